Source: an optimization exercise on an open RTL-to-GDS flow (aim: small area and a short achievable clock period). Production flows keep margins and buffers that such runs may drop. At most, simulation tests tie the RTL to the original design; equivalence was not proved. Runs are listed by start time; runs that overlapped did not see each other's results, and the first one shown may already differ from the original design. Not every run is shown, and edits may drop behaviour that the tests do not exercise. For runs 2 to 4 and 6, only the layout was checked, not whether the RTL still works. Power is estimated from default activity; no workload was simulated.

### flow/run.sh
#!/bin/bash
# synth_recipe.tcl (not shown) runs the flow's synth.tcl, then flattens the netlist and writes it again
# the make line also repeats each setting of config.mk as NAME=value (left out here)
make -C /OpenROAD-flow-scripts/flow DESIGN_CONFIG=/design/flow/config.mk WORK_HOME=/design/flow/orfs CLKGATE_MAP_FILE= SYNTH_SCRIPT=/design/flow/synth_recipe.tcl finish
### flow/config.mk
export PLATFORM = sky130hd
export DESIGN_NAME = result_fifo_reader
export DESIGN_NICKNAME = result_fifo_reader
export VERILOG_FILES = /design/flow/design.v
export SDC_FILE = /design/flow/constraint.sdc
export NUM_CORES = 4
export LEC_CHECK = 0
export CAP_MARGIN = 20
export CORE_MARGIN = 2
export CORE_UTILIZATION = 40
export SETUP_SLACK_MARGIN = 0.3
export SLEW_MARGIN = 20
### flow/constraint.sdc
create_clock -name core_clock -period 5.5 [get_ports {clock}]
set_input_delay 1.1000 -clock core_clock [delete_from_list [all_inputs] [get_ports {clock}]]
set_output_delay 1.1000 -clock core_clock [all_outputs]
set_load 0.01 [all_outputs]
### flow/design.v
module result_fifo_reader #(
  parameter int RESULT_WIDTH = 32,
  parameter int DEPTH_LOG2   = 6,
  parameter int DROP_WIDTH   = 16
) (
  input  logic                    clock,
  input  logic                    resetn,
  input  logic [RESULT_WIDTH-1:0] result_data,
  input  logic                    result_wr_req,
  input  logic                    clear,
  output logic [RESULT_WIDTH-1:0] bus_rd_data,
  output logic                    bus_rd_valid,
  input  logic                    bus_rd_ready,
  output logic [DEPTH_LOG2:0]     fill_count,
  output logic                    full,
  output logic                    overflow,
  output logic [DROP_WIDTH-1:0]   drop_count
);
  localparam int                     DEPTH     = 1 << DEPTH_LOG2;
  localparam logic [DEPTH_LOG2:0]    DEPTH_CNT = {1'b1, {DEPTH_LOG2{1'b0}}};
  localparam logic [DEPTH_LOG2:0]    CNT_ONE   = {{DEPTH_LOG2{1'b0}}, 1'b1};
  localparam logic [DEPTH_LOG2-1:0]  PTR_ONE   = {{(DEPTH_LOG2-1){1'b0}}, 1'b1};
  localparam logic [DROP_WIDTH-1:0]  DROP_ONE  = {{(DROP_WIDTH-1){1'b0}}, 1'b1};
  logic [RESULT_WIDTH-1:0] mem_q [DEPTH];
  logic [DEPTH_LOG2-1:0]   wr_ptr_q, wr_ptr_d;
  logic [DEPTH_LOG2-1:0]   rd_ptr_q, rd_ptr_d;
  logic [DEPTH_LOG2:0]     count_q, count_d;
  logic                    ovf_q, ovf_d;
  logic [DROP_WIDTH-1:0]   drop_q, drop_d;
  logic                    wr_req_q;
  logic push, pop, is_full, accept, discard;
  assign push    = result_wr_req & ~wr_req_q;
  assign is_full = (count_q == DEPTH_CNT);
  assign pop     = bus_rd_valid & bus_rd_ready;
  assign accept  = push & (~is_full | pop);
  assign discard = push & is_full & ~pop;
  always_comb begin
    wr_ptr_d = wr_ptr_q;
    rd_ptr_d = rd_ptr_q;
    count_d  = count_q;
    ovf_d    = ovf_q;
    drop_d   = drop_q;
    if (clear) begin
      wr_ptr_d = '0;
      rd_ptr_d = '0;
      count_d  = '0;
      ovf_d    = 1'b0;
      drop_d   = '0;
    end else begin
      if (accept) wr_ptr_d = wr_ptr_q + PTR_ONE;
      if (pop)    rd_ptr_d = rd_ptr_q + PTR_ONE;
      case ({accept, pop})
        2'b10:   count_d = count_q + CNT_ONE;
        2'b01:   count_d = count_q - CNT_ONE;
        default: count_d = count_q;
      endcase
      if (discard) begin
        ovf_d = 1'b1;
        if (drop_q != '1) drop_d = drop_q + DROP_ONE;
      end
    end
  end
  always_ff @(posedge clock or negedge resetn) begin
    if (!resetn) begin
      wr_ptr_q <= '0;
      rd_ptr_q <= '0;
      count_q  <= '0;
      ovf_q    <= 1'b0;
      drop_q   <= '0;
      wr_req_q <= 1'b1;
    end else begin
      wr_ptr_q <= wr_ptr_d;
      rd_ptr_q <= rd_ptr_d;
      count_q  <= count_d;
      ovf_q    <= ovf_d;
      drop_q   <= drop_d;
      wr_req_q <= result_wr_req;
    end
  end
  always_ff @(posedge clock) begin
    if (accept && !clear) mem_q[wr_ptr_q] <= result_data;
  end
  assign bus_rd_valid = (count_q != '0);
  assign bus_rd_data  = bus_rd_valid ? mem_q[rd_ptr_q] : '0;
  assign fill_count   = count_q;
  assign full         = is_full;
  assign overflow     = ovf_q;
  assign drop_count   = drop_q;
endmodule
==> reports/metrics.cfg, run 1 <==
[outcome]
status=timing/DRC/antenna clean

[worst_setup_path]
worstRegToRegCells=9
r2r_slack_ps=1780
required_ps=4400
critPathKind=reg2out
end_kind=primary output
start_kind=flip-flop
reg2reg_from=count_q[3]
critPathArrivalTime_ps=4080
worstPathMaxFanout=37
startpoint=rd_ptr_q[3]
r2r-end=count_q[6]

[grt]
antenna_found_initial=18
grt_pass1_wl_um=310000
use_met3_pct=3.98
grt_start_max_net_pins=66
busiest_layer=met2
grt_pass1_vias=39700
grt_use_total_pct=21.5
grt_overflow=0
grtUsageMet2_pct=34.0
met1_usage_pct=30.5

[synthesis]
synthCells=3667
yosysSeqAreaShare_pct=77.3
async_flop_share_pct=1.77
yosysTopAreaCellShare_pct=76.2
yosysTopAreaCell=edfxtp_1
post_synth_num_cell_types=69
synth_area_per_cell_um2=22.0
ys_top_cells_by_area=edfxtp_1 76%, mux4_2 13%, mux2i_1 3.2%
synth_edf_count=2048
synth_warnings=1
syn-cell-area_um2=80700
synthFlopType=edfxtp_1
synth-seq-cells=2085
synth_fp_nets=3713

[place]
place.gp.congestion=0.803
hpwlAfterDp_um=125000
io_buffers=94
dp_cells=6418

[timing]
worst_pin_slew_ps=1030
drv_slew=0
period_share_pct=94.1
clock-skew-final_ps=47.7
setup-tns-final_ps=0
rsz0062_at_grt=true
hold_viol_final=0
finalSetupViolations=0
maxSlewHeadroom_pct=30.4
fmax_mhz=193
fin_crit_ps=5180

[run]
max_cap_viol_count=0

[pwr]
ir_worst_vdd_uv=337
powerDensity_nw_per_um2=399
p_leak_nw=28.5

[finish]
register_area_um2=62400
fin_nets=4056
utilization_pct=46.9
multiInputGateArea_um2=18100
final_cells=6837
nFillCells=16500
drive_above_1_share_pct=28.9
syn_to_final_growth_pct=16.3

[hold_path]
hold_class=in2async

[clock_network]
root_buffer=clkbuf_16
clkTransAtPathRegs_ps=60
cts_tree=done
clock-sinks=2085
cts_buffers=204
holdBufCountCts=0
htreeDepth=4
clkLatencyLatePin_ps=850
clk_path_buf_depth=3

[floorplan]
ios=95
die_area_um2=205000
core-area_um2=200000
die_w_um=453
start_util_pct=40.3
die_y_um=453
placementRows=164

[drt]
vias=40200
wl_per_cell_um=32.4
wl_um=221000
via_per_inst=5.88
antenna_left=0
drt-initial-drc-count=5193
drt_pre_antenna_iters=5
drc_errors=0

## worst max-delay path, stage by stage (launching register included)
cell and delay (ps):
dfrtp_2 490, clkinv_2 100, buf_12 390, buf_6 370, mux2_2 430, a221oi_2 330, o32ai_2 190, a32o_1 350
clkdlybuf4s50_1 530
## placed cells by master, fill, tap and decap left out, types with 11 or more instances in the layout
cell type,instances
clkinv_2,24
nor2_4,68
nand3_1,31
nand2_1,55
inv_1,11
buf_4,194
buf_12,36
mux4_2,461
clkbuf_1,56
nor2_1,66
mux2_2,41
clkdlybuf4s50_1,55
a21oi_1,22
buf_16,14
buf_2,24
clkinv_1,59
buf_6,11
dfrtp_1,31
a22oi_1,19
a211oi_1,11
a221oi_1,15
clkbuf_16,205
mux2i_1,248
o21ai_0,12
xnor2_1,17
o221ai_1,37
o22ai_1,34
edfxtp_1,2048
## cell usage after synthesis (all sizes together) (17+ instances only)
cell type	instances
o21ai	23
nand2	56
a21oi	23
xnor2	17
nor2	136
clkbuf	82
mux4	461
dfrtp	36
edfxtp	2048
mux2i	257
nand3	34
a22oi	23
mux2	42
buf	134
o221ai	37
o22ai	39
a221oi	26
## state kept, by name, summed over array words and instances (netlist names)
signal    count
count_q       7
drop_q       16
mem_q      2048
ovf_q         1
rd_ptr_q      6
wr_ptr_q      6
wr_req_q      1
## power breakdown
group	switching (W)	internal, W	leakage, nW	total, W
clock	0.00597	0.00725	3.01	0.0132
combinational	0.00344	0.00326	6.59	0.00670
sequential	0.0000637	0.0175	18.9	0.0175
## how the worst max path moves through the flow
stage | cells after the start | slack, ps | end
after floorplan | 6 | 1090 | mem_q[48][0]
after global placement | 7 | 550 | bus_rd_data[14]
after detailed placement | 8 | 530 | bus_rd_data[18]
after CTS | 8 | 180 | bus_rd_data[12]
after global routing | 9 | 240 | bus_rd_data[21]
final | 8 | 320 | bus_rd_data[3]
## layer usage
| metal | share of wire (%) | vias to the layer above |
|---|---|---|
| met5 | 0.019 | - |
| met4 | 2.5 | 6 |
| met3 | 8.4 | 301 |
| met2 | 48 | 1898 |
| met1 | 41 | 21700 |
| li1 | - | 16200 |
## stage by stage
stage	instance area (um2)	setup WS, ps	power (W)	hold slack [ps]
6_report	93900	325	0.0375	234
5_1_grt	93900	244	0.0387	226
4_1_cts	93600	184	0.0376	407
3_5_place_dp	86400	525	0.0241	514
3_3_place_gp	86400	553	0.0241	502
2_1_floorplan	80800	1090	0.0218	544
## repair_timing
action | CTS | global route
resized for setup | 103 | 28
gates cloned | 8 | 0
setup buffers | 18 | 15
setup endpoints to repair | 32 | 19
pin swaps | 6 | 5
## area by class of cell
type / instances / share of cell area (%)
Antenna cell: 5 / 0.0133
Clock buffer: 261 / 5.69
Clock inverter: 111 / 0.958
Inverter: 12 / 0.0493
Multi-Input combinational cell: 1354 / 19.3
Sequential cell: 2085 / 66.5
Tap cell: 2656 / 3.54
Timing Repair Buffer: 353 / 4.00
## cell families after synthesis
family                   synth area share [%]
adder cells (fa/ha/maj)                 0.149
XOR/XNOR                                0.249
buffers and inverters                    1.43
flip-flops                               77.3
multiplexers                             16.6
AND/OR/NAND/NOR                          1.75
AO/OA/AOI/OAI                            2.47
==> run 2, diff against run 1 <==
==> flow/design.v (replaced) <==
module result_fifo_reader #(
  parameter int RESULT_WIDTH = 32,
  parameter int DEPTH_LOG2   = 6,
  parameter int DROP_WIDTH   = 16
) (
  input  logic                    clock,
  input  logic                    resetn,
  input  logic [RESULT_WIDTH-1:0] result_data,
  input  logic                    result_wr_req,
  input  logic                    clear,
  output logic [RESULT_WIDTH-1:0] bus_rd_data,
  output logic                    bus_rd_valid,
  input  logic                    bus_rd_ready,
  output logic [DEPTH_LOG2:0]     fill_count,
  output logic                    full,
  output logic                    overflow,
  output logic [DROP_WIDTH-1:0]   drop_count
);
  localparam int                     DEPTH     = 1 << DEPTH_LOG2;
  localparam logic [DEPTH_LOG2:0]    CNT_ONE   = {{DEPTH_LOG2{1'b0}}, 1'b1};
  localparam logic [DROP_WIDTH-1:0]  DROP_ONE  = {{(DROP_WIDTH-1){1'b0}}, 1'b1};
  logic [RESULT_WIDTH-1:0] row_q [DEPTH];    
  logic [RESULT_WIDTH-1:0] head_d;
  logic [DEPTH-1:0]        used_q, used_d;   
  logic [DEPTH_LOG2:0]     count_q, count_d;
  logic                    valid_q, valid_d;
  logic                    full_q, full_d;
  logic                    ovf_q, ovf_d;
  logic [DROP_WIDTH-1:0]   drop_q, drop_d;
  logic                    wr_req_q;
  logic push, pop, accept, discard, grow, shrink, head_zero;
  logic [DEPTH:0] used;    
  assign used    = {1'b0, used_q};
  assign push    = result_wr_req & ~wr_req_q;
  assign pop     = valid_q & bus_rd_ready;
  assign accept  = push & (~full_q | pop);
  assign discard = push & full_q & ~pop;
  assign grow    = accept & ~pop;
  assign shrink  = pop & ~accept;
  always_comb begin
    count_d = count_q;
    used_d  = used_q;
    ovf_d   = ovf_q;
    drop_d  = drop_q;
    if (clear) begin
      count_d = '0;
      used_d  = '0;
      ovf_d   = 1'b0;
      drop_d  = '0;
    end else begin
      if (grow) begin
        count_d = count_q + CNT_ONE;
        used_d  = {used_q[DEPTH-2:0], 1'b1};
      end
      if (shrink) begin
        count_d = count_q - CNT_ONE;
        used_d  = {1'b0, used_q[DEPTH-1:1]};
      end
      if (discard) begin
        ovf_d = 1'b1;
        if (drop_q != '1) drop_d = drop_q + DROP_ONE;
      end
    end
  end
  assign valid_d = ~clear & (used_q[1] | (valid_q & ~bus_rd_ready) | push);
  assign full_d  = ~clear & (full_q ? ~shrink : (used_q[DEPTH-2] & grow));
  always_ff @(posedge clock) begin
    for (int i = 1; i < DEPTH; i++) begin
      if (pop) row_q[i] <= used[i+1] ? row_q[(i+1) % DEPTH] : result_data;
      else     row_q[i] <= used[i] ? row_q[i] : result_data;
    end
  end
  assign head_zero = ~valid_d;
  always_comb begin
    if (head_zero)  head_d = '0;
    else if (pop)   head_d = used[1] ? row_q[1] : result_data;
    else            head_d = used[0] ? row_q[0] : result_data;
  end
  always_ff @(posedge clock or negedge resetn) begin
    if (!resetn) begin
      row_q[0] <= '0;
      used_q   <= '0;
      count_q  <= '0;
      valid_q  <= 1'b0;
      full_q   <= 1'b0;
      ovf_q    <= 1'b0;
      drop_q   <= '0;
      wr_req_q <= 1'b1;
    end else begin
      row_q[0] <= head_d;
      used_q   <= used_d;
      count_q  <= count_d;
      valid_q  <= valid_d;
      full_q   <= full_d;
      ovf_q    <= ovf_d;
      drop_q   <= drop_d;
      wr_req_q <= result_wr_req;
    end
  end
  assign bus_rd_valid = valid_q;
  assign bus_rd_data  = row_q[0];
  assign fill_count   = count_q;
  assign full         = full_q;
  assign overflow     = ovf_q;
  assign drop_count   = drop_q;
endmodule
--- a/flow/config.mk
+++ b/flow/config.mk
@@ -7,2 +7,3 @@
 export LEC_CHECK = 0
+export ABC_CLOCK_PERIOD_IN_PS = 2500
 export CAP_MARGIN = 20
@@ -10,3 +11,3 @@
 export CORE_UTILIZATION = 40
-export SETUP_SLACK_MARGIN = 0.3
+export SETUP_SLACK_MARGIN = 3.0
 export SLEW_MARGIN = 20
==> run 2 against run 1 <==
Largest power group unchanged; synthesized cell count rose to 2.6 times the previous value; clock power rose by 11%; via count rose by 63%; highest routed layer is now met4; critical path type unchanged; synthesized area is 2.2% lower.
==> reports/metrics.cfg, run 2 <==
[timing]
hold_viol_final=0  ; unchanged
drv_slew=0  ; unchanged
worst_pin_slew_ps=1070  ; was 1030 ps
holdWs_ps=471  ; was 234 ps
layout_setup_ws_ps=2790  ; was 325 ps
setup-tns-final_ps=0  ; unchanged
maxSlewHeadroom_pct=28.8  ; was 30.4%
rsz0062_at_grt=true  ; unchanged
period_share_pct=49.3  ; was 94.1%
fin_crit_ps=2710  ; was 5180 ps
finalSetupViolations=0  ; unchanged
fmax_mhz=369  ; was 193 MHz
clock-skew-final_ps=39.9  ; was 47.7 ps

[finish]
nFillCells=18900  ; was 16,500
syn_to_final_growth_pct=12.4  ; was 16.3%
reg_top3=row_q: 2048 flops, used_q: 64 flops, drop_q: 16 flops  ; was mem_q: 2048 flops, drop_q: 16 flops, count_q: 7 flops
fin_nets=9330  ; was 4,056
largest_register_ffs=2048  ; unchanged
top_register=row_q  ; was mem_q
utilization_pct=45.1  ; was 46.9%
final_area_um2=88800  ; was 93,900 um2
final_common_cell=nor2_1  ; was edfxtp_1
final_cell_mix=4,040 x nor2_1, 2,016 x dfxtp_1, 1,984 x o22ai_1  ; was 2,048 x edfxtp_1, 461 x mux4_2, 248 x mux2i_1
drive_above_1_share_pct=8.74  ; was 28.9%

[worst_setup_path]
r2r_slack_ps=3090  ; was 1780 ps
slowest_delay_ps=510  ; was 530 ps
cpLargestDelayFamily=flip-flops  ; was buffers and inverters
crit_path_cell_trace=buf_12 -> buf_6  ; was clkinv_2 -> buf_12 -> buf_6 -> mux2_2 -> a221oi_2 -> o32ai_2 -> a32o_1 -> clkdlybuf4s50_1
required_ps=4400  ; about the same
worstPathMaxFanout=3  ; was 37
critPathKind=reg2out  ; unchanged
start_kind=flip-flop  ; unchanged
critPathArrivalTime_ps=1610  ; was 4080 ps
critPathBufInv=2  ; was 4
cpMaxStageDelayCell=dfrtp_4  ; was clkdlybuf4s50_1
end_kind=primary output  ; unchanged

[synthesis]
synthCells=9705  ; was 3,667
synth_warnings=2  ; was 1
synth_fp_nets=9745  ; was 3,713
yosysTopAreaCell=dfxtp_1  ; was edfxtp_1
yosysTopAreaCellShare_pct=51.1  ; was 76.2%
synthFlopType=dfxtp_1  ; was edfxtp_1
post_synth_num_cell_types=51  ; was 69
yosysMostFrequentCell=nor2_1  ; was edfxtp_1
yosysSeqAreaShare_pct=55.0  ; was 77.3%
async_flop_share_pct=5.75  ; was 1.77%
syn-cell-area_um2=79000  ; was 80,700 um2
ys_top_cells_by_area=dfxtp_1 51%, nor2_1 19%, o22ai_1 16%  ; was edfxtp_1 76%, mux4_2 13%, mux2i_1 3.2%
synth_area_per_cell_um2=8.14  ; was 22.0 um2
synthTopCellsByCount=4,040 x nor2_1, 2,016 x dfxtp_1, 1,984 x o22ai_1, 543 x clkbuf_1, 230 x buf_2  ; was 2,048 x edfxtp_1, 461 x mux4_2, 257 x mux2i_1, 135 x nor2_1, 81 x clkbuf_1
synth-seq-cells=2139  ; was 2,085
synth_edf_count=0  ; was 2,048

[drt]
via_per_inst=5.42  ; was 5.88
wl_per_cell_um=17.9  ; was 32.4 um
drt_pre_antenna_iters=6  ; was 5
drc_errors=0  ; unchanged
antenna_left=0  ; unchanged
vias=65700  ; was 40,200
drt-initial-drc-count=4906  ; was 5,193
wl_um=217000  ; was 221,000 um

[floorplan]
core-area_um2=197000  ; was 200,000 um2
die_y_um=448  ; was 453 um
die_w_um=448  ; was 453 um
die_area_um2=201000  ; was 205,000 um2
placementRows=163  ; was 164
start_util_pct=40.1  ; was 40.3%
ios=95  ; unchanged

[grt]
grt_start_max_net_pins=118  ; was 66
grt_pass1_wl_um=350000  ; was 310,000 um
grt_pass1_vias=63900  ; was 39,700
grt_use_total_pct=21.1  ; was 21.5%
antenna_found_initial=2  ; was 18
grt_overflow=0  ; unchanged

[clock_network]
cts_tree=done  ; unchanged
clk_path_buf_depth=3  ; unchanged
cts_buffers=212  ; was 204
htreeDepth=4  ; unchanged
clkTransAtPathRegs_ps=60  ; about the same
clkLatencyLatePin_ps=850  ; about the same
clock-sinks=2139  ; was 2,085
root_buffer=clkbuf_16  ; unchanged

[pwr]
powerDensity_nw_per_um2=397  ; was 399 nW/um2
p_leak_nw=36.5  ; was 28.5 nW
ir_worst_vdd_uv=259  ; was 337 uV

[outcome]
status=timing/DRC/antenna clean  ; unchanged

[place]
place.gp.congestion=0.804  ; was 0.803
hpwlAfterDp_um=136000  ; was 125,000 um
io_buffers=94  ; unchanged
preCtsSetupSlack_ps=1460  ; was 525 ps
placed_cell_area_um2=80400  ; was 86,400 um2

[run]
max_cap_viol_count=0  ; unchanged

[hold_path]
hold_class=reg2reg  ; was in2async

-- run 2: cell count changes in the layout (fill, tap and decap cells not counted), moves of 215 or more --
cell	delta
dfxtp_1	+2016
edfxtp_1	-2048
mux2i_1	-215
mux4_2	-461
nor2_1	+3974
o22ai_1	+1950
-- run 2: power breakdown --
group          leakage [nW]  total (W)  internal, W  switching, W
Clock                  3.53     0.0146      0.00839       0.00621
Combinational          14.3    0.00276      0.00102       0.00174
Sequential             18.7     0.0179       0.0170      0.000931
Total                  36.5     0.0353       0.0264       0.00888
-- run 2: metrics by stage --
stage / std cells / power (W)
finish: 12100 / 0.0353
global route: 12100 / 0.0367
CTS: 12100 / 0.0355
detailed placement: 11600 / 0.0209
global placement: 11600 / 0.0208
floorplan: 9705 / 0.0199
-- run 2: final timing paths --
check / startpoint / to / cells past startpoint
hold reg to reg: row_q[63][6] / row_q[63][6] / 1
max in group asynchronous: resetn / used_q[27] / 3
hold / removal: row_q[63][6] / row_q[63][6] / 1
setup / recovery: valid_q / bus_rd_valid / 2
min in group asynchronous: resetn / row_q[0][11] / 2
setup reg to reg: valid_q / count_q[4] / 10
-- run 2: final cells by class --
type | instances | area, um2 | area share, %
multi-input combinational | 6634 | 32400 | 36.5
sequential | 2139 | 43500 | 48.9
clock inverter | 49 | 589 | 0.663
timing repair buffer | 298 | 2460 | 2.77
clock buffer | 340 | 6570 | 7.40
tap | 2640 | 3300 | 3.72
inverter | 5 | 18.8 | 0.0211
antenna | 3 | 7.51 | 0.00845
-- run 2: timing repair --
action                                   CTS  global route
gates resized for setup                  388            73
cloned                                     2             0
setup buffers                             55            15
hold endpoints to repair                   6             0
endpoints found under the setup margin  2086          1515
pin swaps                                  1             3
hold buffers                               1             0
-- run 2: logic make-up (layout without fill, tap and decap cells) --
group,after synthesis,after routing,synth area share (%)
other cells,0,3,0
flops,2139,2139,55.0
simple gates,4373,4374,21.2
compound gates,2186,2186,17.9
buf+inv,933,692,4.91
mux,70,70,0.946
fa+ha+maj,3,3,0.0475
xor+xnor,1,1,0.0111
-- run 2: worst register-to-register path, stage by stage (launching register included) --
cell	delay [ps]
dfrtp_4	510
buf_6	160
buf_12	130
and2_4	160
nand2_8	70
xnor2_1	60
ha_2	180
or4_1	420
or3_1	340
a21boi_1	170
nor3_2	60
-- run 2: per-layer routing --
metal  wire length, um  part of all wire, %  track usage [%]  vias to the layer above
met5                 0                    0                0                        -
met4              6030                  2.8             7.01                        0
met3              9470                  4.4             2.79                      363
met2            104000                   48             35.7                     1399
met1             97400                   45             27.6                    31300
li1                  -                    -                -                    32600
==> run 3, diff against run 2 <==
--- a/flow/config.mk
+++ b/flow/config.mk
@@ -10,3 +10,3 @@
 export CORE_MARGIN = 2
-export CORE_UTILIZATION = 40
+export CORE_UTILIZATION = 65
 export SETUP_SLACK_MARGIN = 3.0
==> run 3 against run 2 <==
Still clean; via count up 4.7%; design area down 2.2%; sequential share of layout area increased by 1.1 points; synthesized area did not move; register-to-register slack got worse by 70 ps; critical path depth down 1; core utilization increased by 27 points; global-route usage rose by 15 points; largest cell class unchanged; highest routed layer unchanged.
==> reports/metrics.cfg, run 3 <==
[outcome]
status=timing/DRC/antenna clean  ; unchanged

[clock_network]
root_buffer=clkbuf_16  ; unchanged
cts_tree=done  ; unchanged
clock-sinks=2139  ; unchanged
cts_buffers=203  ; was 212
htreeDepth=4  ; unchanged
clkTransAtPathRegs_ps=60  ; about the same
holdBufCountCts=0  ; was 1
clk_path_buf_depth=3  ; unchanged
clkLatencyLatePin_ps=820  ; was 850 ps

[hold_path]
hold_class=in2async  ; was reg2reg

[timing]
fmax_mhz=382  ; was 369 MHz
finalSetupViolations=0  ; unchanged
holdWs_ps=315  ; was 471 ps
period_share_pct=47.6  ; was 49.3%
fin_crit_ps=2620  ; was 2710 ps
maxSlewHeadroom_pct=23.4  ; was 28.8%
setup-tns-final_ps=0  ; unchanged
hold_viol_final=0  ; unchanged
worst_pin_slew_ps=1150  ; was 1070 ps
clock-skew-final_ps=28.3  ; was 39.9 ps
drv_slew=0  ; unchanged
rsz0062_at_grt=true  ; unchanged

[floorplan]
core-area_um2=120000  ; was 197,000 um2
ios=95  ; unchanged
placementRows=127  ; was 163
die_y_um=353  ; was 448 um
die_w_um=353  ; was 448 um
start_util_pct=65.7  ; was 40.1%
die_area_um2=124000  ; was 201,000 um2

[finish]
fin_nets=9334  ; was 9,330
largest_register_ffs=2048  ; unchanged
final_common_cell=nor2_1  ; unchanged
top_register=row_q  ; unchanged
multiInputGateArea_um2=32100  ; was 32,400 um2
register_area_um2=43500  ; about the same
utilization_pct=72.2  ; was 45.1%
nFillCells=9537  ; was 18,900
drive_above_1_share_pct=8.59  ; was 8.74%
final_area_um2=86800  ; was 88,800 um2
syn_to_final_growth_pct=9.92  ; was 12.4%
reg_top3=row_q: 2048 flops, used_q: 64 flops, drop_q: 16 flops  ; unchanged
final_cell_mix=4,040 x nor2_1, 2,016 x dfxtp_1, 1,984 x o22ai_1  ; unchanged

[worst_setup_path]
crit_end=bus_rd_valid  ; unchanged
end_kind=primary output  ; unchanged
cpLargestDelayFamily=flip-flops  ; unchanged
critPathBufInv=1  ; was 2
worstRegToRegCells=7  ; was 10
startpoint=valid_q  ; unchanged
slowest_delay_ps=530  ; was 510 ps
worstPathMaxFanout=5  ; was 3
critPathKind=reg2out  ; unchanged
start_kind=flip-flop  ; unchanged
r2r-end=row_q[0][15]  ; was count_q[4]
reg2reg_from=valid_q  ; unchanged
cpMaxStageDelayCell=dfrtp_4  ; unchanged
crit_path_cell_trace=buf_2  ; was buf_12 -> buf_6
cp.depth=1  ; was 2
required_ps=4400  ; about the same
critPathArrivalTime_ps=1520  ; was 1610 ps
r2r_slack_ps=3020  ; was 3090 ps

[synthesis]
synthFlopType=dfxtp_1  ; unchanged
yosysMostFrequentCell=nor2_1  ; unchanged
synthCells=9705  ; unchanged
synth_edf_count=0  ; unchanged
synth_fp_nets=9745  ; unchanged
synth_area_per_cell_um2=8.14  ; unchanged
synth_warnings=2  ; unchanged
post_synth_num_cell_types=51  ; unchanged
syn-cell-area_um2=79000  ; unchanged
yosysSeqAreaShare_pct=55.0  ; unchanged
ys_top_cells_by_area=dfxtp_1 51%, nor2_1 19%, o22ai_1 16%  ; unchanged
async_flop_share_pct=5.75  ; unchanged
yosysTopAreaCell=dfxtp_1  ; unchanged
yosysTopAreaCellShare_pct=51.1  ; unchanged
synth-seq-cells=2139  ; unchanged
synthTopCellsByCount=4,040 x nor2_1, 2,016 x dfxtp_1, 1,984 x o22ai_1, 543 x clkbuf_1, 230 x buf_2  ; unchanged

[pwr]
power_w=0.0348  ; was 0.0353 W
powerDensity_nw_per_um2=401  ; was 397 nW/um2
ir_worst_vdd_uv=338  ; was 259 uV
p_leak_nw=36.3  ; was 36.5 nW

[grt]
antenna_found_initial=3  ; was 2
grt_start_max_net_pins=98  ; was 118
grt_overflow=0  ; unchanged
grt_pass1_vias=63500  ; was 63,900
grt_use_total_pct=36.4  ; was 21.1%
grt_pass1_wl_um=363000  ; was 350,000 um

[drt]
via_per_inst=6.20  ; was 5.42
vias=68700  ; was 65,700
drt_pre_antenna_iters=6  ; unchanged
wl_um=234000  ; was 217,000 um
antenna_left=0  ; unchanged
drt-initial-drc-count=7107  ; was 4,906
drc_errors=0  ; unchanged
wl_per_cell_um=21.1  ; was 17.9 um

[place]
place.gp.congestion=0.890  ; was 0.804
io_buffers=94  ; unchanged
hpwlAfterDp_um=139000  ; was 136,000 um
placed_cell_area_um2=79300  ; was 80,400 um2

[run]
max_cap_viol_count=0  ; unchanged

run 3: cell count changes in the layout (fill, tap and decap cells not counted), moves of 6 or more:
cell / before / now
clkbuf_16: 215 / 207
clkbuf_1: 53 / 60
buf_4: 223 / 242
nand2_1: 134 / 152
nand2_8: 7 / 1
nand2_4: 53 / 17
nand2_2: 6 / 32
run 3: logic make-up after synthesis:
family,after synthesis,share of synthesized area [%]
fa+ha+maj,3,0.0475
mux,70,0.946
buf+inv,933,4.91
simple gates,4373,21.2
xor+xnor,1,0.0111
compound gates,2186,17.9
flops,2139,55.0
run 3: layer usage:
layer  routed length [um]  vias up  global-route usage [%]
li1                     -    32600                       -
met1                98700    32700                    50.4
met2               104000     2950                    56.3
met3                21100      516                    6.46
met4                 9840        0                    15.5
met5                    0        -                       0
run 3: worst min-delay path by stage:
stage	startpoint	end	slack [ps]
after floorplan	row_q[63][6]	row_q[63][6]	440
after global placement	row_q[63][6]	row_q[63][6]	450
after detailed placement	row_q[63][6]	row_q[63][6]	460
after CTS	resetn	row_q[0][31]	310
after global routing	resetn	row_q[0][9]	350
final	resetn	row_q[0][31]	320
run 3: cell type report:
class,instances,area share [%]
antenna,1,0.00288
tap,1612,2.32
clock inverter,43,0.481
clock buffer,336,7.32
inverter,5,0.0216
sequential,2139,50.1
multi-input combinational,6636,37.0
timing repair buffer,309,2.82
run 3: stage by stage:
step                setup WS (ps)  cells
CTS                          2690  11100
global route                 2850  11100
finish                       2880  11100
detailed placement           1470  10600
floorplan                    2410   9705
global placement             1530  10600
run 3: what timing repair did:
item | 4_1_cts | 5_1_grt
gates resized for setup | 372 | 41
endpoints found under the setup margin | 1802 | 729
pin swaps | 2 | 0
setup buffers | 51 | 10
cloned | 3 | 0
run 3: report_power, final:
part	leakage (nW)	switching (W)	internal, W
clock	3.34	0.00598	0.00802
sequential	18.7	0.00103	0.0170
combinational	14.3	0.00181	0.00101
==> run 4, diff against run 3 <==
--- a/flow/design.v
+++ b/flow/design.v
@@ -66,7 +66,23 @@
   assign full_d  = ~clear & (full_q ? ~shrink : (used_q[DEPTH-2] & grow));
+  logic [RESULT_WIDTH-1:0] stay_n [DEPTH+1];
+  logic                    pop_n;
+  logic [DEPTH-1:0]        used_n;
+  assign pop_n  = ~pop;
+  assign used_n = ~used_q;
+  for (genvar j = 0; j < DEPTH; j++) begin : g_stay
+    result_fifo_stay #(.W(RESULT_WIDTH)) u_stay (
+      .q(row_q[j]), .d(result_data), .used(used_q[j]), .used_n(used_n[j]),
+      .stay_n(stay_n[j])
+    );
+  end
+  assign stay_n[DEPTH] = ~result_data;
+  logic [RESULT_WIDTH-1:0] row_d [DEPTH];
+  for (genvar i = 0; i < DEPTH; i++) begin : g_pick
+    result_fifo_pick #(.W(RESULT_WIDTH)) u_pick (
+      .here_n(stay_n[i]), .above_n(stay_n[i+1]), .pop(pop), .pop_n(pop_n),
+      .next(row_d[i])
+    );
+  end
   always_ff @(posedge clock) begin
-    for (int i = 1; i < DEPTH; i++) begin
-      if (pop) row_q[i] <= used[i+1] ? row_q[(i+1) % DEPTH] : result_data;
-      else     row_q[i] <= used[i] ? row_q[i] : result_data;
-    end
+    for (int i = 1; i < DEPTH; i++) row_q[i] <= row_d[i];
   end
@@ -75,4 +91,3 @@
     if (head_zero)  head_d = '0;
-    else if (pop)   head_d = used[1] ? row_q[1] : result_data;
-    else            head_d = used[0] ? row_q[0] : result_data;
+    else            head_d = row_d[0];
   end
@@ -106 +121,23 @@
 endmodule
+module result_fifo_stay #(
+  parameter int W = 32
+) (
+  input  logic [W-1:0] q,
+  input  logic [W-1:0] d,
+  input  logic         used,
+  input  logic         used_n,
+  output logic [W-1:0] stay_n
+);
+  assign stay_n = ~((q | {W{used_n}}) & (d | {W{used}}));
+endmodule
+module result_fifo_pick #(
+  parameter int W = 32
+) (
+  input  logic [W-1:0] here_n,
+  input  logic [W-1:0] above_n,
+  input  logic         pop,
+  input  logic         pop_n,
+  output logic [W-1:0] next
+);
+  assign next = ~((above_n | {W{pop_n}}) & (here_n | {W{pop}}));
+endmodule
--- a/flow/config.mk
+++ b/flow/config.mk
@@ -13 +13,2 @@
 export SLEW_MARGIN = 20
+export SYNTH_HIERARCHICAL = 1
==> run 4 against run 3 <==
Core utilization down 2.4 points; critical endpoint is now bus_rd_data[21]; via count up 0.45%; clock skew down 9.7 ps; critical path type unchanged; power up 5.2%; register-to-register slack about the same; global-route usage up 0.33 points; clock-buffer cell count down 12; wire length up 3.9%; largest power group unchanged; design area down 3.7%.
==> reports/metrics.cfg, run 4 <==
[place]
preCtsSetupSlack_ps=1260  ; was 1470 ps
hpwlAfterDp_um=129000  ; was 139,000 um
place.gp.congestion=0.827  ; was 0.890
placed_cell_area_um2=76000  ; was 79,300 um2
io_buffers=94  ; unchanged

[finish]
final_common_cell=o22ai_1  ; was nor2_1
register_area_um2=43500  ; about the same
syn_to_final_growth_pct=6.58  ; was 9.92%
diodes=0  ; was 1
multiInputGateArea_um2=28000  ; was 32,100 um2
largest_register_ffs=2048  ; unchanged
fin_nets=7285  ; was 9,334
top_register=row_q  ; unchanged
reg_top3=row_q: 2048 flops, used_q: 64 flops, drop_q: 16 flops  ; unchanged
final_cell_mix=4,096 x o22ai_1, 2,016 x dfxtp_1, 217 x clkbuf_16  ; was 4,040 x nor2_1, 2,016 x dfxtp_1, 1,984 x o22ai_1
final_area_um2=83700  ; was 86,800 um2
drive_above_1_share_pct=9.09  ; was 8.59%
nFillCells=9258  ; was 9,537

[worst_setup_path]
critPathBufInv=1  ; unchanged
slowest_delay_ps=550  ; was 530 ps
cpLargestDelayFamily=flip-flops  ; unchanged
cpMaxStageDelayCell=dfrtp_2  ; was dfrtp_4
critPathArrivalTime_ps=1540  ; was 1520 ps
reg2reg_from=valid_q  ; unchanged
worstPathMaxFanout=2  ; was 5
worstRegToRegCells=5  ; was 7
r2r-end=row_q[61][15]  ; was row_q[0][15]
end_kind=primary output  ; unchanged
start_kind=flip-flop  ; unchanged
crit_path_cell_trace=buf_6  ; was buf_2
critPathKind=reg2out  ; unchanged
required_ps=4400  ; about the same
r2r_slack_ps=3020  ; about the same

[timing]
rsz0062_at_grt=true  ; unchanged
maxSlewHeadroom_pct=17.8  ; was 23.4%
period_share_pct=48.0  ; was 47.6%
drv_slew=0  ; unchanged
hold_viol_final=0  ; unchanged
fmax_mhz=379  ; was 382 MHz
layout_setup_ws_ps=2860  ; was 2880 ps
holdWs_ps=345  ; was 315 ps
clock-skew-final_ps=18.6  ; was 28.3 ps
worst_pin_slew_ps=1230  ; was 1150 ps
finalSetupViolations=0  ; unchanged
fin_crit_ps=2640  ; was 2620 ps

[synthesis]
synth_warnings=12  ; was 2
synth_area_per_cell_um2=10.4  ; was 8.14 um2
synthSimpleGateAreaFrac_pct=1.76  ; was 21.2%
ys_top_cells_by_area=dfxtp_1 51%, o22ai_1 33%, buf_6 5.5%  ; was dfxtp_1 51%, nor2_1 19%, o22ai_1 16%
yosysTopAreaCell=dfxtp_1  ; unchanged
synth-seq-cells=2139  ; unchanged
syn-cell-area_um2=78500  ; was 79,000 um2
synthTopCellsByCount=4,096 x o22ai_1, 2,016 x dfxtp_1, 384 x buf_6, 269 x buf_2  ; was 4,040 x nor2_1, 2,016 x dfxtp_1, 1,984 x o22ai_1, 543 x clkbuf_1, 230 x buf_2
muxShareOfSynthArea_pct=0.0128  ; was 0.946%
synthAdderAreaFrac_pct=0.0478  ; was 0.0475%
synth_comb_area_leader=compound AO/OA/AOI/OAI gates  ; was simple AND/OR/NAND/NOR gates
synth_compound_area_share_pct=33.5  ; was 17.9%
synthFlopType=dfxtp_1  ; unchanged
synth_xor_area_share_pct=0.234  ; was 0.0111%
synth_edf_count=0  ; unchanged
async_flop_share_pct=5.75  ; unchanged
yosysSeqAreaShare_pct=55.3  ; was 55.0%
yosysMostFrequentCell=o22ai_1  ; was nor2_1
synthCells=7556  ; was 9,705
post_synth_num_cell_types=47  ; was 51
yosysTopAreaCellShare_pct=51.4  ; was 51.1%
synth_fp_nets=7596  ; was 9,745

[floorplan]
placementRows=127  ; unchanged
die_area_um2=124000  ; about the same
core-area_um2=120000  ; about the same
die_w_um=351  ; was 353 um
die_y_um=351  ; was 353 um
start_util_pct=65.5  ; was 65.7%
ios=95  ; unchanged

[pwr]
ir_worst_vdd_uv=370  ; was 338 uV
p_leak_nw=31.1  ; was 36.3 nW
powerDensity_nw_per_um2=438  ; was 401 nW/um2

[hold_path]
hold_class=in2async  ; unchanged

[clock_network]
cts_buffers=204  ; was 203
clk_path_buf_depth=3  ; unchanged
holdBufCountCts=0  ; unchanged
htreeDepth=4  ; unchanged
root_buffer=clkbuf_16  ; unchanged
clkLatencyLatePin_ps=820  ; about the same
clock-sinks=2139  ; unchanged
cts_tree=done  ; unchanged
clkTransAtPathRegs_ps=60  ; about the same

[drt]
wl_per_cell_um=26.9  ; was 21.1 um
drc_errors=0  ; unchanged
wl_um=243000  ; was 234,000 um
drt-initial-drc-count=10500  ; was 7,107
drt_pre_antenna_iters=8  ; was 6
antenna_left=0  ; unchanged
via_per_inst=7.65  ; was 6.20
vias=69000  ; was 68,700

[grt]
grt_pass1_vias=60200  ; was 63,500
grt_use_total_pct=36.8  ; was 36.4%
grt_pass1_wl_um=365000  ; was 363,000 um
grt_overflow=0  ; unchanged
grt_start_max_net_pins=240  ; was 98
antenna_found_initial=0  ; was 3

[run]
max_cap_viol_count=0  ; unchanged

[outcome]
status=timing/DRC/antenna clean  ; unchanged

run 4: stage by stage:
step,instances,TNS [ps],util [%],power [W]
after floorplan,7556,-429450,-,0.0213
after global placement,8587,0,63.4,0.0222
after detailed placement,8592,0,63.5,0.0224
after CTS,9007,0,69.5,0.0365
after global routing,9026,0,69.8,0.0378
final,9026,0,69.8,0.0366
run 4: final cells by class:
cell class	count	area share [%]
clock inverters	51	0.655
clock buffers	324	7.59
inverters	103	0.495
well taps	1612	2.41
repair buffers	286	3.35
flip-flops and latches	2139	52.0
multi-input cells	4509	33.5
repair inverters	2	0.0209
run 4: how the worst max path moves through the flow:
stage / startpoint / to / cells after the start
after detailed placement: bus_rd_ready / count_q[6] / 11
final: row_q[0][21] / bus_rd_data[21] / 1
after floorplan: bus_rd_ready / count_q[6] / 12
after global routing: valid_q / bus_rd_valid / 1
after CTS: valid_q / bus_rd_valid / 1
after global placement: bus_rd_ready / count_q[6] / 11
run 4: cells by family (layout without fill, tap and decap cells):
group           after synthesis  after routing
buf+inv                     913            766
fa+ha+maj                     3              3
flops                      2139           2139
mux                           1              1
simple gates                304            309
compound gates             4175           4175
xor+xnor                     21             21
run 4: where the power goes:
part / internal [W] / switching [W]
sequential: 0.0174 / 0.000527
clock: 0.00834 / 0.00593
combinational: 0.00146 / 0.00299
run 4: layer usage:
layer	track usage, %	vias to the layer above	share of wire, %
li1	-	30200	-
met1	57.1	34500	45
met2	49.8	3876	41
met3	8.35	437	11
met4	11.8	0	2.8
met5	0	-	0
run 4: timing repair:
action | 4_1_cts | 5_1_grt
resized for setup | 331 | 28
setup endpoints to repair | 1979 | 1271
gates cloned | 7 | 6
pin swaps | 1 | 3
setup buffers | 33 | 10
==> run 5, diff against run 4 <==
--- a/flow/design.v
+++ b/flow/design.v
@@ -31,6 +31,5 @@
   logic push, pop, accept, discard, grow, shrink, head_zero;
-  logic [DEPTH:0] used;    
-  assign used    = {1'b0, used_q};
+  logic                    empty_q;          
   assign push    = result_wr_req & ~wr_req_q;
-  assign pop     = valid_q & bus_rd_ready;
+  assign pop     = ~empty_q & bus_rd_ready;
   assign accept  = push & (~full_q | pop);
@@ -39,4 +38,16 @@
   assign shrink  = pop & ~accept;
+  logic [DEPTH_LOG2:0]   count_up, count_dn;
+  logic [DROP_WIDTH-1:0] drop_up;
+  logic                  sel_up, sel_dn, sel_keep;
+  result_fifo_step #(.W(DEPTH_LOG2 + 1)) u_count_step (
+    .q(count_q), .up(count_up), .dn(count_dn)
+  );
+  result_fifo_sat_inc #(.W(DROP_WIDTH)) u_drop_inc (.q(drop_q), .up(drop_up));
+  assign sel_up   = ~clear & grow;
+  assign sel_dn   = ~clear & shrink;
+  assign sel_keep = ~(clear | grow | shrink);
   always_comb begin
-    count_d = count_q;
+    count_d = ({(DEPTH_LOG2+1){sel_up}}   & count_up)
+            | ({(DEPTH_LOG2+1){sel_dn}}   & count_dn)
+            | ({(DEPTH_LOG2+1){sel_keep}} & count_q);
     used_d  = used_q;
@@ -45,3 +56,2 @@
     if (clear) begin
-      count_d = '0;
       used_d  = '0;
@@ -50,13 +60,7 @@
     end else begin
-      if (grow) begin
-        count_d = count_q + CNT_ONE;
-        used_d  = {used_q[DEPTH-2:0], 1'b1};
-      end
-      if (shrink) begin
-        count_d = count_q - CNT_ONE;
-        used_d  = {1'b0, used_q[DEPTH-1:1]};
-      end
+      if (grow)    used_d = {used_q[DEPTH-2:0], 1'b1};
+      if (shrink)  used_d = {1'b0, used_q[DEPTH-1:1]};
       if (discard) begin
-        ovf_d = 1'b1;
-        if (drop_q != '1) drop_d = drop_q + DROP_ONE;
+        ovf_d  = 1'b1;
+        drop_d = drop_up;
       end
@@ -64,3 +68,3 @@
   end
-  assign valid_d = ~clear & (used_q[1] | (valid_q & ~bus_rd_ready) | push);
+  assign valid_d = ~clear & (used_q[1] | (~empty_q & ~bus_rd_ready) | push);
   assign full_d  = ~clear & (full_q ? ~shrink : (used_q[DEPTH-2] & grow));
@@ -99,2 +103,3 @@
       valid_q  <= 1'b0;
+      empty_q  <= 1'b1;
       full_q   <= 1'b0;
@@ -108,2 +113,3 @@
       valid_q  <= valid_d;
+      empty_q  <= ~valid_d;
       full_q   <= full_d;
@@ -143 +149,19 @@
 endmodule
+module result_fifo_step #(
+  parameter int W = 7
+) (
+  input  logic [W-1:0] q,
+  output logic [W-1:0] up,
+  output logic [W-1:0] dn
+);
+  assign up = q + {{(W-1){1'b0}}, 1'b1};
+  assign dn = q - {{(W-1){1'b0}}, 1'b1};
+endmodule
+module result_fifo_sat_inc #(
+  parameter int W = 16
+) (
+  input  logic [W-1:0] q,
+  output logic [W-1:0] up
+);
+  assign up = (q == '1) ? q : q + {{(W-1){1'b0}}, 1'b1};
+endmodule
--- a/flow/config.mk
+++ b/flow/config.mk
@@ -10,3 +10,6 @@
 export CORE_MARGIN = 2
-export CORE_UTILIZATION = 65
+export CORE_UTILIZATION = 75
+export CTS_BUF_LIST = sky130_fd_sc_hd__clkbuf_8
+export CTS_CLUSTER_DIAMETER = 40
+export CTS_CLUSTER_SIZE = 20
 export SETUP_SLACK_MARGIN = 3.0
==> run 5 against run 4 <==
Power shrank 18%; die area decreased by 13%; largest cell class unchanged; hold slack worse by 110 ps; sequential share of layout area is 2.0 points higher; register-to-register slack improved by 50 ps; flip-flop and latch count is 1 higher; setup slack got worse by 24 ps; global-route usage is 2.4 points higher; core utilization rose by 7.9 points; wire length shrank 7.7%.
==> reports/metrics.cfg, run 5 <==
[worst_setup_path]
critPathKind=reg2out  ; unchanged
crit_path_cell_trace=buf_6  ; unchanged
critPathBufInv=1  ; unchanged
cpLargestDelayFamily=flip-flops  ; unchanged
critPathArrivalTime_ps=1570  ; was 1540 ps
crit_end=overflow  ; was bus_rd_data[21]
required_ps=4400  ; about the same
end_kind=primary output  ; unchanged
cpMaxStageDelayCell=dfrtp_2  ; unchanged
r2r-end=row_q[39][13]  ; was row_q[61][15]
cp.depth=1  ; unchanged
r2r_slack_ps=3070  ; was 3020 ps
reg2reg_from=used_q[39]  ; was valid_q
slowest_delay_ps=500  ; was 550 ps
startpoint=ovf_q  ; was row_q[0][21]
worstRegToRegCells=4  ; was 5
start_kind=flip-flop  ; unchanged
worstPathMaxFanout=2  ; unchanged

[pwr]
ir_worst_vdd_uv=383  ; was 370 uV
sw_frac_of_total_pct=26.8  ; was 25.8%
power_w=0.0300  ; was 0.0366 W
powerDensity_nw_per_um2=372  ; was 438 nW/um2
clockPowerShare_pct=34.2  ; was 39.0%
p_leak_nw=29.8  ; was 31.1 nW
p_int_w=0.0219  ; was 0.0272 W
p_sw_w=0.00803  ; was 0.00945 W
combPwrFrac_pct=8.9  ; was 12.1%
seqPwrFrac_pct=56.9  ; was 48.9%

[synthesis]
syn-cell-area_um2=78600  ; was 78,500 um2
synth_area_per_cell_um2=10.5  ; was 10.4 um2
synth_edf_count=0  ; unchanged
synthFlopType=dfxtp_1  ; unchanged
yosysSeqAreaShare_pct=55.3  ; about the same
yosysTopAreaCell=dfxtp_1  ; unchanged
ys_top_cells_by_area=dfxtp_1 51%, o22ai_1 33%, buf_6 5.6%  ; was dfxtp_1 51%, o22ai_1 33%, buf_6 5.5%
yosysMostFrequentCell=o22ai_1  ; unchanged
yosysTopAreaCellShare_pct=51.4  ; about the same
synth_fp_nets=7539  ; was 7,596
synthCells=7499  ; was 7,556
post_synth_num_cell_types=47  ; unchanged
synth_warnings=12  ; unchanged
synthTopCellsByCount=4,096 x o22ai_1, 2,016 x dfxtp_1, 394 x buf_6, 271 x buf_2, 131 x buf_4  ; was 4,096 x o22ai_1, 2,016 x dfxtp_1, 384 x buf_6, 269 x buf_2
async_flop_share_pct=5.79  ; was 5.75%
synth-seq-cells=2140  ; was 2,139

[grt]
antenna_found_initial=3  ; was 0
grt_pass1_vias=59700  ; was 60,200
grt_use_total_pct=39.1  ; was 36.8%
grt_pass1_wl_um=345000  ; was 365,000 um
grt_overflow=0  ; unchanged
grt_start_max_net_pins=259  ; was 240

[finish]
final_common_cell=o22ai_1  ; unchanged
final_cell_mix=4,096 x o22ai_1, 2,016 x dfxtp_1, 204 x clkbuf_8  ; was 4,096 x o22ai_1, 2,016 x dfxtp_1, 217 x clkbuf_16
drive_above_1_share_pct=8.98  ; was 9.09%
top_register=row_q  ; unchanged
reg_top3=row_q: 2048 flops, used_q: 64 flops, drop_q: 16 flops  ; unchanged
fin_nets=7183  ; was 7,285
register_area_um2=43500  ; about the same
syn_to_final_growth_pct=2.59  ; was 6.58%
multiInputGateArea_um2=27900  ; was 28,000 um2
largest_register_ffs=2048  ; unchanged
nFillCells=7177  ; was 9,258

[drt]
drc_errors=0  ; unchanged
drt_pre_antenna_iters=6  ; was 8
drt-initial-drc-count=11300  ; was 10,500
antenna_left=0  ; unchanged
wl_per_cell_um=25.8  ; was 26.9 um
vias=68400  ; was 69,000
wl_um=224000  ; was 243,000 um
via_per_inst=7.88  ; was 7.65

[floorplan]
placementRows=118  ; was 127
die_area_um2=107000  ; was 124,000 um2
die_w_um=328  ; was 351 um
ios=95  ; unchanged
core-area_um2=104000  ; was 120,000 um2
start_util_pct=75.8  ; was 65.5%
die_y_um=328  ; was 351 um

[clock_network]
clock-sinks=2140  ; was 2,139
htreeDepth=4  ; unchanged
clkLatencyLatePin_ps=920  ; was 820 ps
cts_tree=done  ; unchanged
clk_path_buf_depth=3  ; unchanged
clkTransAtPathRegs_ps=120  ; was 60 ps
cts_buffers=184  ; was 204
root_buffer=clkbuf_8  ; was clkbuf_16
holdBufCountCts=0  ; unchanged

[timing]
clock-skew-final_ps=33.9  ; was 18.6 ps
fin_crit_ps=2670  ; was 2640 ps
maxSlewHeadroom_pct=19.6  ; was 17.8%
drv_slew=0  ; unchanged
worst_pin_slew_ps=1210  ; was 1230 ps
finalSetupViolations=0  ; unchanged
period_share_pct=48.5  ; was 48.0%
hold_viol_final=0  ; unchanged
fmax_mhz=375  ; was 379 MHz
setup-tns-final_ps=0  ; unchanged
rsz0062_at_grt=true  ; unchanged

[place]
place.gp.congestion=0.827  ; about the same
hpwlAfterDp_um=116000  ; was 129,000 um
io_buffers=94  ; unchanged

[outcome]
status=timing/DRC/antenna clean  ; unchanged

[hold_path]
hold_class=in2async  ; unchanged

[run]
max_cap_viol_count=0  ; unchanged

[run 5: changes by cell type after synthesis, sizes merged, moves of 6 or more]
cell / before / now
buf: 790 / 798
nand4: 11 / 4
o21ai: 1 / 7
a21oi: 5 / 77
a311oi: 62 / 0
nor2: 91 / 10
clkbuf: 20 / 9
a22o: 0 / 16
a22oi: 1 / 69
nand2: 136 / 75
[run 5: routing by layer]
metal,routed length (um),GRT usage [%],vias up
li1,-,-,29900
met5,0,0,-
met2,92400,52.3,4406
met1,98800,62.9,33600
met3,26500,7.43,407
met4,6200,12.2,0
[run 5: cell type report]
class	count	area share [%]
repair buffers	259	3.33
inverters	102	0.517
well taps	1380	2.14
diodes	2	0.00621
multi-input cells	4455	34.7
repair inverters	1	0.0202
flip-flops and latches	2140	54.0
clock inverters	136	1.87
clock buffers	204	3.48
[run 5: worst min path at each step]
stage,cells after the start,from,endpoint
CTS,1,resetn,drop_q[11]
detailed placement,2,row_q[5][3],row_q[5][3]
global placement,2,row_q[29][19],row_q[29][19]
finish,1,resetn,drop_q[7]
floorplan,2,row_q[10][30],row_q[10][30]
global route,1,resetn,drop_q[7]
[run 5: per-stage QoR]
| stage | cell area (um2) | setup slack, ps | std cells | util (%) | hold slack (ps) |
|---|---|---|---|---|---|
| after CTS | 80300 | 2810 | 8660 | 77.4 | 205 |
| after detailed placement | 75400 | 1360 | 8275 | 72.8 | 530 |
| after global placement | 75400 | 1390 | 8274 | 72.8 | 521 |
| final | 80600 | 2830 | 8679 | 77.8 | 236 |
| after global routing | 80600 | 2790 | 8679 | 77.8 | 237 |
| after floorplan | 78600 | 1900 | 7499 | - | 510 |
[run 5: power groups by stage]
stage	clock network, W	logic [W]	registers, W
floorplan	0	0.00180	0.0173
global placement	0	0.00238	0.0173
detailed placement	0	0.00248	0.0174
CTS	0.0103	0.00253	0.0170
global route	0.0109	0.00284	0.0171
finish	0.0102	0.00268	0.0170
[run 5: repair_timing]
item,4_1_cts,5_1_grt
setup buffers,33,9
cloned,12,4
endpoints found under the setup margin,1982,1286
resized for setup,305,15
[run 5: logic make-up (layout without fill, tap and decap cells)]
logic type / after synthesis / count (layout) / share of synthesized area (%)
compound gates: 4269 / 4269 / 34.1
flops: 2140 / 2140 / 55.3
buf+inv: 909 / 702 / 9.19
simple gates: 155 / 160 / 1.02
xor+xnor: 18 / 18 / 0.201
mux: 5 / 5 / 0.0860
fa+ha+maj: 3 / 3 / 0.0478
other cells: 0 / 2 / 0
==> run 6, diff against run 5 <==
--- a/flow/design.v
+++ b/flow/design.v
@@ -22,9 +22,9 @@
   logic [RESULT_WIDTH-1:0] row_q [DEPTH];    
-  logic [RESULT_WIDTH-1:0] head_d;
+  logic [RESULT_WIDTH-1:0] head_d, head_q;   
   logic [DEPTH-1:0]        used_q, used_d;   
-  logic [DEPTH_LOG2:0]     count_q, count_d;
+  logic [DEPTH_LOG2:0]     count_q, count_d, count_nq;   
   logic                    valid_q, valid_d;
-  logic                    full_q, full_d;
+  logic                    full_q, full_d, full_nq;      
   logic                    ovf_q, ovf_d;
-  logic [DROP_WIDTH-1:0]   drop_q, drop_d;
+  logic [DROP_WIDTH-1:0]   drop_q, drop_d, drop_nq;      
   logic                    wr_req_q;
@@ -34,4 +34,4 @@
   assign pop     = ~empty_q & bus_rd_ready;
-  assign accept  = push & (~full_q | pop);
-  assign discard = push & full_q & ~pop;
+  assign accept  = push & (full_nq | pop);
+  assign discard = push & ~full_nq & ~pop;
   assign grow    = accept & ~pop;
@@ -42,5 +42,5 @@
   result_fifo_step #(.W(DEPTH_LOG2 + 1)) u_count_step (
-    .q(count_q), .up(count_up), .dn(count_dn)
+    .q(~count_nq), .up(count_up), .dn(count_dn)
   );
-  result_fifo_sat_inc #(.W(DROP_WIDTH)) u_drop_inc (.q(drop_q), .up(drop_up));
+  result_fifo_sat_inc #(.W(DROP_WIDTH)) u_drop_inc (.q(~drop_nq), .up(drop_up));
   assign sel_up   = ~clear & grow;
@@ -51,6 +51,6 @@
             | ({(DEPTH_LOG2+1){sel_dn}}   & count_dn)
-            | ({(DEPTH_LOG2+1){sel_keep}} & count_q);
+            | ({(DEPTH_LOG2+1){sel_keep}} & ~count_nq);
     used_d  = used_q;
     ovf_d   = ovf_q;
-    drop_d  = drop_q;
+    drop_d  = ~drop_nq;
     if (clear) begin
@@ -69,3 +69,3 @@
   assign valid_d = ~clear & (used_q[1] | (~empty_q & ~bus_rd_ready) | push);
-  assign full_d  = ~clear & (full_q ? ~shrink : (used_q[DEPTH-2] & grow));
+  assign full_d  = ~clear & (~full_nq ? ~shrink : (used_q[DEPTH-2] & grow));
   logic [RESULT_WIDTH-1:0] stay_n [DEPTH+1];
@@ -90,3 +90,3 @@
   always_ff @(posedge clock) begin
-    for (int i = 1; i < DEPTH; i++) row_q[i] <= row_d[i];
+    for (int i = 0; i < DEPTH; i++) row_q[i] <= (i == 0) ? head_d : row_d[i];
   end
@@ -99,5 +99,6 @@
     if (!resetn) begin
-      row_q[0] <= '0;
+      head_q   <= '0;
       used_q   <= '0;
       count_q  <= '0;
+      count_nq <= '1;
       valid_q  <= 1'b0;
@@ -105,9 +106,12 @@
       full_q   <= 1'b0;
+      full_nq  <= 1'b1;
       ovf_q    <= 1'b0;
       drop_q   <= '0;
+      drop_nq  <= '1;
       wr_req_q <= 1'b1;
     end else begin
-      row_q[0] <= head_d;
+      head_q   <= head_d;
       used_q   <= used_d;
       count_q  <= count_d;
+      count_nq <= ~count_d;
       valid_q  <= valid_d;
@@ -115,4 +119,6 @@
       full_q   <= full_d;
+      full_nq  <= ~full_d;
       ovf_q    <= ovf_d;
       drop_q   <= drop_d;
+      drop_nq  <= ~drop_d;
       wr_req_q <= result_wr_req;
@@ -121,3 +127,3 @@
   assign bus_rd_valid = valid_q;
-  assign bus_rd_data  = row_q[0];
+  assign bus_rd_data  = head_q;
   assign fill_count   = count_q;
--- a/flow/config.mk
+++ b/flow/config.mk
@@ -10,6 +10,6 @@
 export CORE_MARGIN = 2
-export CORE_UTILIZATION = 75
+export CORE_UTILIZATION = 65
 export CTS_BUF_LIST = sky130_fd_sc_hd__clkbuf_8
-export CTS_CLUSTER_DIAMETER = 40
-export CTS_CLUSTER_SIZE = 20
+export CTS_CLUSTER_DIAMETER = 50
+export CTS_CLUSTER_SIZE = 16
 export SETUP_SLACK_MARGIN = 3.0
==> run 6 against run 5 <==
Global-route usage is 2.9 points lower; core utilization fell by 11 points; maximum frequency is 1.0% lower.
==> reports/metrics.cfg, run 6 <==
[outcome]
status=timing/DRC/antenna clean  ; unchanged

[place]
place.gp.congestion=0.805  ; was 0.827
dp_cells=8678  ; was 8,275
hpwlAfterDp_um=130000  ; was 116,000 um
placed_cell_area_um2=77900  ; was 75,400 um2
io_buffers=94  ; unchanged

[clock_network]
clkLatencyLatePin_ps=950  ; was 920 ps
cts_tree=done  ; unchanged
clkTransAtPathRegs_ps=100  ; was 120 ps
clock-sinks=2196  ; was 2,140
root_buffer=clkbuf_8  ; unchanged
clk_path_buf_depth=3  ; unchanged
htreeDepth=4  ; unchanged
cts_buffers=173  ; was 184

[worst_setup_path]
worstPathMaxFanout=1  ; was 2
end_kind=primary output  ; unchanged
start_kind=flip-flop  ; unchanged
r2r_slack_ps=3020  ; was 3070 ps
r2r-end=row_q[54][1]  ; was row_q[39][13]
critPathKind=reg2out  ; unchanged
slowest_delay_ps=500  ; about the same
required_ps=4400  ; about the same
cpMaxStageDelayCell=dfrtp_2  ; unchanged
reg2reg_from=empty_q  ; was used_q[39]
crit_path_cell_trace=buf_6  ; unchanged
worstRegToRegCells=5  ; was 4
critPathBufInv=1  ; unchanged
cpLargestDelayFamily=flip-flops  ; unchanged
critPathArrivalTime_ps=1590  ; was 1570 ps

[floorplan]
start_util_pct=65.3  ; was 75.8%
placementRows=129  ; was 118
ios=95  ; unchanged
die_area_um2=127000  ; was 107,000 um2
core-area_um2=123000  ; was 104,000 um2
die_w_um=356  ; was 328 um
die_y_um=356  ; was 328 um

[pwr]
ir_worst_vdd_uv=307  ; was 383 uV
powerDensity_nw_per_um2=394  ; was 372 nW/um2
p_sw_w=0.00902  ; was 0.00803 W
clockPowerShare_pct=28.9  ; was 34.2%
combPwrFrac_pct=14.2  ; was 8.9%
sw_frac_of_total_pct=27.9  ; was 26.8%
p_leak_nw=30.4  ; was 29.8 nW
power_w=0.0323  ; was 0.0300 W
seqPwrFrac_pct=56.9  ; about the same
p_int_w=0.0233  ; was 0.0219 W

[grt]
grt_start_max_net_pins=255  ; was 259
grt_use_total_pct=36.3  ; was 39.1%
antenna_found_initial=5  ; was 3
grt_pass1_vias=59900  ; was 59,700
grt_pass1_wl_um=368000  ; was 345,000 um
grt_overflow=0  ; unchanged

[timing]
clock-skew-final_ps=39.7  ; was 33.9 ps
finalSetupViolations=0  ; unchanged
fmax_mhz=371  ; was 375 MHz
drv_slew=0  ; unchanged
period_share_pct=49.0  ; was 48.5%
fin_crit_ps=2690  ; was 2670 ps
rsz0062_at_grt=true  ; unchanged
hold_viol_final=0  ; unchanged
holdWs_ps=537  ; was 236 ps
worst_pin_slew_ps=1270  ; was 1210 ps
maxSlewHeadroom_pct=15.5  ; was 19.6%

[finish]
utilization_pct=66.6  ; was 77.8%
fin_nets=7288  ; was 7,183
final_cell_mix=4,096 x o22ai_1, 2,048 x dfxtp_1, 196 x clkbuf_8  ; was 4,096 x o22ai_1, 2,016 x dfxtp_1, 204 x clkbuf_8
drive_above_1_share_pct=8.78  ; was 8.98%
reg_top3=row_q: 2048 flops, used_q: 64 flops, head_q: 32 flops  ; was row_q: 2048 flops, used_q: 64 flops, drop_q: 16 flops
multiInputGateArea_um2=28400  ; was 27,900 um2
final_common_cell=o22ai_1  ; unchanged
final_cells=9006  ; was 8,679
final_area_um2=82000  ; was 80,600 um2
syn_to_final_growth_pct=1.99  ; was 2.59%
largest_register_ffs=2048  ; unchanged
top_register=row_q  ; unchanged
register_area_um2=44800  ; was 43,500 um2
nFillCells=10000  ; was 7,177

[synthesis]
ys_top_cells_by_area=dfxtp_1 51%, o22ai_1 32%, buf_6 5.4%  ; was dfxtp_1 51%, o22ai_1 33%, buf_6 5.6%
async_flop_share_pct=6.74  ; was 5.79%
synth-seq-cells=2196  ; was 2,140
synth_edf_count=0  ; unchanged
synthFlopType=dfxtp_1  ; unchanged
yosysSeqAreaShare_pct=55.6  ; was 55.3%
synth_fp_nets=7668  ; was 7,539
synthTopCellsByCount=4,096 x o22ai_1, 2,048 x dfxtp_1, 387 x buf_6, 270 x buf_2, 138 x buf_4  ; was 4,096 x o22ai_1, 2,016 x dfxtp_1, 394 x buf_6, 271 x buf_2, 131 x buf_4
syn-cell-area_um2=80400  ; was 78,600 um2
yosysTopAreaCellShare_pct=51.0  ; was 51.4%
yosysTopAreaCell=dfxtp_1  ; unchanged
synth_area_per_cell_um2=10.5  ; about the same
post_synth_num_cell_types=50  ; was 47
yosysMostFrequentCell=o22ai_1  ; unchanged
synthCells=7628  ; was 7,499
synth_warnings=12  ; unchanged

[drt]
drt-initial-drc-count=10900  ; was 11,300
antenna_left=0  ; unchanged
wl_um=244000  ; was 224,000 um
drt_pre_antenna_iters=6  ; unchanged
drc_errors=0  ; unchanged
vias=69000  ; was 68,400
via_per_inst=7.66  ; was 7.88
wl_per_cell_um=27.1  ; was 25.8 um

[hold_path]
hold_class=reg2reg  ; was in2async
worstHoldPathCells=2
worstHoldStart=row_q[49][30]
hold_end=row_q[49][30]

[run]
max_cap_viol_count=0  ; unchanged

-- run 6: power by group through the flow --
stage,registers [W],clock network [W],logic (W)
after global placement,0.0187,0,0.00421
final,0.0184,0.00932,0.00459
after global routing,0.0185,0.0100,0.00490
after CTS,0.0184,0.00941,0.00439
after detailed placement,0.0187,0,0.00434
after floorplan,0.0186,0,0.00332
-- run 6: worst max-delay path by stage --
| stage | startpoint | to | slack (ps) | cells past startpoint |
|---|---|---|---|---|
| final | drop_q[6] | drop_count[6] | 2810 | 1 |
| after global routing | drop_q[6] | drop_count[6] | 2740 | 1 |
| after CTS | drop_q[7] | drop_count[7] | 2710 | 1 |
| after detailed placement | bus_rd_ready | used_q[62] | 1470 | 6 |
| after global placement | bus_rd_ready | used_q[62] | 1470 | 6 |
| after floorplan | bus_rd_ready | head_q[0] | -700 | 6 |
-- run 6: through the flow --
step | setup WS, ps | setup TNS [ps]
2_1_floorplan | -696 | -1067020
5_1_grt | 2740 | 0
3_3_place_gp | 1470 | 0
6_report | 2810 | 0
4_1_cts | 2710 | 0
3_5_place_dp | 1470 | 0
-- run 6: per-layer routing --
layer / track usage (%) / wire length, um
met3: 6.70 / 25700
met4: 11.3 / 6420
met1: 59.4 / 113000
met2: 47.1 / 98700
met5: 0 / 0
-- run 6: cell families (layout without fill, tap and decap cells) --
group	after synthesis	after routing	share of synthesized area (%)
AO/OA/AOI/OAI	4288	4288	33.8
other	0	2	0
XOR/XNOR	18	18	0.196
adder cells (fa/ha/maj)	3	3	0.0467
buffers and inverters	949	683	9.17
flip-flops	2196	2196	55.6
AND/OR/NAND/NOR	169	174	1.06
multiplexers	5	5	0.0685
-- run 6: what timing repair did --
action                                   CTS  global route
gates cloned                              11             3
hold buffers                               1             0
endpoints found under the setup margin  2116           707
endpoints found under the hold margin     14             0
resized for setup                        282            29
pin swaps                                  4             0
setup buffers                              9             2
-- run 6: area by class of cell --
type,count,area share (%)
flip-flops and latches,2196,54.6
repair buffers,262,3.31
clock buffers,195,3.27
clock inverters,99,1.06
repair inverters,1,0.00915
inverters,126,0.595
multi-input cells,4488,34.7
well taps,1637,2.50
diodes,2,0.00610
==> run 7, diff against run 6 <==
--- a/flow/design.v
+++ b/flow/design.v
@@ -27,3 +27,3 @@
   logic                    full_q, full_d, full_nq;      
-  logic                    ovf_q, ovf_d;
+  logic                    ovf_q, ovf_d, ovf_nq;         
   logic [DROP_WIDTH-1:0]   drop_q, drop_d, drop_nq;      
@@ -53,3 +53,3 @@
     used_d  = used_q;
-    ovf_d   = ovf_q;
+    ovf_d   = ~ovf_nq;
     drop_d  = ~drop_nq;
@@ -108,2 +108,3 @@
       ovf_q    <= 1'b0;
+      ovf_nq   <= 1'b1;
       drop_q   <= '0;
@@ -121,2 +122,3 @@
       ovf_q    <= ovf_d;
+      ovf_nq   <= ~ovf_d;
       drop_q   <= drop_d;
--- a/flow/config.mk
+++ b/flow/config.mk
@@ -14,3 +14,3 @@
 export CTS_CLUSTER_SIZE = 16
-export SETUP_SLACK_MARGIN = 3.0
+export SETUP_SLACK_MARGIN = 2.95
 export SLEW_MARGIN = 20
==> run 7 against run 6 <==
Critical path type is now in2reg; core utilization increased by 0.45 points; design area decreased by 0.23%; critical endpoint is now row_q[15][30]; largest cell class unchanged; non-clock buffer count increased by 6; power increased by 0.62%; highest routed layer is now met5.
==> reports/metrics.cfg, run 7 <==
[outcome]
status=timing/DRC/antenna clean  ; unchanged

[synthesis]
synth_warnings=12  ; unchanged
synth-seq-cells=2197  ; was 2,196
yosysTopAreaCell=dfxtp_1  ; unchanged
async_flop_share_pct=6.78  ; was 6.74%
synth_area_per_cell_um2=10.5  ; about the same
synth_edf_count=0  ; unchanged
yosysSeqAreaShare_pct=55.8  ; was 55.6%
ys_top_cells_by_area=dfxtp_1 51%, o22ai_1 32%, buf_6 5.4%  ; unchanged
synthCells=7636  ; was 7,628
synthTopCellsByCount=4,096 x o22ai_1, 2,048 x dfxtp_1, 387 x buf_6, 279 x buf_2, 130 x buf_4  ; was 4,096 x o22ai_1, 2,048 x dfxtp_1, 387 x buf_6, 270 x buf_2, 138 x buf_4
yosysTopAreaCellShare_pct=51.1  ; was 51.0%
synth_fp_nets=7676  ; was 7,668
synthFlopType=dfxtp_1  ; unchanged
syn-cell-area_um2=80200  ; was 80,400 um2
yosysMostFrequentCell=o22ai_1  ; unchanged
post_synth_num_cell_types=42  ; was 50

[grt]
antenna_found_initial=2  ; was 5
grt_start_max_net_pins=228  ; was 255
grt_pass1_wl_um=357000  ; was 368,000 um
grt_pass1_vias=60700  ; was 59,900
grt_overflow=0  ; unchanged
grt_use_total_pct=34.4  ; was 36.3%

[timing]
setup-tns-final_ps=0  ; unchanged
fin_crit_ps=2710  ; was 2690 ps
layout_setup_ws_ps=2790  ; was 2810 ps
fmax_mhz=370  ; was 371 MHz
clock-skew-final_ps=34.8  ; was 39.7 ps
maxSlewHeadroom_pct=25.5  ; was 15.5%
rsz0062_at_grt=true  ; unchanged
finalSetupViolations=0  ; unchanged
worst_pin_slew_ps=1120  ; was 1270 ps
drv_slew=0  ; unchanged
hold_viol_final=0  ; unchanged
period_share_pct=49.2  ; was 49.0%

[floorplan]
start_util_pct=65.7  ; was 65.3%
ios=95  ; unchanged
core-area_um2=122000  ; was 123,000 um2
die_area_um2=126000  ; was 127,000 um2
die_w_um=355  ; was 356 um
die_y_um=355  ; was 356 um
placementRows=128  ; was 129

[clock_network]
clkLatencyLatePin_ps=950  ; about the same
cts_tree=done  ; unchanged
cts_buffers=172  ; was 173
clkTransAtPathRegs_ps=90  ; was 100 ps
root_buffer=clkbuf_8  ; unchanged
holdBufCountCts=0  ; was 1
htreeDepth=4  ; unchanged
clk_path_buf_depth=3  ; unchanged
clock-sinks=2197  ; was 2,196

[finish]
top_register=row_q  ; unchanged
fin_nets=7305  ; was 7,288
largest_register_ffs=2048  ; unchanged
drive_above_1_share_pct=8.03  ; was 8.78%
reg_top3=row_q: 2048 flops, used_q: 64 flops, head_q: 32 flops  ; unchanged
final_common_cell=o22ai_1  ; unchanged
syn_to_final_growth_pct=2.04  ; was 1.99%
final_cell_mix=4,096 x o22ai_1, 2,048 x dfxtp_1, 198 x clkbuf_8  ; was 4,096 x o22ai_1, 2,048 x dfxtp_1, 196 x clkbuf_8

[drt]
drt_pre_antenna_iters=9  ; was 6
drt-initial-drc-count=9943  ; was 10,900
via_per_inst=7.58  ; was 7.66
vias=68200  ; was 69,000
wl_per_cell_um=26.0  ; was 27.1 um
antenna_left=0  ; unchanged
drc_errors=0  ; unchanged
wl_um=234000  ; was 244,000 um

[worst_setup_path]
crit_end=row_q[15][30]  ; was drop_count[6]
critPathKind=in2reg  ; was reg2out
worstRegToRegCells=5  ; unchanged
start_kind=primary input  ; was flip-flop
r2r_slack_ps=3050  ; was 3020 ps
startpoint=bus_rd_ready  ; was drop_q[6]
reg2reg_from=empty_q  ; unchanged
critPathArrivalTime_ps=3480  ; was 1590 ps
required_ps=6270  ; was 4400 ps
r2r-end=row_q[40][2]  ; was row_q[54][1]
worstPathMaxFanout=209  ; was 1
end_kind=flip-flop  ; was primary output

[place]
preCtsSetupSlack_ps=1210  ; was 1470 ps
hpwlAfterDp_um=124000  ; was 130,000 um
place.gp.congestion=0.802  ; was 0.805
io_buffers=94  ; unchanged

[run]
max_cap_viol_count=0  ; unchanged

[pwr]
powerDensity_nw_per_um2=397  ; was 394 nW/um2
ir_worst_vdd_uv=293  ; was 307 uV
p_leak_nw=30.3  ; was 30.4 nW

[hold_path]
hold_class=in2async  ; was reg2reg

-- run 7: changes by cell type in the layout (fill, tap and decap cells not counted), moves of 13 or more --
cell | before | now
a221oi_2 | 20 | 0
nand2_1 | 65 | 82
a221oi_1 | 42 | 62
dfrtp_2 | 18 | 2
a21oi_2 | 20 | 1
buf_4 | 150 | 163
dfrtp_1 | 104 | 120
a21oi_1 | 46 | 65
clkinvlp_4 | 24 | 8
-- run 7: power by group --
part           switching, W  internal (W)  total, W  leakage (nW)
sequential         0.000519        0.0179    0.0184          19.2
clock               0.00533       0.00424   0.00957          2.00
combinational       0.00302       0.00151   0.00453          9.09
-- run 7: area by class of cell --
class | instances | area (um2)
clock buffers | 196 | 2700
clock inverters | 89 | 961
well taps | 1625 | 2030
multi-input cells | 4500 | 28300
repair buffers | 268 | 2590
fillers | 9959 | 40200
diodes | 3 | 7.51
inverters | 126 | 503
flip-flops and latches | 2197 | 44800
-- run 7: worst min path at each step --
stage                       start            end  slack (ps)
finish                     resetn     head_q[26]         200
floorplan           row_q[10][30]  row_q[10][30]         490
global placement    row_q[62][30]  row_q[62][30]         500
global route               resetn     head_q[26]         240
detailed placement         ovf_nq         ovf_nq         510
CTS                        resetn     head_q[26]         180
-- run 7: cell families (layout without fill, tap and decap cells) --
kind of cell / after synthesis / count (layout) / synth area share, %
compound gates: 4283 / 4283 / 33.7
mux: 4 / 4 / 0.0562
buf+inv: 948 / 679 / 9.10
fa+ha+maj: 3 / 3 / 0.0468
xor+xnor: 18 / 18 / 0.197
flops: 2197 / 2197 / 55.8
other cells: 0 / 3 / 0
simple gates: 183 / 192 / 1.11
-- run 7: timing repair --
action | CTS | global route
setup buffers | 5 | 5
gates resized for setup | 270 | 36
cloned | 5 | 10
endpoints found under the setup margin | 1787 | 1332
pin swaps | 3 | 3
-- run 7: per-layer routing --
| metal | routed length [um] | vias up | part of all wire [%] | track usage [%] |
|---|---|---|---|---|
| met5 | 11 | - | 0.0047 | 0 |
| met4 | 5760 | 2 | 2.5 | 10.3 |
| met3 | 20400 | 316 | 8.7 | 5.29 |
| met1 | 107000 | 34200 | 46 | 52.8 |
| li1 | - | 30300 | - | - |
| met2 | 101000 | 3403 | 43 | 49.9 |
-- run 7: worst max-delay path, stage by stage --
cell and delay, ps:
clkdlybuf4s50_1 760, nand2b_4 100, buf_12 170, clkinv_16 190
buf_12 550, o22ai_1 210
-- run 7: stage by stage --
stage                     total power, W  utilization [%]  std cells  hold WS, ps  instance area (um2)
after detailed placement          0.0230             63.7       8688          515                77800
after global routing              0.0337             67.0       9003          239                81800
final                             0.0325             67.1       9004          196                81800
after global placement            0.0228             63.7       8685          503                77700
after CTS                         0.0323             66.7       8983          179                81400
after floorplan                   0.0219                -       7636          491                80200
==> run 8, diff against run 7 <==
==> flow/design.v: back to that of run 5 <==
--- a/flow/config.mk
+++ b/flow/config.mk
@@ -14,3 +14,3 @@
 export CTS_CLUSTER_SIZE = 16
-export SETUP_SLACK_MARGIN = 2.95
+export SETUP_SLACK_MARGIN = 3.0
 export SLEW_MARGIN = 20
==> run 8 against run 7 <==
Via count decreased by 1.5%; design area decreased by 1.7%; critical endpoint is now overflow; largest power group unchanged; combinational power down 43%; clock power decreased by 4.0%; cell count is 1.4% lower.
==> reports/metrics.cfg, run 8 <==
[outcome]
status=timing/DRC/antenna clean  ; unchanged

[finish]
final_cell_mix=4,096 x o22ai_1, 2,016 x dfxtp_1, 198 x clkbuf_8  ; was 4,096 x o22ai_1, 2,048 x dfxtp_1, 198 x clkbuf_8
top_register=row_q  ; unchanged
largest_register_ffs=2048  ; unchanged
fin_nets=7195  ; was 7,305
final_common_cell=o22ai_1  ; unchanged
nFillCells=9776  ; was 9,959
drive_above_1_share_pct=8.48  ; was 8.03%
syn_to_final_growth_pct=2.33  ; was 2.04%
final_area_um2=80400  ; was 81,800 um2
reg_top3=row_q: 2048 flops, used_q: 64 flops, drop_q: 16 flops  ; was row_q: 2048 flops, used_q: 64 flops, head_q: 32 flops

[worst_setup_path]
critPathBufInv=1  ; was 4
r2r_slack_ps=3140  ; was 3050 ps
critPathKind=reg2out  ; was in2reg
r2r-end=row_q[46][27]  ; was row_q[40][2]
cpMaxStageDelayCell=dfrtp_2  ; was clkdlybuf4s50_1
end_kind=primary output  ; was flip-flop
cpLargestDelayFamily=flip-flops  ; was buffers and inverters
critPathArrivalTime_ps=1590  ; was 3480 ps
worstPathMaxFanout=2  ; was 209
worstRegToRegCells=4  ; was 5
crit_path_cell_trace=buf_6  ; was clkdlybuf4s50_1 -> nand2b_4 -> buf_12 -> clkinv_16 -> buf_12 -> o22ai_1
required_ps=4400  ; was 6270 ps
slowest_delay_ps=500  ; was 760 ps
reg2reg_from=used_q[46]  ; was empty_q
start_kind=flip-flop  ; was primary input

[timing]
finalSetupViolations=0  ; unchanged
drv_slew=0  ; unchanged
fin_crit_ps=2690  ; was 2710 ps
setup-tns-final_ps=0  ; unchanged
maxSlewHeadroom_pct=25.3  ; was 25.5%
hold_viol_final=0  ; unchanged
rsz0062_at_grt=true  ; unchanged
period_share_pct=48.8  ; was 49.2%
fmax_mhz=372  ; was 370 MHz
clock-skew-final_ps=26.3  ; was 34.8 ps
worst_pin_slew_ps=1120  ; about the same
holdWs_ps=113  ; was 196 ps

[synthesis]
synth_fp_nets=7539  ; was 7,676
synth_edf_count=0  ; unchanged
async_flop_share_pct=5.79  ; was 6.78%
yosysTopAreaCellShare_pct=51.4  ; was 51.1%
synth-seq-cells=2140  ; was 2,197
synthCells=7499  ; was 7,636
synth_warnings=12  ; unchanged
post_synth_num_cell_types=47  ; was 42
synthFlopType=dfxtp_1  ; unchanged
yosysTopAreaCell=dfxtp_1  ; unchanged
synthTopCellsByCount=4,096 x o22ai_1, 2,016 x dfxtp_1, 394 x buf_6, 271 x buf_2, 131 x buf_4  ; was 4,096 x o22ai_1, 2,048 x dfxtp_1, 387 x buf_6, 279 x buf_2, 130 x buf_4
yosysMostFrequentCell=o22ai_1  ; unchanged
yosysSeqAreaShare_pct=55.3  ; was 55.8%
syn-cell-area_um2=78600  ; was 80,200 um2
ys_top_cells_by_area=dfxtp_1 51%, o22ai_1 33%, buf_6 5.6%  ; was dfxtp_1 51%, o22ai_1 32%, buf_6 5.4%
synth_area_per_cell_um2=10.5  ; about the same

[floorplan]
ios=95  ; unchanged
start_util_pct=65.5  ; was 65.7%
core-area_um2=120000  ; was 122,000 um2
die_y_um=352  ; was 355 um
placementRows=127  ; was 128
die_w_um=352  ; was 355 um
die_area_um2=124000  ; was 126,000 um2

[pwr]
clockPowerShare_pct=31.9  ; was 29.5%
p_leak_nw=29.7  ; was 30.3 nW
seqPwrFrac_pct=59.1  ; was 56.6%
combPwrFrac_pct=9.0  ; was 13.9%
p_sw_w=0.00724  ; was 0.00887 W
ir_worst_vdd_uv=360  ; was 293 uV
p_int_w=0.0216  ; was 0.0236 W
powerDensity_nw_per_um2=358  ; was 397 nW/um2
sw_frac_of_total_pct=25.1  ; was 27.3%

[drt]
wl_per_cell_um=25.0  ; was 26.0 um
vias=67200  ; was 68,200
drc_errors=0  ; unchanged
antenna_left=0  ; unchanged
drt-initial-drc-count=9386  ; was 9,943
drt_pre_antenna_iters=6  ; was 9
via_per_inst=7.57  ; was 7.58
wl_um=222000  ; was 234,000 um

[grt]
grt_overflow=0  ; unchanged
use_met3_pct=4.32  ; was 5.29%
grt_pass1_wl_um=345000  ; was 357,000 um
grt_pass1_vias=60200  ; was 60,700
antenna_found_initial=1  ; was 2
grt_use_total_pct=33.8  ; was 34.4%
grtUsageMet2_pct=50.6  ; was 49.9%
busiest_layer=met2  ; was met1
grt_start_max_net_pins=262  ; was 228
met1_usage_pct=50.2  ; was 52.8%

[place]
io_buffers=94  ; unchanged
place.gp.congestion=0.805  ; was 0.802
hpwlAfterDp_um=116000  ; was 124,000 um
placed_cell_area_um2=75900  ; was 77,800 um2

[run]
max_cap_viol_count=0  ; unchanged

[clock_network]
clkTransAtPathRegs_ps=100  ; was 90 ps
clk_path_buf_depth=3  ; unchanged
root_buffer=clkbuf_8  ; unchanged
cts_buffers=171  ; was 172
clock-sinks=2140  ; was 2,197
htreeDepth=4  ; unchanged
clkLatencyLatePin_ps=940  ; was 950 ps
cts_tree=done  ; unchanged
holdBufCountCts=0  ; unchanged

[hold_path]
hold_class=in2async  ; unchanged

-- run 8: cell count changes after synthesis, sizes merged, moves of 17 or more --
cell,before,now
a22oi,0,69
a221oi,62,0
dfxtp,2048,2016
dfstp,27,2
inv,126,102
a211oi,18,0
clkbuf,26,9
-- run 8: per-layer routing --
layer	vias up	routed length (um)
li1	29900	-
met1	33700	101000
met2	3264	98200
met3	367	16400
met4	0	6730
met5	-	0
-- run 8: how the worst max path moves through the flow --
stage | start | end | slack [ps] | depth (start not counted)
after global placement | bus_rd_ready | drop_q[5] | 1630 | 6
final | ovf_q | overflow | 2810 | 1
after detailed placement | bus_rd_ready | drop_q[1] | 1560 | 6
after floorplan | bus_rd_ready | used_q[63] | 1900 | 7
after global routing | ovf_q | overflow | 2770 | 1
after CTS | ovf_q | overflow | 2740 | 1
-- run 8: layout make-up --
type / count / area, um2 / share of cell area, %
multi-input cells: 4450 / 27900 / 34.7
flip-flops and latches: 2140 / 43500 / 54.1
repair buffers: 289 / 3000 / 3.74
diodes: 2 / 5.00 / 0.00622
repair inverters: 1 / 16.3 / 0.0202
clock inverters: 84 / 811 / 1.01
inverters: 102 / 432 / 0.537
clock buffers: 198 / 2730 / 3.39
well taps: 1612 / 2020 / 2.51
-- run 8: per-stage QoR --
stage	worst slack (ps)	instances	power, W	util, %
final	2810	8878	0.0288	67.0
after global routing	2770	8878	0.0298	67.0
after CTS	2740	8845	0.0288	66.6
after detailed placement	1560	8527	0.0198	63.2
after global placement	1630	8523	0.0197	63.2
after floorplan	1900	7499	0.0191	-
-- run 8: cell families after synthesis --
logic type      after synthesis  share of synthesized area [%]
fa+ha+maj                     3                         0.0478
compound gates             4269                           34.1
buf+inv                     909                           9.19
xor+xnor                     18                          0.201
simple gates                155                           1.02
mux                           5                         0.0860
flops                      2140                           55.3
-- run 8: what timing repair did --
item / CTS / global route
pin swaps: 0 / 0
setup buffers: 28 / 19
gates cloned: 8 / 4
resized for setup: 317 / 14
endpoints found under the setup margin: 1637 / 1696
-- run 8: power groups by stage --
stage / Combinational, W / Sequential (W) / Clock, W
after floorplan: 0.00180 / 0.0173 / 0
after global placement: 0.00236 / 0.0173 / 0
after detailed placement: 0.00243 / 0.0174 / 0
after CTS: 0.00248 / 0.0170 / 0.00928
after global routing: 0.00279 / 0.0171 / 0.00987
final: 0.00260 / 0.0170 / 0.00919
==> run 9, diff against run 8 <==
==> flow/design.v: back to that of run 7 <==
==> flow/flow/run.sh (new file) <==
#!/bin/bash
# The standard layout (standard.sh, standard synthesis included), with one
# change: the port buffers that buffer_ports inserts are buf_4 cells instead of the
# slow delay cell it picks by itself, so the resizer starts from a fast buffer.
set -euo pipefail
export BUFFER_PORTS_ARGS="-buffer_cell sky130_fd_sc_hd__buf_4"
bash standard.sh > standard.log 2>&1
==> flow/standard.sh (new file) <==
#!/bin/bash
# synth_recipe.tcl (not shown) runs the flow's synth.tcl, then flattens the netlist and writes it again
# the make line also repeats each setting of config.mk as NAME=value (left out here)
make -C /OpenROAD-flow-scripts/flow DESIGN_CONFIG=/design/flow/config.mk WORK_HOME=/design/flow/orfs CLKGATE_MAP_FILE= SYNTH_SCRIPT=/design/flow/synth_recipe.tcl "${@:-finish}"
--- a/flow/config.mk
+++ b/flow/config.mk
@@ -14,3 +14,3 @@
 export CTS_CLUSTER_SIZE = 16
-export SETUP_SLACK_MARGIN = 3.0
+export SETUP_SLACK_MARGIN = 2.95
 export SLEW_MARGIN = 20
removed: flow/run.sh
==> run 9 against run 8 <==
Critical path type unchanged; sequential share of layout area is 0.62 points higher; setup slack better by 83 ps; clock skew is 5.8 ps higher; non-clock buffer count is 22 lower; wire length is 3.9% higher; flip-flop and latch count is 57 higher; cell count is 1.4% higher; synthesized area is 2.1% higher; synthesized cell count is 1.8% higher; via count is 1.7% higher; sequential power is 8% higher.
==> reports/metrics.cfg, run 9 <==
[synthesis]
synthCells=7636  ; was 7,499
async_flop_share_pct=6.78  ; was 5.79%
synth_comb_area_leader=compound AO/OA/AOI/OAI gates  ; unchanged
synth_xor_area_share_pct=0.197  ; was 0.201%
synthFlopType=dfxtp_1  ; unchanged
synthSimpleGateAreaFrac_pct=1.11  ; was 1.02%
yosysSeqAreaShare_pct=55.8  ; was 55.3%
synth_warnings=12  ; unchanged
muxShareOfSynthArea_pct=0.0562  ; was 0.0860%
synth-seq-cells=2197  ; was 2,140
syn-cell-area_um2=80200  ; was 78,600 um2
ys_top_cells_by_area=dfxtp_1 51%, o22ai_1 32%, buf_6 5.4%  ; was dfxtp_1 51%, o22ai_1 33%, buf_6 5.6%
yosysMostFrequentCell=o22ai_1  ; unchanged
yosysTopAreaCellShare_pct=51.1  ; was 51.4%
synthTopCellsByCount=4,096 x o22ai_1, 2,048 x dfxtp_1, 387 x buf_6, 279 x buf_2, 130 x buf_4  ; was 4,096 x o22ai_1, 2,016 x dfxtp_1, 394 x buf_6, 271 x buf_2, 131 x buf_4
synth_area_per_cell_um2=10.5  ; about the same
synth_fp_nets=7676  ; was 7,539
synthAdderAreaFrac_pct=0.0468  ; was 0.0478%
post_synth_num_cell_types=42  ; was 47
synth_edf_count=0  ; unchanged
synth_compound_area_share_pct=33.7  ; was 34.1%
yosysTopAreaCell=dfxtp_1  ; unchanged

[floorplan]
ios=95  ; unchanged
die_w_um=355  ; was 352 um
core-area_um2=122000  ; was 120,000 um2
die_y_um=355  ; was 352 um
placementRows=128  ; was 127
die_area_um2=126000  ; was 124,000 um2
start_util_pct=65.7  ; was 65.5%

[clock_network]
root_buffer=clkbuf_8  ; unchanged
clkLatencyLatePin_ps=960  ; was 940 ps
clk_path_buf_depth=3  ; unchanged
holdBufCountCts=0  ; unchanged
clock-sinks=2197  ; was 2,140
cts_buffers=174  ; was 171
clkTransAtPathRegs_ps=90  ; was 100 ps
cts_tree=done  ; unchanged
htreeDepth=4  ; unchanged

[drt]
via_per_inst=7.59  ; was 7.57
drt-initial-drc-count=10000  ; was 9,386
wl_um=231000  ; was 222,000 um
drt_pre_antenna_iters=5  ; was 6
antenna_left=0  ; unchanged
vias=68300  ; was 67,200
drc_errors=0  ; unchanged
wl_per_cell_um=25.6  ; was 25.0 um

[worst_setup_path]
slowest_delay_ps=420  ; was 500 ps
r2r-end=used_q[34]  ; was row_q[46][27]
end_kind=primary output  ; unchanged
start_kind=flip-flop  ; unchanged
r2r_slack_ps=2980  ; was 3140 ps
worstRegToRegCells=5  ; was 4
cpLargestDelayFamily=flip-flops  ; unchanged
cpMaxStageDelayCell=dfrtp_1  ; was dfrtp_2
worstPathMaxFanout=1  ; was 2
critPathArrivalTime_ps=1500  ; was 1590 ps
reg2reg_from=empty_q  ; was used_q[46]
required_ps=4400  ; about the same
crit_path_cell_trace=buf_6  ; unchanged
critPathBufInv=1  ; unchanged
critPathKind=reg2out  ; unchanged

[finish]
top_register=row_q  ; unchanged
final_cell_mix=4,096 x o22ai_1, 2,048 x dfxtp_1, 196 x clkbuf_8  ; was 4,096 x o22ai_1, 2,016 x dfxtp_1, 198 x clkbuf_8
utilization_pct=67.0  ; about the same
largest_register_ffs=2048  ; unchanged
syn_to_final_growth_pct=2.02  ; was 2.33%
final_common_cell=o22ai_1  ; unchanged
fin_nets=7297  ; was 7,195
drive_above_1_share_pct=8.11  ; was 8.48%
reg_top3=row_q: 2048 flops, used_q: 64 flops, head_q: 32 flops  ; was row_q: 2048 flops, used_q: 64 flops, drop_q: 16 flops
final_area_um2=81800  ; was 80,400 um2

[pwr]
powerDensity_nw_per_um2=393  ; was 358 nW/um2
ir_worst_vdd_uv=288  ; was 360 uV
p_leak_nw=30.2  ; was 29.7 nW
power_w=0.0322  ; was 0.0288 W

[timing]
fmax_mhz=384  ; was 372 MHz
rsz0062_at_grt=true  ; unchanged
setup-tns-final_ps=0  ; unchanged
clock-skew-final_ps=32.1  ; was 26.3 ps
hold_viol_final=0  ; unchanged
finalSetupViolations=0  ; unchanged
worst_pin_slew_ps=1090  ; was 1120 ps
maxSlewHeadroom_pct=27.2  ; was 25.3%
fin_crit_ps=2600  ; was 2690 ps
period_share_pct=47.3  ; was 48.8%
drv_slew=0  ; unchanged

[grt]
antenna_found_initial=2  ; was 1
grt_start_max_net_pins=233  ; was 262
grt_pass1_vias=62100  ; was 60,200
grt_overflow=0  ; unchanged
grt_use_total_pct=34.5  ; was 33.8%
grt_pass1_wl_um=359000  ; was 345,000 um

[place]
io_buffers=94  ; unchanged
place.gp.congestion=0.804  ; was 0.805
placed_cell_area_um2=77600  ; was 75,900 um2
hpwlAfterDp_um=126000  ; was 116,000 um

[run]
max_cap_viol_count=0  ; unchanged

[outcome]
status=timing/DRC/antenna clean  ; unchanged

[hold_path]
hold_class=in2async  ; unchanged

[run 9: cell count changes after synthesis, moves of 17 or more]
cell      delta
a221oi_1    +62
a22oi_1     -60
dfxtp_1     +32
dfstp_2     +25
inv_1       +24
clkbuf_1    +17
[run 9: power breakdown]
group	switching [W]	internal, W
sequential	0.000523	0.0179
combinational	0.00300	0.00152
clock	0.00540	0.00385
total	0.00892	0.0232
[run 9: routing by layer]
metal  global-route usage [%]  vias to the layer above  share of wire (%)
li1                         -                    30300                  -
met4                     10.9                        2                2.8
met5                    0.453                        -              0.035
met2                     50.2                     3297                 43
met3                     5.96                      332                8.9
met1                     52.2                    34400                 45
[run 9: cell type report]
cell class	count	area [um2]
Clock inverter	101	840
Multi-Input combinational cell	4491	28200
Fill cell	9883	40200
Sequential cell	2197	44800
Timing Repair Buffer	267	2800
Inverter	126	507
Antenna cell	2	5.00
Clock buffer	196	2700
Tap cell	1625	2030
[run 9: worst max-delay path by stage]
| stage | startpoint | endpoint | slack (ps) | depth (start not counted) |
|---|---|---|---|---|
| 2_1_floorplan | bus_rd_ready | drop_nq[10] | 1790 | 7 |
| 3_3_place_gp | bus_rd_ready | row_q[19][24] | 2070 | 5 |
| 3_5_place_dp | bus_rd_ready | row_q[19][2] | 2050 | 5 |
| 4_1_cts | drop_q[4] | drop_count[4] | 2830 | 1 |
| 5_1_grt | drop_q[8] | drop_count[8] | 2850 | 1 |
| 6_report | drop_q[4] | drop_count[4] | 2900 | 1 |
[run 9: logic make-up after synthesis]
kind of cell / Yosys count
AND/OR/NAND/NOR: 183
buffers and inverters: 948
multiplexers: 4
XOR/XNOR: 18
flip-flops: 2197
AO/OA/AOI/OAI: 4283
adder cells (fa/ha/maj): 3
[run 9: what timing repair did]
action	in CTS	in global routing
gates cloned	3	1
pin swaps	0	1
gates resized for setup	65	12
endpoints found under the setup margin	779	1207
setup buffers	0	2
[run 9: stage by stage]
stage | instances | hold WS [ps] | setup WS [ps]
floorplan | 7636 | 491 | 1790
global placement | 8691 | 503 | 2070
detailed placement | 8691 | 512 | 2050
CTS | 8991 | 163 | 2830
global route | 9005 | 216 | 2850
finish | 9005 | 186 | 2900
==> run 10, diff against run 9 <==
--- a/flow/config.mk
+++ b/flow/config.mk
@@ -14,3 +14,3 @@
 export CTS_CLUSTER_SIZE = 16
-export SETUP_SLACK_MARGIN = 2.95
+export SETUP_SLACK_MARGIN = 3.15
 export SLEW_MARGIN = 20
==> run 10 against run 9 <==
Design area is 0.59% higher; core utilization is 0.39 points higher; non-clock buffer count rose by 21; highest routed layer unchanged; power is 0.24% higher; maximum frequency hardly changed; clock power hardly changed; largest cell class unchanged; synthesized cell count unchanged; first-iteration DRC count up 1.4%; setup slack is essentially flat; flip-flop and latch count stayed put; sequential power hardly changed; critical path depth is the same.
==> reports/metrics.cfg, run 10 <==
[outcome]
status=timing/DRC/antenna clean  ; unchanged

[worst_setup_path]
worstRegToRegCells=4  ; was 5
required_ps=4400  ; about the same
cp.depth=1  ; unchanged
startpoint=drop_q[4]  ; unchanged
start_kind=flip-flop  ; unchanged
slowest_delay_ps=420  ; about the same
cpMaxStageDelayCell=dfrtp_1  ; unchanged
end_kind=primary output  ; unchanged
critPathArrivalTime_ps=1500  ; about the same
crit_end=drop_count[4]  ; unchanged
reg2reg_from=used_q[26]  ; was empty_q
r2r-end=row_q[26][13]  ; was used_q[34]
critPathKind=reg2out  ; unchanged
critPathBufInv=1  ; unchanged
worstPathMaxFanout=1  ; unchanged
r2r_slack_ps=3210  ; was 2980 ps
crit_path_cell_trace=buf_6  ; unchanged
cpLargestDelayFamily=flip-flops  ; unchanged

[synthesis]
yosysTopAreaCell=dfxtp_1  ; unchanged
synthCells=7636  ; unchanged
synth_area_per_cell_um2=10.5  ; unchanged
post_synth_num_cell_types=42  ; unchanged
synth_fp_nets=7676  ; unchanged
async_flop_share_pct=6.78  ; unchanged
synthFlopType=dfxtp_1  ; unchanged
yosysSeqAreaShare_pct=55.8  ; unchanged
ys_top_cells_by_area=dfxtp_1 51%, o22ai_1 32%, buf_6 5.4%  ; unchanged
synthTopCellsByCount=4,096 x o22ai_1, 2,048 x dfxtp_1, 387 x buf_6, 279 x buf_2, 130 x buf_4  ; unchanged
synth-seq-cells=2197  ; unchanged
yosysTopAreaCellShare_pct=51.1  ; unchanged
syn-cell-area_um2=80200  ; unchanged
yosysMostFrequentCell=o22ai_1  ; unchanged
synth_edf_count=0  ; unchanged
synth_warnings=12  ; unchanged

[clock_network]
htreeDepth=4  ; unchanged
clk_path_buf_depth=3  ; unchanged
root_buffer=clkbuf_8  ; unchanged
clkLatencyLatePin_ps=960  ; about the same
clock-sinks=2197  ; unchanged
cts_buffers=174  ; unchanged
cts_tree=done  ; unchanged
clkTransAtPathRegs_ps=90  ; about the same

[timing]
finalSetupViolations=0  ; unchanged
setup-tns-final_ps=0  ; unchanged
clock-skew-final_ps=33.5  ; was 32.1 ps
fin_crit_ps=2600  ; about the same
period_share_pct=47.3  ; about the same
fmax_mhz=384  ; about the same
rsz0062_at_grt=true  ; unchanged
drv_slew=0  ; unchanged
holdWs_ps=179  ; was 186 ps
worst_pin_slew_ps=1130  ; was 1090 ps
hold_viol_final=0  ; unchanged
maxSlewHeadroom_pct=24.9  ; was 27.2%

[floorplan]
start_util_pct=65.7  ; unchanged
core-area_um2=122000  ; unchanged
die_y_um=355  ; unchanged
placementRows=128  ; unchanged
die_area_um2=126000  ; unchanged
ios=95  ; unchanged
die_w_um=355  ; unchanged

[grt]
grt_pass1_vias=62500  ; was 62,100
grt_overflow=0  ; unchanged
grt_use_total_pct=35.0  ; was 34.5%
antenna_found_initial=3  ; was 2
grt_pass1_wl_um=362000  ; was 359,000 um
grt_start_max_net_pins=161  ; was 233

[drt]
wl_per_cell_um=26.2  ; was 25.6 um
antenna_left=0  ; unchanged
drt-initial-drc-count=10200  ; was 10,000
vias=69100  ; was 68,300
drc_errors=0  ; unchanged
drt_pre_antenna_iters=9  ; was 5
wl_um=237000  ; was 231,000 um
via_per_inst=7.64  ; was 7.59

[finish]
final_area_um2=82300  ; was 81,800 um2
final_cells=9035  ; was 9,005
fin_nets=7327  ; was 7,297
multiInputGateArea_um2=28300  ; was 28,200 um2
reg_top3=row_q: 2048 flops, used_q: 64 flops, head_q: 32 flops  ; unchanged
final_cell_mix=4,093 x o22ai_1, 2,048 x dfxtp_1, 196 x clkbuf_8  ; was 4,096 x o22ai_1, 2,048 x dfxtp_1, 196 x clkbuf_8
largest_register_ffs=2048  ; unchanged
final_common_cell=o22ai_1  ; unchanged
nFillCells=9830  ; was 9,883
top_register=row_q  ; unchanged
drive_above_1_share_pct=8.61  ; was 8.11%
register_area_um2=44800  ; unchanged
syn_to_final_growth_pct=2.62  ; was 2.02%

[hold_path]
hold_class=in2async  ; unchanged

[place]
place.gp.congestion=0.804  ; unchanged
io_buffers=94  ; unchanged
hpwlAfterDp_um=126000  ; unchanged
dp_cells=8691  ; unchanged
placed_cell_area_um2=77600  ; unchanged

[pwr]
ir_worst_vdd_uv=292  ; was 288 uV
powerDensity_nw_per_um2=392  ; was 393 nW/um2
p_leak_nw=30.5  ; was 30.2 nW
power_w=0.0322  ; about the same

[run]
max_cap_viol_count=0  ; unchanged

-- run 10: how the worst min path moves through the flow --
stage	from	to	cells after the start	slack (ps)
floorplan	row_q[10][30]	row_q[10][30]	2	490
global placement	row_q[63][30]	row_q[63][30]	2	500
detailed placement	row_q[55][30]	row_q[55][30]	2	510
CTS	resetn	head_q[26]	1	160
global route	resetn	head_q[29]	1	220
finish	resetn	head_q[26]	1	180
-- run 10: cell families after synthesis --
| kind of cell | after synthesis | share of synthesized area [%] |
|---|---|---|
| AND/OR/NAND/NOR | 183 | 1.11 |
| AO/OA/AOI/OAI | 4283 | 33.7 |
| XOR/XNOR | 18 | 0.197 |
| flip-flops | 2197 | 55.8 |
| multiplexers | 4 | 0.0562 |
| adder cells (fa/ha/maj) | 3 | 0.0468 |
| buffers and inverters | 948 | 9.10 |
-- run 10: routing by layer --
metal / track usage, % / wire, um / vias up
li1: - / - / 30400
met5: 0.453 / 81 / -
met1: 52.8 / 105000 / 34700
met3: 6.06 / 23000 / 366
met4: 11.2 / 6620 / 2
met2: 50.7 / 102000 / 3607
-- run 10: layout make-up --
class                           count  share of cell area, %
Antenna cell                        2                0.00608
Timing Repair Buffer              288                   3.81
Timing Repair inverter              4                 0.0487
Multi-Input combinational cell   4496                   34.3
Clock inverter                    101                   1.02
Tap cell                         1625                   2.47
Sequential cell                  2197                   54.4
Clock buffer                      196                   3.28
Inverter                          126                  0.634
-- run 10: power breakdown --
part | internal, W | leakage, nW | switching (W)
Sequential | 0.0179 | 19.2 | 0.000526
Combinational | 0.00154 | 9.31 | 0.00305
Clock | 0.00385 | 1.92 | 0.00540
-- run 10: stage by stage --
stage / util, % / setup slack [ps]
2_1_floorplan: - / 1790
3_3_place_gp: 63.6 / 2070
3_5_place_dp: 63.6 / 2050
4_1_cts: 67.0 / 2830
5_1_grt: 67.4 / 2850
6_report: 67.4 / 2900
-- run 10: repair_timing --
item,in CTS,in global routing
gates cloned,8,10
setup endpoints to repair,1803,816
hold buffers,0,0
resized for setup,79,24
setup buffers,7,11
pin swaps,3,3
==> run 11, diff against run 10 <==
==> flow/design.v: back to that of run 5 <==
==> run 11 against run 10 <==
Flip-flop and latch count shrank 57; setup slack lost 69 ps; hold slack lost 88 ps; power shrank 9.6%; synthesized cell count shrank 1.8%; critical path depth is the same; non-clock buffer count shrank 6; synthesized area shrank 2.0%; via count shrank 3.2%; die area shrank 2.0%; clock skew shrank 3.5 ps; largest power group unchanged; highest routed layer is now met4.
==> reports/metrics.cfg, run 11 <==
[drt]
antenna_left=0  ; unchanged
vias=66900  ; was 69,100
wl_per_cell_um=25.4  ; was 26.2 um
drt-initial-drc-count=9369  ; was 10,200
drt_pre_antenna_iters=6  ; was 9
drc_errors=0  ; unchanged
wl_um=225000  ; was 237,000 um
via_per_inst=7.53  ; was 7.64

[worst_setup_path]
slowest_delay_ps=490  ; was 420 ps
cpMaxStageDelayCell=dfrtp_2  ; was dfrtp_1
end_kind=primary output  ; unchanged
critPathBufInv=1  ; unchanged
r2r_slack_ps=3190  ; was 3210 ps
cpLargestDelayFamily=flip-flops  ; unchanged
r2r-end=count_q[1]  ; was row_q[26][13]
crit_path_cell_trace=buf_6  ; unchanged
required_ps=4400  ; about the same
worstRegToRegCells=5  ; was 4
critPathKind=reg2out  ; unchanged
worstPathMaxFanout=2  ; was 1
start_kind=flip-flop  ; unchanged
reg2reg_from=empty_q  ; was used_q[26]
critPathArrivalTime_ps=1570  ; was 1500 ps

[place]
hpwlAfterDp_um=117000  ; was 126,000 um
preCtsSetupSlack_ps=1610  ; was 2050 ps
place.gp.congestion=0.810  ; was 0.804
io_buffers=94  ; unchanged

[synthesis]
synth_area_per_cell_um2=10.5  ; about the same
yosysSeqAreaShare_pct=55.3  ; was 55.8%
post_synth_num_cell_types=47  ; was 42
synthCells=7499  ; was 7,636
synthTopCellsByCount=4,096 x o22ai_1, 2,016 x dfxtp_1, 394 x buf_6, 271 x buf_2, 131 x buf_4  ; was 4,096 x o22ai_1, 2,048 x dfxtp_1, 387 x buf_6, 279 x buf_2, 130 x buf_4
synth_warnings=12  ; unchanged
async_flop_share_pct=5.79  ; was 6.78%
yosysMostFrequentCell=o22ai_1  ; unchanged
synth-seq-cells=2140  ; was 2,197
synthFlopType=dfxtp_1  ; unchanged
yosysTopAreaCellShare_pct=51.4  ; was 51.1%
yosysTopAreaCell=dfxtp_1  ; unchanged
syn-cell-area_um2=78600  ; was 80,200 um2
ys_top_cells_by_area=dfxtp_1 51%, o22ai_1 33%, buf_6 5.6%  ; was dfxtp_1 51%, o22ai_1 32%, buf_6 5.4%
synth_fp_nets=7539  ; was 7,676
synth_edf_count=0  ; unchanged

[clock_network]
clk_path_buf_depth=3  ; unchanged
holdBufCountCts=0  ; unchanged
cts_buffers=172  ; was 174
clock-sinks=2140  ; was 2,197
root_buffer=clkbuf_8  ; unchanged
cts_tree=done  ; unchanged
clkLatencyLatePin_ps=930  ; was 960 ps
htreeDepth=4  ; unchanged
clkTransAtPathRegs_ps=90  ; about the same

[finish]
syn_to_final_growth_pct=2.73  ; was 2.62%
drive_above_1_share_pct=8.49  ; was 8.61%
final_cell_mix=4,096 x o22ai_1, 2,016 x dfxtp_1, 190 x clkbuf_8  ; was 4,093 x o22ai_1, 2,048 x dfxtp_1, 196 x clkbuf_8
nFillCells=9727  ; was 9,830
fin_nets=7198  ; was 7,327
final_common_cell=o22ai_1  ; unchanged
top_register=row_q  ; unchanged
reg_top3=row_q: 2048 flops, used_q: 64 flops, drop_q: 16 flops  ; was row_q: 2048 flops, used_q: 64 flops, head_q: 32 flops
largest_register_ffs=2048  ; unchanged

[outcome]
status=timing/DRC/antenna clean  ; unchanged

[grt]
grt_use_total_pct=34.3  ; was 35.0%
grt_start_max_net_pins=267  ; was 161
antenna_found_initial=1  ; was 3
grt_pass1_wl_um=350000  ; was 362,000 um
grt_overflow=0  ; unchanged
grt_pass1_vias=60300  ; was 62,500

[floorplan]
die_w_um=352  ; was 355 um
die_area_um2=124000  ; was 126,000 um2
die_y_um=352  ; was 355 um
placementRows=127  ; was 128
core-area_um2=120000  ; was 122,000 um2
ios=95  ; unchanged
start_util_pct=65.5  ; was 65.7%

[timing]
finalSetupViolations=0  ; unchanged
rsz0062_at_grt=true  ; unchanged
period_share_pct=48.6  ; was 47.3%
fin_crit_ps=2670  ; was 2600 ps
setup-tns-final_ps=0  ; unchanged
hold_viol_final=0  ; unchanged
layout_setup_ws_ps=2830  ; was 2900 ps
fmax_mhz=374  ; was 384 MHz
worst_pin_slew_ps=1120  ; was 1130 ps
clock-skew-final_ps=30.0  ; was 33.5 ps
drv_slew=0  ; unchanged
maxSlewHeadroom_pct=25.3  ; was 24.9%

[pwr]
powerDensity_nw_per_um2=361  ; was 392 nW/um2
p_leak_nw=29.8  ; was 30.5 nW
power_w=0.0291  ; was 0.0322 W
ir_worst_vdd_uv=394  ; was 292 uV

[run]
max_cap_viol_count=0  ; unchanged

[hold_path]
hold_class=in2async  ; unchanged

run 11: cell types whose count changed in the layout (fill, tap and decap cells not counted), sizes merged, moves of 16 or more:
cell,delta
a22oi,+69
a221oi,-62
inv,-33
dfxtp,-32
dfstp,-25
a211oi,-18
a211o,-16
a22o,+16
run 11: stage by stage:
stage	util (%)	hold slack, ps	std cells	area [um2]
2_1_floorplan	-	510	7499	78600
3_3_place_gp	63.1	521	8522	75600
3_5_place_dp	63.1	530	8527	75700
4_1_cts	66.9	49.8	8855	80300
5_1_grt	67.3	91.5	8881	80700
6_report	67.3	91.2	8881	80700
run 11: logic make-up after synthesis:
| logic type | count (synthesis) | synth area share, % |
|---|---|---|
| AOI/OAI and AO/OA | 4269 | 34.1 |
| buffers and inverters | 909 | 9.19 |
| adders and majority gates | 3 | 0.0478 |
| and+or+nand+nor | 155 | 1.02 |
| muxes | 5 | 0.0860 |
| xor gates and xnor gates | 18 | 0.201 |
| DFF | 2140 | 55.3 |
run 11: worst max path at each step:
stage | cells past startpoint | startpoint | end
after floorplan | 7 | bus_rd_ready | used_q[63]
after global placement | 6 | bus_rd_ready | row_q[54][19]
after detailed placement | 7 | bus_rd_ready | used_q[50]
after CTS | 1 | ovf_q | overflow
after global routing | 1 | ovf_q | overflow
final | 1 | ovf_q | overflow
run 11: what timing repair did:
item | 4_1_cts | 5_1_grt
setup endpoints to repair | 2137 | 853
resized for setup | 101 | 16
setup buffers | 32 | 10
cloned | 12 | 7
pin swaps | 1 | 1
run 11: power by group:
part	internal, W	switching (W)
logic	0.000918	0.00170
registers	0.0167	0.000322
clock network	0.00423	0.00528
run 11: layout make-up:
class                      instances  area (um2)  share of cell area, %
sequential                      2140       43500                   53.9
multi-input combinational       4454       27900                   34.6
clock buffer                     190        2620                   3.24
timing repair inverter             6        57.6                 0.0713
clock inverter                    94        1060                   1.32
tap                             1612        2020                   2.50
antenna                            1        2.50                0.00310
inverter                         102         424                  0.526
timing repair buffer             282        3110                   3.86
run 11: per-layer routing:
metal / up-vias / GRT usage, % / routed length [um]
met2: 3159 / 50.7 / 98900
li1: 29900 / - / -
met1: 33500 / 51.2 / 103000
met4: 0 / 11.9 / 6680
met3: 320 / 4.78 / 16900
met5: - / 0 / 0

-- static timing again, ports no longer ideal --
In the flow no input, the clock included, has a driving cell. The finished layouts below were timed again as built, in two steps. Step 1 (the two cells are an assumption about what drives the block):
set clk [get_ports {clock}]
set_driving_cell -lib_cell sky130_fd_sc_hd__clkbuf_16 $clk
set_driving_cell -lib_cell sky130_fd_sc_hd__buf_2 [delete_from_list [all_inputs] $clk]
Step 2 adds t to the input delays and takes it off the output delays; t is the mean of the earliest and latest rising clock arrival at the registers after step 1. Input paths then give back, and output paths get back, about the clock's delay inside the block. a / b / c = ideal / step 1 / step 2; a / b = the first two.
| run | t, ns | setup slack, ns | worst setup path after step 2 | worst data-port slew with drivers (ns) |
|---|---|---|---|---|
| run 1 | 0.917 | 0.325 / 0.240 / 0.695 | input to register | 0.24 |
| run 2 | 0.916 | 2.790 / 2.708 / 2.238 | input to register | 0.11 |
| run 3 | 0.891 | 2.882 / 2.799 / 2.193 | input to register | 0.10 |
| run 4 | 0.899 | 2.858 / 2.776 / 2.140 | input to register | 0.06 |
| run 5 | 0.978 | 2.834 / 2.759 / 2.229 | input to register | 0.15 |
| run 6 | 1.011 | 2.807 / 2.729 / 1.978 | input to register | 0.04 |
| run 7 | 1.010 | 2.795 / 2.802 / 1.803 | input to register | 0.07 |
| run 8 | 1.007 | 2.814 / 2.735 / 2.068 | input to register | 0.04 |
| run 9 | 1.022 | 2.897 / 2.817 / 2.296 | input to register | 0.06 |
| run 10 | 1.026 | 2.898 / 2.819 / 2.553 | input to register | 0.06 |
| run 11 | 0.992 | 2.829 / 2.753 / 2.438 | input to register | 0.08 |
After both steps setup and hold are still met in every run listed. For run 7, which loses most, drivers alone change the setup slack by +0.007 ns; drivers and shift together by -0.992 ns.
